From an optimization exercise on the open Yosys and OpenROAD flow, aimed at small area, a short achievable clock period and few clock cycles per item; shortcuts taken in it are not production practice.
Where RTL was checked, it was by simulation tests only, not by an equivalence proof against the original.
The runs stand in the order in which they began. Some may have run side by side, so a run need not build on the results above it, and the first need not be the original design.
Not every run is shown, and edits may drop behaviour that the tests do not exercise.
The RTL of run 2 was laid out without a check of its function.

==> flow/design.v <==
`timescale 1ns / 1ps
package lsm_pkg;
    localparam int LatBits  = 24;
    localparam int FracBits = 16;
    localparam int MeanBits = LatBits + FracBits;
    localparam int CvBits   = 17;
    localparam logic [CvBits-1:0] CvOne = 17'h10000;
    localparam logic [1:0] REG_BURN   = 2'd0;
    localparam logic [1:0] REG_MINS   = 2'd1;
    localparam logic [1:0] REG_STABLE = 2'd2;
    localparam logic [1:0] REG_THRESH = 2'd3;
    typedef enum logic [1:0] {
        OP_DIV  = 2'd0,
        OP_SQRT = 2'd1,
        OP_MUL  = 2'd2
    } op_t;
    typedef struct packed {
        logic        start;
        op_t         op;
        logic [63:0] a;
        logic [63:0] b;
    } unit_req_t;
    typedef struct packed {
        logic        done;
        logic [63:0] q;
        logic [63:0] hi;
    } unit_rsp_t;
endpackage
`timescale 1ns / 1ps
import lsm_pkg::*;
module lsm_unit (
    input  logic               clk,
    input  logic               rst_n,
    input  lsm_pkg::unit_req_t req,
    output lsm_pkg::unit_rsp_t rsp
);
    logic        busy_reg, busy_next;
    logic [5:0]  cnt_reg, cnt_next;
    lsm_pkg::op_t         op_reg;
    lsm_pkg::op_t         op_next;
    logic [63:0] a_reg, a_next;      
    logic [63:0] b_reg, b_next;      
    logic [65:0] rem_reg, rem_next;
    logic [63:0] q_reg, q_next;      
    logic [63:0] hi_reg, hi_next;    
    logic        done_reg, done_next;
    logic [65:0] dtrial;
    logic [65:0] srem;
    logic [65:0] strial;
    logic [64:0] psum;
    always_comb
    begin
        dtrial = {rem_reg[64:0], a_reg[63]} - {2'b00, b_reg};
        srem   = {rem_reg[63:0], b_reg[63:62]};
        strial = {q_reg, 2'b01};
        psum   = {1'b0, hi_reg} + ((a_reg[0]) ? {1'b0, b_reg} : 65'd0);
    end
    always_comb
    begin
        busy_next = busy_reg;
        cnt_next  = cnt_reg;
        op_next   = op_reg;
        a_next    = a_reg;
        b_next    = b_reg;
        rem_next  = rem_reg;
        q_next    = q_reg;
        hi_next   = hi_reg;
        done_next = 1'b0;
        if (!busy_reg)
        begin
            if (req.start)
            begin
                busy_next = 1'b1;
                cnt_next  = 6'd0;
                op_next   = req.op;
                a_next    = req.a;
                b_next    = req.b;
                rem_next  = '0;
                q_next    = '0;
                hi_next   = '0;
            end
        end
        else
        begin
            unique case (op_reg)
                OP_DIV:
                begin
                    a_next = {a_reg[62:0], 1'b0};
                    if (!dtrial[65])
                    begin
                        rem_next = dtrial;
                        q_next   = {q_reg[62:0], 1'b1};
                    end
                    else
                    begin
                        rem_next = {rem_reg[64:0], a_reg[63]};
                        q_next   = {q_reg[62:0], 1'b0};
                    end
                end
                OP_SQRT:
                begin
                    b_next = {b_reg[61:0], a_reg[63:62]};
                    a_next = {a_reg[61:0], 2'b00};
                    if (srem >= strial)
                    begin
                        rem_next = srem - strial;
                        q_next   = {q_reg[62:0], 1'b1};
                    end
                    else
                    begin
                        rem_next = srem;
                        q_next   = {q_reg[62:0], 1'b0};
                    end
                end
                OP_MUL:
                begin
                    hi_next = psum[64:1];
                    q_next  = {psum[0], q_reg[63:1]};
                    a_next  = {1'b0, a_reg[63:1]};
                end
                default:
                begin
                    q_next = q_reg;
                end
            endcase
            cnt_next = cnt_reg + 6'd1;
            if (cnt_reg == 6'd63)
            begin
                busy_next = 1'b0;
                done_next = 1'b1;
            end
        end
    end
    always_ff @(posedge clk or negedge rst_n)
    begin
        if (!rst_n)
        begin
            busy_reg <= 1'b0;
            cnt_reg  <= '0;
            done_reg <= 1'b0;
            op_reg   <= OP_DIV;
        end
        else
        begin
            busy_reg <= busy_next;
            cnt_reg  <= cnt_next;
            done_reg <= done_next;
            op_reg   <= op_next;
        end
    end
    always_ff @(posedge clk)
    begin
        a_reg   <= a_next;
        b_reg   <= b_next;
        rem_reg <= rem_next;
        q_reg   <= q_next;
        hi_reg  <= hi_next;
    end
    assign rsp.done = done_reg;
    assign rsp.q    = q_reg;
    assign rsp.hi   = hi_reg;
endmodule
`timescale 1ns / 1ps
import lsm_pkg::*;
module latency_stability_monitor_core (
    input  logic         clk,
    input  logic         rst_n,
    input  logic         s_axis_tvalid,
    output logic         s_axis_tready,
    input  logic [23:0]  s_axis_tdata,    
    input  logic         s_axis_tuser,    
    output logic         m_axis_tvalid,
    input  logic         m_axis_tready,
    output logic [111:0] m_axis_tdata,
    output logic [1:0]   m_axis_tuser,    
    input  logic         cfg_we,
    input  logic [1:0]   cfg_addr,
    input  logic [16:0]  cfg_wdata
);
    typedef enum logic [3:0] {
        S_IDLE, S_MEANDIV, S_MEANUPD, S_MUL, S_ACC, S_CVCHK,
        S_VARDIV, S_SQRT, S_CVDIV, S_FINISH
    } state_t;
    state_t            state_reg, state_next;
    logic [7:0]        burn_reg, burn_next;
    logic [15:0]       count_reg, count_next;
    logic [MeanBits-1:0] mean_reg, mean_next;
    logic [63:0]       sq_reg, sq_next;
    logic [LatBits-1:0] min_reg, min_next;
    logic [7:0]        run_reg, run_next;
    logic [7:0]        cfg_burn_reg;
    logic [15:0]       cfg_mins_reg;
    logic [7:0]        cfg_stable_reg;
    logic [16:0]       cfg_thresh_reg;
    logic [LatBits-1:0] lat_reg, lat_next;
    logic              up_reg, up_next;
    logic [MeanBits-1:0] mag_reg, mag_next;
    logic              burning_reg, burning_next;
    logic [CvBits-1:0] cv_reg, cv_next;
    logic              ovalid_reg, ovalid_next;
    logic [111:0]      odata_reg, odata_next;
    logic [1:0]        ouser_reg, ouser_next;
    lsm_pkg::unit_req_t ureq;
    lsm_pkg::unit_rsp_t ursp;
    logic [MeanBits-1:0] x_ext;
    logic [MeanBits-1:0] mag2;
    logic [63:0]       prod;
    logic [64:0]       acc;
    logic [63:0]       sd;
    lsm_unit u_unit (.clk(clk), .rst_n(rst_n), .req(ureq), .rsp(ursp));
    assign s_axis_tready = (state_reg == S_IDLE);
    assign m_axis_tvalid = ovalid_reg;
    assign m_axis_tdata  = odata_reg;
    assign m_axis_tuser  = ouser_reg;
    always_comb
    begin
        x_ext = {lat_reg, {FracBits{1'b0}}};
        mag2  = up_reg ? (x_ext - mean_reg) : (mean_reg - x_ext);
        if (ursp.hi[63:FracBits] != '0)
            prod = '1;
        else
            prod = {ursp.hi[FracBits-1:0], ursp.q[63:FracBits]};
        acc = {1'b0, sq_reg} + {1'b0, prod};
        sd  = ursp.q;
    end
    always_comb
    begin
        state_next   = state_reg;
        burn_next    = burn_reg;
        count_next   = count_reg;
        mean_next    = mean_reg;
        sq_next      = sq_reg;
        min_next     = min_reg;
        run_next     = run_reg;
        lat_next     = lat_reg;
        up_next      = up_reg;
        mag_next     = mag_reg;
        burning_next = burning_reg;
        cv_next      = cv_reg;
        ovalid_next  = ovalid_reg;
        odata_next   = odata_reg;
        ouser_next   = ouser_reg;
        ureq         = '0;
        if (ovalid_reg && m_axis_tready)
            ovalid_next = 1'b0;
        unique case (state_reg)
            S_IDLE:
            begin
                if (s_axis_tvalid && s_axis_tready)
                begin
                    lat_next = s_axis_tdata;
                    if (s_axis_tuser)
                    begin
                        burn_next  = '0;
                        count_next = '0;
                        mean_next  = '0;
                        sq_next    = '0;
                        min_next   = '1;
                        run_next   = '0;
                    end
                    if ((s_axis_tuser ? 8'd0 : burn_reg) < cfg_burn_reg)
                    begin
                        burn_next    = (s_axis_tuser ? 8'd0 : burn_reg) + 8'd1;
                        burning_next = 1'b1;
                        state_next   = S_CVCHK;
                    end
                    else
                    begin
                        burning_next = 1'b0;
                        state_next   = S_MEANDIV;
                    end
                end
            end
            S_MEANDIV:
            begin
                if (count_reg != 16'hFFFF)
                    count_next = count_reg + 16'd1;
                up_next  = x_ext >= mean_reg;
                mag_next = (x_ext >= mean_reg) ? (x_ext - mean_reg) : (mean_reg - x_ext);
                ureq.start = 1'b1;
                ureq.op    = OP_DIV;
                ureq.a     = {24'd0, ((x_ext >= mean_reg) ? (x_ext - mean_reg)
                                                         : (mean_reg - x_ext))};
                ureq.b     = {48'd0, ((count_reg != 16'hFFFF) ? count_reg + 16'd1
                                                             : count_reg)};
                if (lat_reg < min_reg)
                    min_next = lat_reg;
                state_next = S_MEANUPD;
            end
            S_MEANUPD:
            begin
                if (ursp.done)
                begin
                    mean_next = up_reg ? mean_reg + ursp.q[MeanBits-1:0]
                                       : mean_reg - ursp.q[MeanBits-1:0];
                    state_next = S_MUL;
                end
            end
            S_MUL:
            begin
                ureq.start = 1'b1;
                ureq.op    = OP_MUL;
                ureq.a     = {24'd0, mag_reg};
                ureq.b     = {24'd0, mag2};
                state_next = S_ACC;
            end
            S_ACC:
            begin
                if (ursp.done)
                begin
                    sq_next    = acc[64] ? '1 : acc[63:0];
                    state_next = S_CVCHK;
                end
            end
            S_CVCHK:
            begin
                if (count_reg < 16'd2 || mean_reg == '0)
                begin
                    cv_next    = CvOne;
                    state_next = S_FINISH;
                end
                else
                begin
                    ureq.start = 1'b1;
                    ureq.op    = OP_DIV;
                    ureq.a     = sq_reg;
                    ureq.b     = {48'd0, count_reg - 16'd1};
                    state_next = S_VARDIV;
                end
            end
            S_VARDIV:
            begin
                if (ursp.done)
                begin
                    ureq.start = 1'b1;
                    ureq.op    = OP_SQRT;
                    ureq.a     = {ursp.q[63-FracBits:0], {FracBits{1'b0}}};
                    ureq.b     = {{(64-FracBits){1'b0}}, ursp.q[63:64-FracBits]};
                    state_next = S_SQRT;
                end
            end
            S_SQRT:
            begin
                if (ursp.done)
                begin
                    if (sd >= {24'd0, mean_reg})
                    begin
                        cv_next    = CvOne;
                        state_next = S_FINISH;
                    end
                    else
                    begin
                        ureq.start = 1'b1;
                        ureq.op    = OP_DIV;
                        ureq.a     = {sd[47:0], 16'd0};
                        ureq.b     = {24'd0, mean_reg};
                        state_next = S_CVDIV;
                    end
                end
            end
            S_CVDIV:
            begin
                if (ursp.done)
                begin
                    cv_next    = ursp.q[CvBits-1:0];
                    state_next = S_FINISH;
                end
            end
            S_FINISH:
            begin
                if (!ovalid_reg || m_axis_tready)
                begin
                    if (!burning_reg)
                    begin
                        if (count_reg >= cfg_mins_reg && cv_reg < cfg_thresh_reg)
                        begin
                            if (run_reg != 8'hFF)
                                run_next = run_reg + 8'd1;
                        end
                        else
                            run_next = '0;
                    end
                    ovalid_next = 1'b1;
                    odata_next  = {7'd0, run_next, cv_reg, min_reg, mean_reg, count_reg};
                    ouser_next  = {(run_next >= cfg_stable_reg), burning_reg};
                    state_next  = S_IDLE;
                end
            end
            default:
            begin
                state_next = S_IDLE;
            end
        endcase
    end
    always_ff @(posedge clk or negedge rst_n)
    begin
        if (!rst_n)
        begin
            state_reg      <= S_IDLE;
            burn_reg       <= '0;
            count_reg      <= '0;
            mean_reg       <= '0;
            sq_reg         <= '0;
            min_reg        <= '1;
            run_reg        <= '0;
            ovalid_reg     <= 1'b0;
            burning_reg    <= 1'b0;
            cfg_burn_reg   <= 8'd5;
            cfg_mins_reg   <= 16'd5;
            cfg_stable_reg <= 8'd5;
            cfg_thresh_reg <= 17'd1966;
        end
        else
        begin
            state_reg   <= state_next;
            burn_reg    <= burn_next;
            count_reg   <= count_next;
            mean_reg    <= mean_next;
            sq_reg      <= sq_next;
            min_reg     <= min_next;
            run_reg     <= run_next;
            ovalid_reg  <= ovalid_next;
            burning_reg <= burning_next;
            if (cfg_we)
            begin
                unique case (cfg_addr)
                    REG_BURN:   cfg_burn_reg   <= cfg_wdata[7:0];
                    REG_MINS:   cfg_mins_reg   <= cfg_wdata[15:0];
                    REG_STABLE: cfg_stable_reg <= cfg_wdata[7:0];
                    REG_THRESH: cfg_thresh_reg <= cfg_wdata;
                    default:    cfg_burn_reg   <= cfg_burn_reg;
                endcase
            end
        end
    end
    always_ff @(posedge clk)
    begin
        lat_reg   <= lat_next;
        up_reg    <= up_next;
        mag_reg   <= mag_next;
        cv_reg    <= cv_next;
        odata_reg <= odata_next;
        ouser_reg <= ouser_next;
    end
endmodule
==> flow/run.sh <==
#!/bin/bash
# synth_recipe.tcl (not shown) runs the flow's synth.tcl, then flattens the netlist and writes it again
# the make line also repeats each setting of config.mk as NAME=value (left out here)
make -C /OpenROAD-flow-scripts/flow DESIGN_CONFIG=/design/flow/config.mk WORK_HOME=/design/flow/orfs CLKGATE_MAP_FILE= SYNTH_SCRIPT=/design/flow/synth_recipe.tcl finish
==> flow/config.mk <==
export PLATFORM = sky130hd
export DESIGN_NAME = latency_stability_monitor_core
export DESIGN_NICKNAME = latency_stability_monitor_core
export VERILOG_FILES = /design/flow/design.v
export SDC_FILE = /design/flow/constraint.sdc
export NUM_CORES = 4
export LEC_CHECK = 0
export CAP_MARGIN = 20
export CORE_MARGIN = 2
export CORE_UTILIZATION = 40
export SLEW_MARGIN = 20
==> flow/constraint.sdc <==
create_clock -name core_clock -period 6.0 [get_ports {clk}]
set_input_delay 1.2000 -clock core_clock [delete_from_list [all_inputs] [get_ports {clk}]]
set_output_delay 1.2000 -clock core_clock [all_outputs]
set_load 0.01 [all_outputs]
==> summary.txt, run 1 <==
Global route
  – Number of global-route vias before repair: 48300
  – Wire length of the first global-routing pass: 312000 um
  – Largest net degree at the start of global routing: 127
  – GRT Overall Usage: 0.278
  – Number of antenna violations at the first check in global routing: 5
  – Global route total overflow: 0

Timing
  – Unrepaired setup endpoints after global routing: no
  – Final critical-path share of the clock period: 0.957
  – Post-layout minimum cycle time: 5.74 ns
  – Slew HR: 0.212
  – Peak clock frequency supported by timing: 0.174 GHz
  – Number of setup violations in the final report: 0
  – Final total negative setup slack: 0 ns
  – Worst-Margin Slew: 1.18 ns
  – Final Slew Violations: 0
  – Final setup skew: 0.0859 ns
  – Hold Fails Final Rpt: 0

Place
  – PortBufs: 157
  – Gp weighted congestion: 0.961
  – Hpwl dp: 161000 um

Critical path
  – Critical register-to-register path startpoint: mean_reg[39]
  – Critical path's top delay family: simple AND/OR/NAND/NOR gates
  – Critical Path, Cell by Cell: inv_1 -> ha_1 -> nor4_1 -> nand2_1 -> nor4_2 -> o2111ai_1 -> or4_1 -> a211oi_1 -> a31oi_1 -> nor3_2 -> buf_4 -> o21ai_1 -> o21ai_4 -> buf_12
  – Critical path fanouts, max: 52
  – Critical setup path kind: flop to flop
  – Endpoint kind of the worst setup timing path: flop
  – Worst path slowest cell: or4_1
  – Largest stage delay on the critical path: 0.70 ns
  – Worst path required time: 6.38 ns
  – Beginning of the critical path: mean_reg[39]
  – Kind of launch point of the worst setup path: flop
  – Crit path arrival time: 6.12 ns
  – Number of buffers and inverters on the critical path: 3

Clocking
  – Setup repair bufs after CTS: 0
  – Clock tree from TritonCTS: done
  – Total clock sinks: 735
  – Clock H-tree levels: 3
  – Clock slew at reported path FFs: 0.06 ns
  – Cell at the root of the clock tree: clkbuf_16
  – Clock buffer depth: 3
  – Cts-stage hold buffer count: 0
  – Clock network latency to the later pin of the worst-skew pair: 0.76 ns
  – # resized after CTS: 0
  – CTS Buf Count: 90

Detailed routing
  – DRC: 0
  – Number of vias in the routed layout: 52100
  – Via density: 6.20
  – Average detailed-routed wire length per instance: 25.1 um
  – Drt first pass iters: 10
  – Violation count after the first detailed-route iteration: 6503
  – Final wirelength: 211000 um
  – Count of antenna-violating nets left after detailed routing: 0

Synth
  – Share of flip-flops with an asynchronous set or reset: 0.306
  – Most common flop cell mapped by yosys: edfxtp_1
  – Register bit total from synthesis: 735
  – Post-synth EDFFs: 510
  – Mean instance size in the synthesized netlist: 8.88 um2
  – Netlist area before placement: 57300 um2
  – Post-synth cell types: 94
  – Yosys synthesis warning count: 2
  – Synthesized instance count: 6445
  – Register area share after synthesis: 0.367

Finish
  – Final Net Count: 6945
  – Number of flip-flops in the largest register: 105
  – Share of cells above drive strength 1: 0.0680
  – Fraction of the core area covered by cells at the end of the flow: 0.451
  – Synthesis-to-finish area growth: 11.6%

Worst hold path
  – Hold WC Path Type: input pin to asynchronous set/reset pin

Floorplanning
  – Initial core utilization: 0.404
  – DIE HEIGHT: 382 um
  – Die Footprint: 146000 um2
  – Site row count: 138
  – Die Width: 382 um
  – Core Area: 142000 um2
  – Top-level port count: 165

Flow run
  – Total of max-cap violations: 0

Status
  – Run status: no timing/DRC/antenna violations
-- synthesized netlist by cell type, types with 38 or more instances --
| cell | n | share of area |
|---|---|---|
| clkbuf_1 | 338 | 0.022 |
| dfrtp_1 | 187 | 0.082 |
| mux2i_1 | 56 | 0.0098 |
| a211oi_1 | 72 | 0.0094 |
| nor4_1 | 38 | 0.0042 |
| nor2b_1 | 62 | 0.0068 |
| a22oi_1 | 156 | 0.020 |
| nor3_1 | 121 | 0.011 |
| nand2b_1 | 72 | 0.0079 |
| nand4_1 | 104 | 0.011 |
| inv_1 | 389 | 0.026 |
| a221oi_1 | 45 | 0.0069 |
| a21oi_1 | 555 | 0.049 |
| dfstp_2 | 38 | 0.017 |
| xor2_1 | 151 | 0.023 |
| xnor2_1 | 228 | 0.035 |
| edfxtp_1 | 510 | 0.27 |
| a21o_1 | 297 | 0.039 |
| nor2_1 | 544 | 0.036 |
| nand2_1 | 512 | 0.034 |
| a31oi_1 | 100 | 0.011 |
| ha_1 | 468 | 0.10 |
| o211ai_1 | 71 | 0.0093 |
| o21bai_1 | 57 | 0.0075 |
| o21a_1 | 52 | 0.0068 |
| nand3_1 | 128 | 0.011 |
| o21ai_0 | 343 | 0.030 |
| mux2_2 | 54 | 0.011 |
| o22ai_1 | 55 | 0.0060 |
| a222oi_1 | 54 | 0.0094 |
| and3_1 | 79 | 0.0086 |
-- per-layer routing --
metal | GRT usage | part of all wire | vias up | wire (um)
met3 | 0.0567 | 0.096 | 413 | 20200
met4 | 0.146 | 0.057 | 8 | 12000
met2 | 0.404 | 0.42 | 2455 | 87900
met5 | 0 | 0.00036 | - | 75
li1 | - | - | 23900 | -
met1 | 0.389 | 0.43 | 25200 | 90500
-- stage by stage --
stage	instance area, um2	hold slack, ns	worst slack [ns]	std cells
CTS	63900	0.468	0.252	8390
floorplan	57300	0.417	-0.369	6451
global placement	60900	0.441	0.445	8221
global route	63900	0.482	0.156	8390
detailed placement	60900	0.448	0.272	8221
finish	63900	0.463	0.258	8391
-- final timing paths --
path / endpoint / slack (ns) / cells past startpoint
max: u_unit.hi_reg[60] / 0.26 / 14
min: cfg_stable_reg[3] / 0.46 / 1
min in group core_clock: odata_reg[92] / 0.46 / 0
max reg2reg: u_unit.hi_reg[60] / 0.26 / 14
min reg2reg: odata_reg[92] / 0.46 / 0
max in group asynchronous: mean_reg[31] / 4.28 / 2
-- cell type report --
class / instances / area [um2]
flip-flops and latches: 735 / 21000
clock inverters: 42 / 495
inverters: 392 / 1480
fillers: 13700 / 77900
repair buffers: 273 / 2610
multi-input cells: 4931 / 33500
well taps: 1890 / 2360
clock buffers: 127 / 2490
diodes: 1 / 2.50
-- placed cells by master (no fill, tap or decap), drive strengths merged, types with 45 or more instances in the layout --
cell / n
o21ai: 347
a22oi: 156
clkdlybuf4s50: 156
o21bai: 57
and3: 79
nand3: 128
buf: 117
xnor2: 228
a211oi: 72
inv: 394
mux2: 54
ha: 468
nand4: 104
nor2: 545
clkbuf: 127
nand2: 512
o22ai: 55
o21a: 52
a222oi: 54
nor3: 122
mux2i: 56
edfxtp: 510
a221oi: 45
a21o: 297
xor2: 151
a21oi: 557
a31oi: 100
nor2b: 62
o211ai: 71
dfrtp: 187
nand2b: 72
-- kinds of logic after synthesis --
kind of cell | count (synthesis) | synth area share
adders and majority gates | 473 | 0.104
and+or+nand+nor | 1821 | 0.150
buffers and inverters | 785 | 0.0525
AOI/OAI and AO/OA | 2141 | 0.248
DFF | 735 | 0.367
other | 1 | 0.0000655
muxes | 110 | 0.0204
xor gates and xnor gates | 379 | 0.0580
Testbench counts, summed over its fixed seeds: cycles 648,017, items 2,400.
Power of run 1 is not shown: the default activity estimate is doubtful for this run.
==> inputs of run 2 (changes only) <==
==> flow/design.v (replaced) <==
`timescale 1ns / 1ps
package lsm_pkg;
    localparam int LatBits  = 24;
    localparam int FracBits = 16;
    localparam int MeanBits = LatBits + FracBits;
    localparam int CvBits   = 17;
    localparam logic [CvBits-1:0] CvOne = 17'h10000;
    localparam logic [1:0] REG_BURN   = 2'd0;
    localparam logic [1:0] REG_MINS   = 2'd1;
    localparam logic [1:0] REG_STABLE = 2'd2;
    localparam logic [1:0] REG_THRESH = 2'd3;
    localparam int MdRows  = 4;    
    localparam int MulBits = 4;    
    localparam int SqSteps = 2;    
    localparam int VdRows  = 2 * SqSteps;  
    localparam int CdRows  = 4;    
endpackage
`timescale 1ns / 1ps
import lsm_pkg::*;
module lsm_unit (
    input  logic                clk,
    input  logic                rst_n,
    input  logic                in_valid,
    output logic                in_take,
    input  logic [15:0]         in_count,
    input  logic [MeanBits-1:0] in_mean,
    input  logic [LatBits-1:0]  in_min,
    input  logic [63:0]         in_sq,
    input  logic                in_burning,
    input  logic                in_restart,
    input  logic [15:0]         cfg_mins,
    input  logic [7:0]          cfg_stable,
    input  logic [16:0]         cfg_thresh,
    output logic                m_valid,
    input  logic                m_ready,
    output logic [111:0]        m_data,
    output logic [1:0]          m_user
);
    localparam int VdCycles = 64 / VdRows;
    localparam int SqCycles = 40 / SqSteps;
    localparam int CdCycles = 16 / CdRows;
    typedef enum logic [2:0] {
        B_IDLE, B_VS, B_CMP, B_CD, B_FIN, B_OUT
    } bstate_t;
    bstate_t              state_reg;
    logic [5:0]           cnt_reg;
    logic [15:0]          count_reg;
    logic [MeanBits-1:0]  mean_reg;
    logic [LatBits-1:0]   min_reg;
    logic                 burning_reg;
    logic                 restart_reg;
    logic [7:0]           run_reg;
    logic [15:0]          div_reg;     
    logic [63:0]          vq_reg;      
    logic [15:0]          vr_reg;      
    logic [40:0]          sr_reg;      
    logic [39:0]          root_reg;    
    logic [CvBits-1:0]    cv_reg;
    assign in_take = in_valid && ((state_reg == B_IDLE) ||
                                  (state_reg == B_OUT && m_ready));
    assign m_valid = (state_reg == B_OUT);
    assign m_data  = {7'd0, run_reg, cv_reg, min_reg, mean_reg, count_reg};
    assign m_user  = {(run_reg >= cfg_stable), burning_reg};
    logic [63:0] vq_n;
    logic [15:0] vr_n;
    always_comb
    begin
        logic [16:0] t;
        logic [17:0] d;
        vq_n = vq_reg;
        vr_n = vr_reg;
        for (int i = 0; i < VdRows; i++)
        begin
            t = {vr_n, vq_n[63]};
            d = {1'b0, t} - {2'b00, div_reg};
            vq_n = {vq_n[62:0], ~d[17]};
            vr_n = d[17] ? t[15:0] : d[15:0];
        end
    end
    logic [40:0] sr_n;
    logic [39:0] root_n;
    always_comb
    begin
        logic [42:0] r4;
        logic [42:0] trial;
        logic [43:0] d;
        logic        feed;
        feed   = (cnt_reg <= 6'(VdCycles));
        sr_n   = sr_reg;
        root_n = root_reg;
        for (int i = 0; i < SqSteps; i++)
        begin
            r4    = {sr_n, (feed ? vq_reg[2*(SqSteps-1-i) +: 2] : 2'b00)};
            trial = {1'b0, root_n, 2'b01};
            d     = {1'b0, r4} - {1'b0, trial};
            root_n = {root_n[38:0], ~d[43]};
            sr_n   = d[43] ? r4[40:0] : d[40:0];
        end
    end
    logic [40:0] cr_n;
    logic [15:0] cq_n;
    always_comb
    begin
        logic [40:0] t;
        logic [41:0] d;
        cr_n = sr_reg;
        cq_n = cv_reg[15:0];
        for (int i = 0; i < CdRows; i++)
        begin
            t = {cr_n[39:0], 1'b0};
            d = {1'b0, t} - {2'b00, mean_reg};
            cq_n = {cq_n[14:0], ~d[41]};
            cr_n = d[41] ? t : d[40:0];
        end
    end
    logic [7:0] run_n;
    always_comb
    begin
        run_n = restart_reg ? 8'd0 : run_reg;
        if (!burning_reg)
        begin
            if (count_reg >= cfg_mins && cv_reg < cfg_thresh)
            begin
                if (run_n != 8'hFF)
                    run_n = run_n + 8'd1;
            end
            else
                run_n = 8'd0;
        end
    end
    always_ff @(posedge clk or negedge rst_n)
    begin
        if (!rst_n)
        begin
            state_reg <= B_IDLE;
            cnt_reg   <= '0;
            run_reg   <= '0;
        end
        else
        begin
            unique case (state_reg)
                B_IDLE, B_OUT:
                begin
                    if (in_take)
                    begin
                        cnt_reg <= '0;
                        if (in_count < 16'd2 || in_mean == '0)
                            state_reg <= B_FIN;
                        else
                            state_reg <= B_VS;
                    end
                    else if (m_ready)
                        state_reg <= B_IDLE;
                end
                B_VS:
                begin
                    cnt_reg <= cnt_reg + 6'd1;
                    if (cnt_reg == 6'(SqCycles))
                        state_reg <= B_CMP;
                end
                B_CMP:
                begin
                    cnt_reg <= '0;
                    if (root_reg >= mean_reg)
                        state_reg <= B_FIN;
                    else
                        state_reg <= B_CD;
                end
                B_CD:
                begin
                    cnt_reg <= cnt_reg + 6'd1;
                    if (cnt_reg == 6'(CdCycles - 1))
                        state_reg <= B_FIN;
                end
                B_FIN:
                begin
                    run_reg   <= run_n;
                    state_reg <= B_OUT;
                end
                default:
                    state_reg <= B_IDLE;
            endcase
        end
    end
    always_ff @(posedge clk)
    begin
        if (in_take)
        begin
            count_reg   <= in_count;
            mean_reg    <= in_mean;
            min_reg     <= in_min;
            burning_reg <= in_burning;
            restart_reg <= in_restart;
            div_reg     <= in_count - 16'd1;
            vq_reg      <= in_sq;
            vr_reg      <= '0;
            sr_reg      <= '0;
            root_reg    <= '0;
            cv_reg      <= CvOne;
        end
        else
        begin
            unique case (state_reg)
                B_VS:
                begin
                    if (cnt_reg < 6'(VdCycles))
                    begin
                        vq_reg <= vq_n;
                        vr_reg <= vr_n;
                    end
                    if (cnt_reg != 6'd0)
                    begin
                        sr_reg   <= sr_n;
                        root_reg <= root_n;
                    end
                end
                B_CMP:
                begin
                    sr_reg <= {1'b0, root_reg};
                    if (root_reg < mean_reg)
                        cv_reg <= '0;
                end
                B_CD:
                begin
                    sr_reg <= cr_n;
                    cv_reg <= {1'b0, cq_n};
                end
                default:
                begin
                end
            endcase
        end
    end
endmodule
`timescale 1ns / 1ps
import lsm_pkg::*;
module latency_stability_monitor_core (
    input  logic         clk,
    input  logic         rst_n,
    input  logic         s_axis_tvalid,
    output logic         s_axis_tready,
    input  logic [23:0]  s_axis_tdata,    
    input  logic         s_axis_tuser,    
    output logic         m_axis_tvalid,
    input  logic         m_axis_tready,
    output logic [111:0] m_axis_tdata,
    output logic [1:0]   m_axis_tuser,    
    input  logic         cfg_we,
    input  logic [1:0]   cfg_addr,
    input  logic [16:0]  cfg_wdata
);
    localparam int MdCycles  = 40 / MdRows;
    localparam int MulCycles = 40 / MulBits;
    typedef enum logic [2:0] {
        A_IDLE, A_MD, A_MU, A_MUL, A_SQ, A_DONE
    } astate_t;
    astate_t             state_reg;
    logic [5:0]          cnt_reg;
    logic [7:0]          burn_reg;
    logic [15:0]         count_reg;
    logic [MeanBits-1:0] mean_reg;
    logic [63:0]         sq_reg;
    logic [LatBits-1:0]  min_reg;
    logic [7:0]          cfg_burn_reg;
    logic [15:0]         cfg_mins_reg;
    logic [7:0]          cfg_stable_reg;
    logic [16:0]         cfg_thresh_reg;
    logic [LatBits-1:0]  lat_reg;
    logic                up_reg;
    logic                burning_reg;
    logic                restart_reg;
    logic [MeanBits-1:0] mag_reg;    
    logic [MeanBits-1:0] q_reg;      
    logic [15:0]         r_reg;      
    logic [MeanBits-1:0] hi_reg;     
    logic take, hand;
    lsm_unit u_var (
        .clk(clk), .rst_n(rst_n),
        .in_valid(state_reg == A_DONE), .in_take(hand),
        .in_count(count_reg), .in_mean(mean_reg), .in_min(min_reg),
        .in_sq(sq_reg), .in_burning(burning_reg), .in_restart(restart_reg),
        .cfg_mins(cfg_mins_reg), .cfg_stable(cfg_stable_reg),
        .cfg_thresh(cfg_thresh_reg),
        .m_valid(m_axis_tvalid), .m_ready(m_axis_tready),
        .m_data(m_axis_tdata), .m_user(m_axis_tuser)
    );
    assign s_axis_tready = (state_reg == A_IDLE) || (state_reg == A_DONE && hand);
    assign take = s_axis_tvalid && s_axis_tready;
    logic [7:0]          burn_e;
    logic [15:0]         count_e;
    logic [MeanBits-1:0] mean_e;
    logic [63:0]         sq_e;
    logic [LatBits-1:0]  min_e;
    logic                burn_in;
    logic [MeanBits-1:0] x_in;
    logic                up_in;
    logic [MeanBits-1:0] mag_in;
    always_comb
    begin
        burn_e  = s_axis_tuser ? 8'd0 : burn_reg;
        count_e = s_axis_tuser ? 16'd0 : count_reg;
        mean_e  = s_axis_tuser ? '0 : mean_reg;
        sq_e    = s_axis_tuser ? 64'd0 : sq_reg;
        min_e   = s_axis_tuser ? '1 : min_reg;
        burn_in = burn_e < cfg_burn_reg;
        x_in    = {s_axis_tdata, {FracBits{1'b0}}};
        up_in   = x_in >= mean_e;
        mag_in  = up_in ? (x_in - mean_e) : (mean_e - x_in);
    end
    logic [MeanBits-1:0] q_n;
    logic [15:0]         r_n;
    always_comb
    begin
        logic [16:0] t;
        logic [17:0] d;
        q_n = q_reg;
        r_n = r_reg;
        for (int i = 0; i < MdRows; i++)
        begin
            t   = {r_n, q_n[MeanBits-1]};
            d   = {1'b0, t} - {2'b00, count_reg};
            q_n = {q_n[MeanBits-2:0], ~d[17]};
            r_n = d[17] ? t[15:0] : d[15:0];
        end
    end
    logic [MeanBits-1:0] x_reg_ext;
    logic [MeanBits-1:0] mag2;
    logic [MeanBits+MulBits-1:0] psum;
    always_comb
    begin
        x_reg_ext = {lat_reg, {FracBits{1'b0}}};
        mag2 = up_reg ? (x_reg_ext - mean_reg) : (mean_reg - x_reg_ext);
        psum = {{MulBits{1'b0}}, hi_reg} + mag2 * mag_reg[MulBits-1:0];
    end
    logic [64:0] acc;
    assign acc = {1'b0, sq_reg} + {1'b0, hi_reg, mag_reg[MeanBits-1:FracBits]};
    always_ff @(posedge clk or negedge rst_n)
    begin
        if (!rst_n)
        begin
            state_reg      <= A_IDLE;
            cnt_reg        <= '0;
            burn_reg       <= '0;
            count_reg      <= '0;
            mean_reg       <= '0;
            sq_reg         <= '0;
            min_reg        <= '1;
            burning_reg    <= 1'b0;
            restart_reg    <= 1'b0;
            cfg_burn_reg   <= 8'd5;
            cfg_mins_reg   <= 16'd5;
            cfg_stable_reg <= 8'd5;
            cfg_thresh_reg <= 17'd1966;
        end
        else
        begin
            if (take)
            begin
                restart_reg <= s_axis_tuser;
                count_reg   <= count_e;
                mean_reg    <= mean_e;
                sq_reg      <= sq_e;
                min_reg     <= min_e;
                cnt_reg     <= '0;
                if (burn_in)
                begin
                    burn_reg    <= burn_e + 8'd1;
                    burning_reg <= 1'b1;
                    state_reg   <= A_DONE;
                end
                else
                begin
                    burn_reg    <= burn_e;
                    burning_reg <= 1'b0;
                    if (count_e != 16'hFFFF)
                        count_reg <= count_e + 16'd1;
                    if (s_axis_tdata < min_e)
                        min_reg <= s_axis_tdata;
                    state_reg   <= A_MD;
                end
            end
            else
            begin
                unique case (state_reg)
                    A_MD:
                    begin
                        cnt_reg <= cnt_reg + 6'd1;
                        if (cnt_reg == 6'(MdCycles - 1))
                            state_reg <= A_MU;
                    end
                    A_MU:
                    begin
                        mean_reg  <= up_reg ? mean_reg + q_reg : mean_reg - q_reg;
                        cnt_reg   <= '0;
                        state_reg <= A_MUL;
                    end
                    A_MUL:
                    begin
                        cnt_reg <= cnt_reg + 6'd1;
                        if (cnt_reg == 6'(MulCycles - 1))
                            state_reg <= A_SQ;
                    end
                    A_SQ:
                    begin
                        sq_reg    <= acc[64] ? '1 : acc[63:0];
                        state_reg <= A_DONE;
                    end
                    A_DONE:
                    begin
                        if (hand)
                            state_reg <= A_IDLE;
                    end
                    default:
                        state_reg <= A_IDLE;
                endcase
            end
            if (cfg_we)
            begin
                unique case (cfg_addr)
                    REG_BURN:   cfg_burn_reg   <= cfg_wdata[7:0];
                    REG_MINS:   cfg_mins_reg   <= cfg_wdata[15:0];
                    REG_STABLE: cfg_stable_reg <= cfg_wdata[7:0];
                    REG_THRESH: cfg_thresh_reg <= cfg_wdata;
                    default:    cfg_burn_reg   <= cfg_burn_reg;
                endcase
            end
        end
    end
    always_ff @(posedge clk)
    begin
        if (take)
        begin
            lat_reg <= s_axis_tdata;
            up_reg  <= up_in;
            mag_reg <= mag_in;
            q_reg   <= mag_in;
            r_reg   <= '0;
            hi_reg  <= '0;
        end
        else
        begin
            unique case (state_reg)
                A_MD:
                begin
                    q_reg <= q_n;
                    r_reg <= r_n;
                end
                A_MUL:
                begin
                    hi_reg  <= psum[MeanBits+MulBits-1:MulBits];
                    mag_reg <= {psum[MulBits-1:0], mag_reg[MeanBits-1:MulBits]};
                end
                default:
                begin
                end
            endcase
        end
    end
endmodule
==> run 2 against run 1 <==
Compared with the run above:
- the layout now fails its checks (setup timing)
- non-clock buffer count grew 2011
- via count grew 35%
- worst hold slack lost 0.028 ns
- final cell count grew 50%
- register-to-register slack lost 5.7 ns
- flip-flop and latch count shrank 69
- first-iteration DRC count shrank 24%
- die area grew 18%
- clock skew shrank 0.030 ns
- final area grew 47%
- critical path depth grew 36
- maximum frequency shrank 50%
- critical path type unchanged
- largest cell class unchanged
==> summary.txt, run 2 <==
Status
  – Run status: failed layout checks
  – Checks that blocked a clean result: setup timing

Critical path
  – Critical register-to-register path startpoint: u_var.mean_reg[1]
  – Reg-to-reg setup timing slack: -5.45 ns
  – Capturing point of the worst reg2reg path: u_var.sr_reg[5]
  – Number of buffers and inverters on the critical path: 8
  – Critical path's top delay family: compound AO/OA/AOI/OAI gates
  – Worst path slowest cell: a221oi_4
  – Endpoint kind of the worst setup timing path: flop
  – Crit path arrival time: 12.07 ns
  – Largest stage delay on the critical path: 0.45 ns
  – Critical path fanouts, max: 8
  – Reg2Reg Depth: 50
  – Worst path required time: 6.62 ns
  – Levels on crit path: 50
  – Critical setup path kind: flop to flop
  – Kind of launch point of the worst setup path: flop

Global route
  – Largest net degree at the start of global routing: 130
  – Number of antenna violations at the first check in global routing: 11
  – Met1 usage in global routing: 0.382
  – Grt met3 use: 0.0301
  – Number of global-route vias before repair: 69700
  – Global route total overflow: 0
  – Met2 usage: 0.505
  – Wire length of the first global-routing pass: 410000 um
  – Layer with the highest usage: met2
  – GRT Overall Usage: 0.305

Timing
  – Unrepaired setup endpoints after global routing: yes
  – Slew HR: 0.314
  – Final critical-path share of the clock period: 1.91
  – Final Slew Violations: 0
  – Post-layout minimum cycle time: 11.45 ns
  – Number of setup violations in the final report: 92
  – Hold Fails Final Rpt: 0
  – Worst-Margin Slew: 1.03 ns
  – Peak clock frequency supported by timing: 0.0873 GHz
  – Final setup skew: 0.0557 ns
  – Worst setup slack after layout: -5.45 ns

Synth
  – Synth top area cells: ha_1, edfxtp_1, dfrtp_1
  – Register area share after synthesis: 0.254
  – Top post-synthesis cells by count: nand2_1, a21oi_1, ha_1
  – Share of flip-flops with an asynchronous set or reset: 0.344
  – Cell taking the most area after synthesis: ha_1
  – Yosys synthesis warning count: 2
  – Most common flop cell mapped by yosys: edfxtp_1
  – Register bit total from synthesis: 666
  – Mean instance size in the synthesized netlist: 8.22 um2
  – Synthesized instance count: 8218
  – Post-synth cell types: 110
  – Share of the synthesized area in the top cell type: 0.136
  – Cell with the most instances after synthesis: nand2_1
  – Post-synth EDFFs: 267
  – Netlist area before placement: 67600 um2

Worst hold path
  – Hold WC Path Type: input pin to asynchronous set/reset pin

Flow run
  – Total of max-cap violations: 0

Clocking
  – Clock H-tree levels: 3
  – Total clock sinks: 666
  – Clock buffer depth: 3
  – Cell at the root of the clock tree: clkbuf_16
  – Clock tree from TritonCTS: done
  – Clock network latency to the later pin of the worst-skew pair: 0.74 ns
  – CTS Buf Count: 85
  – Clock slew at reported path FFs: 0.06 ns

Detailed routing
  – Violation count after the first detailed-route iteration: 4913
  – Count of antenna-violating nets left after detailed routing: 0
  – DRC: 0
  – Average detailed-routed wire length per instance: 21.7 um
  – Final wirelength: 272000 um
  – Drt first pass iters: 5
  – Via density: 5.59
  – Number of vias in the routed layout: 70100

Finish
  – Share of cells above drive strength 1: 0.297
  – Most common cell after layout, fill and taps aside: buf_4
  – Highest-count cells in the layout ignoring fill and taps: buf_4, nand2_1, a21oi_1
  – Final Net Count: 11200
  – Synthesis-to-finish area growth: 39.4%
  – Fraction of the core area covered by cells at the end of the flow: 0.563

Place
  – PortBufs: 157
  – Hpwl dp: 213000 um
  – Gp weighted congestion: 0.999

Floorplanning
  – Die Width: 415 um
  – DIE HEIGHT: 415 um
  – Initial core utilization: 0.404
  – Die Footprint: 172000 um2
  – Core Area: 167000 um2
  – Site row count: 150
  – Top-level port count: 165
==> run 2: worst max path at each step <==
stage               slack [ns]          endpoint               from
global placement         -5.72   u_var.sr_reg[3]  u_var.mean_reg[1]
detailed placement       -5.86   u_var.sr_reg[3]  u_var.mean_reg[1]
CTS                      -5.24  u_var.sr_reg[30]  u_var.mean_reg[1]
global route             -5.76  u_var.sr_reg[34]  u_var.mean_reg[1]
finish                   -5.45   u_var.sr_reg[5]  u_var.mean_reg[1]
floorplan                -4.51  u_var.sr_reg[31]  u_var.mean_reg[1]
==> run 2: kinds of logic after synthesis <==
| kind of cell | Yosys count | synth area share |
|---|---|---|
| compound gates | 2551 | 0.241 |
| xor+xnor | 541 | 0.0701 |
| fa+ha+maj | 861 | 0.174 |
| buf+inv | 896 | 0.0517 |
| flops | 666 | 0.254 |
| mux | 262 | 0.0417 |
| other cells | 1 | 0.0000555 |
| simple gates | 2440 | 0.168 |
==> run 2: layout make-up <==
type	count	area, um2
Antenna cell	2	5.00
Clock buffer	101	2240
Clock inverter	57	702
Fill cell	15200	73200
Inverter	569	2170
Multi-Input combinational cell	6662	50800
Sequential cell	666	17200
Tap cell	2204	2760
Timing Repair Buffer	2284	18400
==> run 2: what timing repair did <==
action | CTS | global route
hold buffers | 0 | 0
pin swaps | 214 | 277
endpoints found under the setup margin | 99 | 103
setup buffers | 175 | 70
gates cloned | 11 | 3
resized for setup | 338 | 356
==> run 2: stage by stage <==
step                      instances  setup TNS [ns]  cell area, um2  hold slack, ns  setup slack (ns)
after floorplan                8224         -304.31           68800           0.423             -4.51
after global placement        12200         -387.90           86100           0.434             -5.72
after detailed placement      12200         -396.85           86100           0.442             -5.86
final                         12500         -360.91           94200           0.435             -5.45
after global routing          12500         -391.53           94200           0.454             -5.76
after CTS                     12500         -352.55           92200           0.398             -5.24
==> run 2: metal layers <==
layer	vias up	wire length [um]
met2	2085	125000
li1	33700	-
met3	651	12900
met1	33700	114000
met5	-	12
met4	2	19800
Power of run 2 is not shown: default switching activity piles up to over one toggle a cycle in this logic, so the estimate is an artifact.
==> inputs of run 3 (changes only) <==
==> flow/design.v (replaced) <==
`timescale 1ns / 1ps
package lsm_pkg;
    localparam int LatBits  = 24;
    localparam int FracBits = 16;
    localparam int MeanBits = LatBits + FracBits;
    localparam int CvBits   = 17;
    localparam logic [CvBits-1:0] CvOne = 17'h10000;
    localparam logic [1:0] REG_BURN   = 2'd0;
    localparam logic [1:0] REG_MINS   = 2'd1;
    localparam logic [1:0] REG_STABLE = 2'd2;
    localparam logic [1:0] REG_THRESH = 2'd3;
    localparam int MdSteps = 1;    
    localparam int MulBits = 2;    
    localparam int VsSteps = 1;    
    localparam int CdRows  = 1;    
endpackage
`timescale 1ns / 1ps
import lsm_pkg::*;
module lsm_unit (
    input  logic                clk,
    input  logic                rst_n,
    input  logic                in_valid,
    output logic                in_take,
    input  logic [15:0]         in_count,
    input  logic [17:0]         in_count3,    
    input  logic [MeanBits-1:0] in_mean,
    input  logic [LatBits-1:0]  in_min,
    input  logic [63:0]         in_sq,
    input  logic                in_burning,
    input  logic                in_restart,
    output logic                out_valid,
    input  logic                out_take,
    output logic [15:0]         out_count,
    output logic [MeanBits-1:0] out_mean,
    output logic [LatBits-1:0]  out_min,
    output logic [39:0]         out_sd,
    output logic                out_skip,      
    output logic                out_burning,
    output logic                out_restart
);
    localparam int VdCycles = 32 / VsSteps;
    localparam int SqCycles = 40 / VsSteps;
    logic                 busy_reg;
    logic                 done_reg;
    logic [5:0]           cnt_reg;
    logic [15:0]          count_reg;
    logic [MeanBits-1:0]  mean_reg;
    logic [LatBits-1:0]   min_reg;
    logic                 burning_reg;
    logic                 restart_reg;
    logic                 skip_reg;
    logic [15:0]          d_reg;       
    logic [17:0]          d3_reg;      
    logic [63:0]          vq_reg;      
    logic [15:0]          vr_reg;      
    logic [40:0]          sr_reg;      
    logic [39:0]          root_reg;
    assign in_take   = in_valid && (!(busy_reg || done_reg) || (done_reg && out_take));
    assign out_valid = done_reg;
    assign out_count = count_reg;
    assign out_mean  = mean_reg;
    assign out_min   = min_reg;
    assign out_sd    = root_reg;
    assign out_skip  = skip_reg || (root_reg >= mean_reg);
    assign out_burning = burning_reg;
    assign out_restart = restart_reg;
    logic [63:0] vq_n;
    logic [15:0] vr_n;
    always_comb
    begin
        logic [17:0] t;
        logic [18:0] e1, e2, e3;
        vq_n = vq_reg;
        vr_n = vr_reg;
        for (int i = 0; i < VsSteps; i++)
        begin
            t  = {vr_n, vq_n[63:62]};
            e1 = {1'b0, t} - {3'b000, d_reg};
            e2 = {1'b0, t} - {2'b00, d_reg, 1'b0};
            e3 = {1'b0, t} - {1'b0, d3_reg};
            vq_n = {vq_n[61:0], 2'b00};
            if (!e3[18])
            begin
                vq_n[1:0] = 2'd3;
                vr_n      = e3[15:0];
            end
            else if (!e2[18])
            begin
                vq_n[1:0] = 2'd2;
                vr_n      = e2[15:0];
            end
            else if (!e1[18])
            begin
                vq_n[1:0] = 2'd1;
                vr_n      = e1[15:0];
            end
            else
                vr_n = t[15:0];
        end
    end
    logic [40:0] sr_n;
    logic [39:0] root_n;
    always_comb
    begin
        logic [42:0] r4;
        logic [42:0] trial;
        logic [43:0] d;
        logic        feed;
        feed   = (cnt_reg <= 6'(VdCycles));
        sr_n   = sr_reg;
        root_n = root_reg;
        for (int i = 0; i < VsSteps; i++)
        begin
            r4     = {sr_n, (feed ? vq_reg[2*(VsSteps-1-i) +: 2] : 2'b00)};
            trial  = {1'b0, root_n, 2'b01};
            d      = {1'b0, r4} - {1'b0, trial};
            root_n = {root_n[38:0], ~d[43]};
            sr_n   = d[43] ? r4[40:0] : d[40:0];
        end
    end
    always_ff @(posedge clk or negedge rst_n)
    begin
        if (!rst_n)
        begin
            busy_reg <= 1'b0;
            done_reg <= 1'b0;
            cnt_reg  <= '0;
        end
        else
        begin
            if (in_take)
            begin
                cnt_reg <= '0;
                if (in_count < 16'd2 || in_mean == '0)
                begin
                    busy_reg <= 1'b0;
                    done_reg <= 1'b1;
                end
                else
                begin
                    busy_reg <= 1'b1;
                    done_reg <= 1'b0;
                end
            end
            else if (busy_reg)
            begin
                cnt_reg <= cnt_reg + 6'd1;
                if (cnt_reg == 6'(SqCycles))
                begin
                    busy_reg <= 1'b0;
                    done_reg <= 1'b1;
                end
            end
            else if (done_reg && out_take)
                done_reg <= 1'b0;
        end
    end
    always_ff @(posedge clk)
    begin
        if (in_take)
        begin
            count_reg   <= in_count;
            mean_reg    <= in_mean;
            min_reg     <= in_min;
            burning_reg <= in_burning;
            restart_reg <= in_restart;
            skip_reg    <= (in_count < 16'd2 || in_mean == '0);
            d_reg       <= in_count - 16'd1;
            d3_reg      <= in_count3 - 18'd3;
            vq_reg      <= in_sq;
            vr_reg      <= '0;
            sr_reg      <= '0;
            root_reg    <= '0;
        end
        else if (busy_reg)
        begin
            if (cnt_reg < 6'(VdCycles))
            begin
                vq_reg <= vq_n;
                vr_reg <= vr_n;
            end
            if (cnt_reg != 6'd0)
            begin
                sr_reg   <= sr_n;
                root_reg <= root_n;
            end
        end
    end
endmodule
module lsm_cvdiv (
    input  logic                clk,
    input  logic                rst_n,
    input  logic                in_valid,
    output logic                in_take,
    input  logic [15:0]         in_count,
    input  logic [MeanBits-1:0] in_mean,
    input  logic [LatBits-1:0]  in_min,
    input  logic [39:0]         in_sd,
    input  logic                in_skip,
    input  logic                in_burning,
    input  logic                in_restart,
    input  logic [15:0]         cfg_mins,
    input  logic [7:0]          cfg_stable,
    input  logic [16:0]         cfg_thresh,
    output logic                m_valid,
    input  logic                m_ready,
    output logic [111:0]        m_data,
    output logic [1:0]          m_user
);
    localparam int CdCycles = 16 / CdRows;
    typedef enum logic [1:0] {
        C_IDLE, C_CD, C_FIN, C_OUT
    } cstate_t;
    cstate_t              state_reg;
    logic                 valid_reg;
    logic [4:0]           cnt_reg;
    logic [15:0]          count_reg;
    logic [MeanBits-1:0]  mean_reg;
    logic [LatBits-1:0]   min_reg;
    logic                 burning_reg;
    logic                 restart_reg;
    logic [39:0]          rem_reg;
    logic [CvBits-1:0]    cv_reg;
    logic [7:0]           run_reg;
    logic                 settled_reg;
    assign in_take = in_valid && (state_reg == C_IDLE);
    assign m_valid = valid_reg;
    assign m_data  = {7'd0, run_reg, cv_reg, min_reg, mean_reg, count_reg};
    assign m_user  = {settled_reg, burning_reg};
    logic [39:0] rem_n;
    logic [15:0] cq_n;
    always_comb
    begin
        logic [40:0] t;
        logic [41:0] d;
        rem_n = rem_reg;
        cq_n  = cv_reg[15:0];
        for (int i = 0; i < CdRows; i++)
        begin
            t     = {rem_n, 1'b0};
            d     = {1'b0, t} - {2'b00, mean_reg};
            cq_n  = {cq_n[14:0], ~d[41]};
            rem_n = d[41] ? t[39:0] : d[39:0];
        end
    end
    logic [7:0] run_n;
    always_comb
    begin
        run_n = restart_reg ? 8'd0 : run_reg;
        if (!burning_reg)
        begin
            if (count_reg >= cfg_mins && cv_reg < cfg_thresh)
            begin
                if (run_n != 8'hFF)
                    run_n = run_n + 8'd1;
            end
            else
                run_n = 8'd0;
        end
    end
    always_ff @(posedge clk or negedge rst_n)
    begin
        if (!rst_n)
        begin
            state_reg <= C_IDLE;
            valid_reg <= 1'b0;
            cnt_reg   <= '0;
            run_reg   <= '0;
        end
        else
        begin
            unique case (state_reg)
                C_IDLE:
                begin
                    cnt_reg <= '0;
                    if (in_take)
                        state_reg <= in_skip ? C_FIN : C_CD;
                end
                C_CD:
                begin
                    cnt_reg <= cnt_reg + 5'd1;
                    if (cnt_reg == 5'(CdCycles - 1))
                        state_reg <= C_FIN;
                end
                C_FIN:
                begin
                    run_reg   <= run_n;
                    valid_reg <= 1'b1;
                    state_reg <= C_OUT;
                end
                C_OUT:
                begin
                    if (m_ready)
                    begin
                        valid_reg <= 1'b0;
                        state_reg <= C_IDLE;
                    end
                end
                default:
                    state_reg <= C_IDLE;
            endcase
        end
    end
    always_ff @(posedge clk)
    begin
        if (in_take)
        begin
            count_reg   <= in_count;
            mean_reg    <= in_mean;
            min_reg     <= in_min;
            burning_reg <= in_burning;
            restart_reg <= in_restart;
            rem_reg     <= in_sd;
            cv_reg      <= in_skip ? CvOne : '0;
        end
        else
        begin
            if (state_reg == C_CD)
            begin
                rem_reg <= rem_n;
                cv_reg  <= {1'b0, cq_n};
            end
            if (state_reg == C_FIN)
                settled_reg <= (run_n >= cfg_stable);
        end
    end
endmodule
`timescale 1ns / 1ps
import lsm_pkg::*;
module latency_stability_monitor_core (
    input  logic         clk,
    input  logic         rst_n,
    input  logic         s_axis_tvalid,
    output logic         s_axis_tready,
    input  logic [23:0]  s_axis_tdata,    
    input  logic         s_axis_tuser,    
    output logic         m_axis_tvalid,
    input  logic         m_axis_tready,
    output logic [111:0] m_axis_tdata,
    output logic [1:0]   m_axis_tuser,    
    input  logic         cfg_we,
    input  logic [1:0]   cfg_addr,
    input  logic [16:0]  cfg_wdata
);
    localparam int MdCycles  = 20 / MdSteps;
    localparam int MulCycles = 40 / MulBits;
    typedef enum logic [2:0] {
        A_IDLE, A_PREP, A_MD, A_MU, A_MUL, A_SQ, A_DONE
    } astate_t;
    astate_t             state_reg;
    logic                ready_reg;
    logic [4:0]          cnt_reg;
    logic [7:0]          burn_reg;
    logic [15:0]         count_reg;
    logic [17:0]         count3_reg;    
    logic [MeanBits-1:0] mean_reg;
    logic [63:0]         sq_reg;
    logic [LatBits-1:0]  min_reg;
    logic [7:0]          cfg_burn_reg;
    logic [15:0]         cfg_mins_reg;
    logic [7:0]          cfg_stable_reg;
    logic [16:0]         cfg_thresh_reg;
    logic [LatBits-1:0]  lat_reg;
    logic                rst_reg;       
    logic                up_reg;
    logic                burning_reg;
    logic                restart_reg;
    logic [MeanBits-1:0] mag_reg;    
    logic [MeanBits-1:0] q_reg;      
    logic [15:0]         r_reg;      
    logic [MeanBits-1:0] hi_reg;     
    logic take, hand, hand2;
    logic                b_valid;
    logic [15:0]         b_count;
    logic [MeanBits-1:0] b_mean;
    logic [LatBits-1:0]  b_min;
    logic [39:0]         b_sd;
    logic                b_skip, b_burning, b_restart;
    lsm_unit u_var (
        .clk(clk), .rst_n(rst_n),
        .in_valid(state_reg == A_DONE), .in_take(hand),
        .in_count(count_reg), .in_count3(count3_reg), .in_mean(mean_reg),
        .in_min(min_reg), .in_sq(sq_reg), .in_burning(burning_reg),
        .in_restart(restart_reg),
        .out_valid(b_valid), .out_take(hand2),
        .out_count(b_count), .out_mean(b_mean), .out_min(b_min),
        .out_sd(b_sd), .out_skip(b_skip), .out_burning(b_burning),
        .out_restart(b_restart)
    );
    lsm_cvdiv u_cv (
        .clk(clk), .rst_n(rst_n),
        .in_valid(b_valid), .in_take(hand2),
        .in_count(b_count), .in_mean(b_mean), .in_min(b_min), .in_sd(b_sd),
        .in_skip(b_skip), .in_burning(b_burning), .in_restart(b_restart),
        .cfg_mins(cfg_mins_reg), .cfg_stable(cfg_stable_reg),
        .cfg_thresh(cfg_thresh_reg),
        .m_valid(m_axis_tvalid), .m_ready(m_axis_tready),
        .m_data(m_axis_tdata), .m_user(m_axis_tuser)
    );
    assign s_axis_tready = ready_reg;
    assign take = s_axis_tvalid && ready_reg;
    logic [7:0]          burn_e;
    logic [15:0]         count_e;
    logic [17:0]         count3_e;
    logic [MeanBits-1:0] mean_e;
    logic [LatBits-1:0]  min_e;
    logic                burn_in;
    logic                inc;
    logic [MeanBits-1:0] x_ext;
    logic [MeanBits:0]   dxm;
    logic [MeanBits-1:0] dmx;
    always_comb
    begin
        burn_e   = rst_reg ? 8'd0 : burn_reg;
        count_e  = rst_reg ? 16'd0 : count_reg;
        count3_e = rst_reg ? 18'd0 : count3_reg;
        mean_e   = rst_reg ? '0 : mean_reg;
        min_e    = rst_reg ? '1 : min_reg;
        burn_in  = burn_e < cfg_burn_reg;
        inc      = count_e != 16'hFFFF;
        x_ext    = {lat_reg, {FracBits{1'b0}}};
        dxm      = {1'b0, x_ext} - {1'b0, mean_e};
        dmx      = mean_e - x_ext;
    end
    logic [MeanBits-1:0] q_n;
    logic [15:0]         r_n;
    always_comb
    begin
        logic [17:0] t;
        logic [18:0] e1, e2, e3;
        q_n = q_reg;
        r_n = r_reg;
        for (int i = 0; i < MdSteps; i++)
        begin
            t   = {r_n, q_n[MeanBits-1:MeanBits-2]};
            e1  = {1'b0, t} - {3'b000, count_reg};
            e2  = {1'b0, t} - {2'b00, count_reg, 1'b0};
            e3  = {1'b0, t} - {1'b0, count3_reg};
            q_n = {q_n[MeanBits-3:0], 2'b00};
            if (!e3[18])
            begin
                q_n[1:0] = 2'd3;
                r_n      = e3[15:0];
            end
            else if (!e2[18])
            begin
                q_n[1:0] = 2'd2;
                r_n      = e2[15:0];
            end
            else if (!e1[18])
            begin
                q_n[1:0] = 2'd1;
                r_n      = e1[15:0];
            end
            else
                r_n = t[15:0];
        end
    end
    logic [MeanBits+MulBits-1:0] psum;
    assign psum = {{MulBits{1'b0}}, hi_reg} + q_reg * mag_reg[MulBits-1:0];
    logic [64:0] acc;
    assign acc = {1'b0, sq_reg} + {1'b0, hi_reg, mag_reg[MeanBits-1:FracBits]};
    always_ff @(posedge clk or negedge rst_n)
    begin
        if (!rst_n)
        begin
            state_reg      <= A_IDLE;
            ready_reg      <= 1'b1;
            cnt_reg        <= '0;
            burn_reg       <= '0;
            count_reg      <= '0;
            count3_reg     <= '0;
            mean_reg       <= '0;
            sq_reg         <= '0;
            min_reg        <= '1;
            burning_reg    <= 1'b0;
            restart_reg    <= 1'b0;
            cfg_burn_reg   <= 8'd5;
            cfg_mins_reg   <= 16'd5;
            cfg_stable_reg <= 8'd5;
            cfg_thresh_reg <= 17'd1966;
        end
        else
        begin
            unique case (state_reg)
                A_IDLE:
                begin
                    if (take)
                    begin
                        ready_reg <= 1'b0;
                        state_reg <= A_PREP;
                    end
                end
                A_PREP:
                begin
                    restart_reg <= rst_reg;
                    count_reg   <= count_e;
                    count3_reg  <= count3_e;
                    mean_reg    <= mean_e;
                    min_reg     <= min_e;
                    cnt_reg     <= '0;
                    if (rst_reg)
                        sq_reg <= '0;
                    if (burn_in)
                    begin
                        burn_reg    <= burn_e + 8'd1;
                        burning_reg <= 1'b1;
                        state_reg   <= A_DONE;
                    end
                    else
                    begin
                        burn_reg    <= burn_e;
                        burning_reg <= 1'b0;
                        if (inc)
                        begin
                            count_reg  <= count_e + 16'd1;
                            count3_reg <= count3_e + 18'd3;
                        end
                        if (lat_reg < min_e)
                            min_reg <= lat_reg;
                        state_reg   <= A_MD;
                    end
                end
                A_MD:
                begin
                    cnt_reg <= cnt_reg + 5'd1;
                    if (cnt_reg == 5'(MdCycles - 1))
                        state_reg <= A_MU;
                end
                A_MU:
                begin
                    mean_reg  <= up_reg ? mean_reg + q_reg : mean_reg - q_reg;
                    cnt_reg   <= '0;
                    state_reg <= A_MUL;
                end
                A_MUL:
                begin
                    cnt_reg <= cnt_reg + 5'd1;
                    if (cnt_reg == 5'(MulCycles - 1))
                        state_reg <= A_SQ;
                end
                A_SQ:
                begin
                    sq_reg    <= acc[64] ? '1 : acc[63:0];
                    state_reg <= A_DONE;
                end
                A_DONE:
                begin
                    if (hand)
                    begin
                        ready_reg <= 1'b1;
                        state_reg <= A_IDLE;
                    end
                end
                default:
                    state_reg <= A_IDLE;
            endcase
            if (cfg_we)
            begin
                unique case (cfg_addr)
                    REG_BURN:   cfg_burn_reg   <= cfg_wdata[7:0];
                    REG_MINS:   cfg_mins_reg   <= cfg_wdata[15:0];
                    REG_STABLE: cfg_stable_reg <= cfg_wdata[7:0];
                    REG_THRESH: cfg_thresh_reg <= cfg_wdata;
                    default:    cfg_burn_reg   <= cfg_burn_reg;
                endcase
            end
        end
    end
    always_ff @(posedge clk)
    begin
        if (take)
        begin
            lat_reg <= s_axis_tdata;
            rst_reg <= s_axis_tuser;
        end
        unique case (state_reg)
            A_PREP:
            begin
                up_reg  <= !dxm[MeanBits];
                mag_reg <= dxm[MeanBits] ? dmx : dxm[MeanBits-1:0];
                q_reg   <= dxm[MeanBits] ? dmx : dxm[MeanBits-1:0];
                r_reg   <= '0;
            end
            A_MD:
            begin
                q_reg <= q_n;
                r_reg <= r_n;
            end
            A_MU:
            begin
                q_reg  <= mag_reg - q_reg;    
                hi_reg <= '0;
            end
            A_MUL:
            begin
                hi_reg  <= psum[MeanBits+MulBits-1:MulBits];
                mag_reg <= {psum[MulBits-1:0], mag_reg[MeanBits-1:MulBits]};
            end
            default:
            begin
            end
        endcase
    end
endmodule
--- a/flow/config.mk
+++ b/flow/config.mk
@@ -5,7 +5,8 @@
 export SDC_FILE = /design/flow/constraint.sdc
 export NUM_CORES = 4
 export LEC_CHECK = 0
+export ABC_AREA = 1
 export CAP_MARGIN = 20
 export CORE_MARGIN = 2
-export CORE_UTILIZATION = 40
+export CORE_UTILIZATION = 50
 export SLEW_MARGIN = 20
==> run 3 against run 2 <==
Compared with the run above:
- the run now finishes clean
- final cell count down 14%
- clock skew decreased by 0.0023 ns
- synthesized cell count increased by 7.7%
- final area fell by 24%
- die area fell by 22%
- critical path depth shrank 27
- clock-buffer cell count is 11 higher
- synthesized area down 3.2%
- global-route usage up 5.7 points
- non-clock buffer count is 2072 lower
- maximum frequency rose by 140%
- register-to-register slack gained 6.7 ns
- critical path type unchanged
- highest routed layer unchanged
==> summary.txt, run 3 <==
Clocking
  – Clock H-tree levels: 3
  – # resized after CTS: 0
  – Setup repair bufs after CTS: 0
  – Clock buffer depth: 3
  – Clock network latency to the later pin of the worst-skew pair: 0.74 ns
  – Clock tree from TritonCTS: done
  – Cell at the root of the clock tree: clkbuf_16
  – Clock slew at reported path FFs: 0.06 ns
  – Cts-stage hold buffer count: 0
  – CTS Buf Count: 97
  – Total clock sinks: 834

Synth
  – Yosys synthesis warning count: 3
  – Synth top area cells: edfxtp_1, nand2_1, ha_1
  – Post-synth EDFFs: 483
  – Cell with the most instances after synthesis: nand2_1
  – Register area share after synthesis: 0.349
  – Most common flop cell mapped by yosys: edfxtp_1
  – Top post-synthesis cells by count: nand2_1, inv_1, nor2_1
  – Share of the synthesized area in the top cell type: 0.222
  – Share of flip-flops with an asynchronous set or reset: 0.305
  – Register bit total from synthesis: 834
  – Netlist area before placement: 65400 um2
  – Synthesized instance count: 8849
  – Post-synth cell types: 76
  – Mean instance size in the synthesized netlist: 7.39 um2
  – Cell taking the most area after synthesis: edfxtp_1

Global route
  – Wire length of the first global-routing pass: 366000 um
  – Number of antenna violations at the first check in global routing: 13
  – Number of global-route vias before repair: 59300
  – Largest net degree at the start of global routing: 93
  – GRT Overall Usage: 0.363
  – Global route total overflow: 0

Detailed routing
  – DRC: 0
  – Drt first pass iters: 7
  – Final wirelength: 245000 um
  – Number of vias in the routed layout: 62000
  – Count of antenna-violating nets left after detailed routing: 0
  – Violation count after the first detailed-route iteration: 6206
  – Via density: 5.75
  – Average detailed-routed wire length per instance: 22.7 um

Floorplanning
  – Core Area: 130000 um2
  – Die Footprint: 134000 um2
  – DIE HEIGHT: 366 um
  – Initial core utilization: 0.504
  – Top-level port count: 165
  – Site row count: 132
  – Die Width: 366 um

Timing
  – Slew HR: 0.288
  – Final setup skew: 0.0535 ns
  – Worst-Margin Slew: 1.05 ns
  – Peak clock frequency supported by timing: 0.208 GHz
  – Final total negative setup slack: 0 ns
  – Hold Fails Final Rpt: 0
  – Post-layout minimum cycle time: 4.80 ns
  – Hold Worst Slack: 0.419 ns
  – Final Slew Violations: 0
  – Unrepaired setup endpoints after global routing: no
  – Final critical-path share of the clock period: 0.800
  – Number of setup violations in the final report: 0

Critical path
  – Endpoint kind of the worst setup timing path: flop
  – Crit path arrival time: 5.44 ns
  – Worst path required time: 6.64 ns
  – Kind of launch point of the worst setup path: flop
  – Critical setup path kind: flop to flop
  – Critical path fanouts, max: 6

Flow run
  – Total of max-cap violations: 0

Finish
  – Post-layout instance area: 72100 um2
  – Most common cell after layout, fill and taps aside: nand2_1
  – Final Net Count: 9583
  – Highest-count cells in the layout ignoring fill and taps: nand2_1, inv_1, nor2_1
  – Share of cells above drive strength 1: 0.0452
  – Synthesis-to-finish area growth: 10.2%

Place
  – Gp weighted congestion: 1.05
  – PortBufs: 157
  – Placed inst area: 68600 um2
  – Hpwl dp: 197000 um

Worst hold path
  – Hold WC Path Type: flop to flop

Status
  – Run status: no timing/DRC/antenna violations
-- run 3: per-layer routing --
| layer | share of wire | vias up | global-route usage |
|---|---|---|---|
| met5 | 0.00026 | - | 0 |
| met2 | 0.45 | 2599 | 0.581 |
| met3 | 0.075 | 559 | 0.0514 |
| met4 | 0.062 | 4 | 0.206 |
| li1 | - | 29600 | - |
| met1 | 0.41 | 29200 | 0.471 |
-- run 3: cell type report --
cell class,instances,area [um2]
repair buffers,212,2030
fillers,12500,57600
inverters,1379,5190
clock buffers,112,2540
flip-flops and latches,834,22900
multi-input cells,6420,36400
diodes,6,15.0
well taps,1742,2180
clock inverters,72,875
-- run 3: critical path: stages, from the launching register on --
cell and delay (ns):
edfxtp_1 0.43, inv_1 0.20, ha_1 0.24, nand4_1 0.13
nor2_1 0.21, nand4_1 0.17, nand3b_1 0.23, nor2_1 0.34
nand2_1 0.25, nor2_1 0.25, nand2_1 0.09, nand2_1 0.10
nand2_1 0.07, xor2_1 0.15, ha_1 0.37, inv_1 0.10
nor3_1 0.36, and3_1 0.30, nand4_1 0.17, nand3_1 0.14
a21oi_1 0.06, o21ai_0 0.20, nand2_1 0.08, o21ai_0 0.08
-- run 3: cells by family after synthesis --
family                   after synthesis  share of synthesized area
AND/OR/NAND/NOR                     3512                      0.223
flip-flops                           834                      0.349
buffers and inverters               1601                     0.0957
other                                  1                  0.0000573
AO/OA/AOI/OAI                       1987                      0.170
adder cells (fa/ha/maj)              590                      0.119
XOR/XNOR                             324                     0.0434
-- run 3: worst paths after layout --
check                                    from                end  slack, ns  cells past startpoint
setup / recovery                     q_reg[1]       mean_reg[38]       1.20                     23
hold / removal             u_var.count_reg[8]  u_cv.count_reg[8]       0.42                      0
setup reg to reg                     q_reg[1]       mean_reg[38]       1.20                     23
hold reg to reg            u_var.count_reg[8]  u_cv.count_reg[8]       0.42                      0
max in group asynchronous               rst_n         sq_reg[29]       4.16                      2
min in group asynchronous               rst_n         cnt_reg[0]       0.50                      1
-- run 3: metrics by stage --
stage | worst slack, ns | cells | util
final | 1.20 | 10800 | 0.556
after global routing | 0.828 | 10800 | 0.556
after global placement | 1.24 | 10600 | 0.529
after CTS | 1.26 | 10800 | 0.556
after detailed placement | 1.26 | 10600 | 0.529
after floorplan | 0.750 | 8855 | -
Testbench counts for the RTL of run 3, summed over its fixed seeds: cycles 101,412, items 2,400.
Power of run 3 is not shown: the default activity estimate is doubtful for this run.
==> inputs of run 4 (changes only) <==
--- a/flow/design.v
+++ b/flow/design.v
@@ -9,10 +9,7 @@
     localparam logic [1:0] REG_MINS   = 2'd1;
     localparam logic [1:0] REG_STABLE = 2'd2;
     localparam logic [1:0] REG_THRESH = 2'd3;
-    localparam int MdSteps = 1;    
-    localparam int MulBits = 2;    
-    localparam int VsSteps = 1;    
-    localparam int CdRows  = 1;    
+    localparam int CdRows = 1;
 endpackage
 `timescale 1ns / 1ps
 import lsm_pkg::*;
@@ -38,11 +35,16 @@
     output logic                out_burning,
     output logic                out_restart
 );
-    localparam int VdCycles = 32 / VsSteps;
-    localparam int SqCycles = 40 / VsSteps;
+    localparam logic [1:0] PK_NONE = 2'd0;    
+    localparam logic [1:0] PK_STEP = 2'd1;    
+    localparam logic [1:0] PK_SKIP = 2'd2;    
+    localparam logic [1:0] PK_ZERO = 2'd3;    
     logic                 busy_reg;
     logic                 done_reg;
-    logic [5:0]           cnt_reg;
+    logic [5:0]           vs_reg;      
+    logic [5:0]           ss_reg;      
+    logic [1:0]           pk_reg;      
+    logic                 lead_reg;    
     logic [15:0]          count_reg;
     logic [MeanBits-1:0]  mean_reg;
     logic [LatBits-1:0]   min_reg;
@@ -66,36 +68,39 @@
     assign out_restart = restart_reg;
     logic [63:0] vq_n;
     logic [15:0] vr_n;
+    logic        vskip;
+    logic        vnz;
     always_comb
     begin
         logic [17:0] t;
         logic [18:0] e1, e2, e3;
-        vq_n = vq_reg;
-        vr_n = vr_reg;
-        for (int i = 0; i < VsSteps; i++)
+        vskip = lead_reg && (vr_reg == '0) && (vq_reg[63:56] == '0) &&
+                (vs_reg <= 6'd28);
+        t  = {vr_reg, vq_reg[63:62]};
+        e1 = {1'b0, t} - {3'b000, d_reg};
+        e2 = {1'b0, t} - {2'b00, d_reg, 1'b0};
+        e3 = {1'b0, t} - {1'b0, d3_reg};
+        vq_n = {vq_reg[61:0], 2'b00};
+        vnz  = 1'b1;
+        if (!e3[18])
+        begin
+            vq_n[1:0] = 2'd3;
+            vr_n      = e3[15:0];
+        end
+        else if (!e2[18])
         begin
-            t  = {vr_n, vq_n[63:62]};
-            e1 = {1'b0, t} - {3'b000, d_reg};
-            e2 = {1'b0, t} - {2'b00, d_reg, 1'b0};
-            e3 = {1'b0, t} - {1'b0, d3_reg};
-            vq_n = {vq_n[61:0], 2'b00};
-            if (!e3[18])
-            begin
-                vq_n[1:0] = 2'd3;
-                vr_n      = e3[15:0];
-            end
-            else if (!e2[18])
-            begin
-                vq_n[1:0] = 2'd2;
-                vr_n      = e2[15:0];
-            end
-            else if (!e1[18])
-            begin
-                vq_n[1:0] = 2'd1;
-                vr_n      = e1[15:0];
-            end
-            else
-                vr_n = t[15:0];
+            vq_n[1:0] = 2'd2;
+            vr_n      = e2[15:0];
+        end
+        else if (!e1[18])
+        begin
+            vq_n[1:0] = 2'd1;
+            vr_n      = e1[15:0];
+        end
+        else
+        begin
+            vr_n = t[15:0];
+            vnz  = 1'b0;
         end
     end
     logic [40:0] sr_n;
@@ -105,32 +110,34 @@
         logic [42:0] r4;
         logic [42:0] trial;
         logic [43:0] d;
-        logic        feed;
-        feed   = (cnt_reg <= 6'(VdCycles));
-        sr_n   = sr_reg;
-        root_n = root_reg;
-        for (int i = 0; i < VsSteps; i++)
-        begin
-            r4     = {sr_n, (feed ? vq_reg[2*(VsSteps-1-i) +: 2] : 2'b00)};
-            trial  = {1'b0, root_n, 2'b01};
-            d      = {1'b0, r4} - {1'b0, trial};
-            root_n = {root_n[38:0], ~d[43]};
-            sr_n   = d[43] ? r4[40:0] : d[40:0];
-        end
-    end
+        r4     = {sr_reg, ((pk_reg == PK_STEP) ? vq_reg[1:0] : 2'b00)};
+        trial  = {1'b0, root_reg, 2'b01};
+        d      = {1'b0, r4} - {1'b0, trial};
+        root_n = {root_reg[38:0], ~d[43]};
+        sr_n   = d[43] ? r4[40:0] : d[40:0];
+    end
+    logic [5:0] ss_n;
+    assign ss_n = ss_reg + ((pk_reg == PK_SKIP) ? 6'd4 :
+                            (pk_reg == PK_NONE) ? 6'd0 : 6'd1);
     always_ff @(posedge clk or negedge rst_n)
     begin
         if (!rst_n)
         begin
             busy_reg <= 1'b0;
             done_reg <= 1'b0;
-            cnt_reg  <= '0;
+            vs_reg   <= '0;
+            ss_reg   <= '0;
+            pk_reg   <= PK_NONE;
+            lead_reg <= 1'b1;
         end
         else
         begin
             if (in_take)
             begin
-                cnt_reg <= '0;
+                vs_reg   <= '0;
+                ss_reg   <= '0;
+                pk_reg   <= PK_NONE;
+                lead_reg <= 1'b1;
                 if (in_count < 16'd2 || in_mean == '0)
                 begin
                     busy_reg <= 1'b0;
@@ -144,8 +151,22 @@
             end
             else if (busy_reg)
             begin
-                cnt_reg <= cnt_reg + 6'd1;
-                if (cnt_reg == 6'(SqCycles))
+                ss_reg <= ss_n;
+                if (vs_reg == 6'd32)
+                    pk_reg <= PK_ZERO;
+                else if (vskip)
+                begin
+                    vs_reg <= vs_reg + 6'd4;
+                    pk_reg <= PK_SKIP;
+                end
+                else
+                begin
+                    vs_reg <= vs_reg + 6'd1;
+                    pk_reg <= PK_STEP;
+                    if (vnz)
+                        lead_reg <= 1'b0;
+                end
+                if (ss_n == 6'd40)
                 begin
                     busy_reg <= 1'b0;
                     done_reg <= 1'b1;
@@ -174,12 +195,17 @@
         end
         else if (busy_reg)
         begin
-            if (cnt_reg < 6'(VdCycles))
+            if (vs_reg != 6'd32)
             begin
-                vq_reg <= vq_n;
-                vr_reg <= vr_n;
+                if (vskip)
+                    vq_reg <= {vq_reg[55:0], 8'd0};
+                else
+                begin
+                    vq_reg <= vq_n;
+                    vr_reg <= vr_n;
+                end
             end
-            if (cnt_reg != 6'd0)
+            if (pk_reg == PK_STEP || pk_reg == PK_ZERO)
             begin
                 sr_reg   <= sr_n;
                 root_reg <= root_n;
@@ -342,14 +368,12 @@
     input  logic [1:0]   cfg_addr,
     input  logic [16:0]  cfg_wdata
 );
-    localparam int MdCycles  = 20 / MdSteps;
-    localparam int MulCycles = 40 / MulBits;
     typedef enum logic [2:0] {
         A_IDLE, A_PREP, A_MD, A_MU, A_MUL, A_SQ, A_DONE
     } astate_t;
     astate_t             state_reg;
-    logic                ready_reg;
-    logic [4:0]          cnt_reg;
+    logic                pend_reg;      
+    logic [4:0]          cnt_reg;       
     logic [7:0]          burn_reg;
     logic [15:0]         count_reg;
     logic [17:0]         count3_reg;    
@@ -397,8 +421,8 @@
         .m_valid(m_axis_tvalid), .m_ready(m_axis_tready),
         .m_data(m_axis_tdata), .m_user(m_axis_tuser)
     );
-    assign s_axis_tready = ready_reg;
-    assign take = s_axis_tvalid && ready_reg;
+    assign s_axis_tready = !pend_reg;
+    assign take = s_axis_tvalid && !pend_reg;
     logic [7:0]          burn_e;
     logic [15:0]         count_e;
     logic [17:0]         count3_e;
@@ -424,40 +448,43 @@
     end
     logic [MeanBits-1:0] q_n;
     logic [15:0]         r_n;
+    logic                mskip;
     always_comb
     begin
         logic [17:0] t;
         logic [18:0] e1, e2, e3;
-        q_n = q_reg;
-        r_n = r_reg;
-        for (int i = 0; i < MdSteps; i++)
+        mskip = (r_reg == '0) && (q_reg[MeanBits-1:MeanBits-8] == '0) &&
+                (cnt_reg <= 5'd16);
+        t   = {r_reg, q_reg[MeanBits-1:MeanBits-2]};
+        e1  = {1'b0, t} - {3'b000, count_reg};
+        e2  = {1'b0, t} - {2'b00, count_reg, 1'b0};
+        e3  = {1'b0, t} - {1'b0, count3_reg};
+        q_n = {q_reg[MeanBits-3:0], 2'b00};
+        if (!e3[18])
+        begin
+            q_n[1:0] = 2'd3;
+            r_n      = e3[15:0];
+        end
+        else if (!e2[18])
         begin
-            t   = {r_n, q_n[MeanBits-1:MeanBits-2]};
-            e1  = {1'b0, t} - {3'b000, count_reg};
-            e2  = {1'b0, t} - {2'b00, count_reg, 1'b0};
-            e3  = {1'b0, t} - {1'b0, count3_reg};
-            q_n = {q_n[MeanBits-3:0], 2'b00};
-            if (!e3[18])
-            begin
-                q_n[1:0] = 2'd3;
-                r_n      = e3[15:0];
-            end
-            else if (!e2[18])
-            begin
-                q_n[1:0] = 2'd2;
-                r_n      = e2[15:0];
-            end
-            else if (!e1[18])
-            begin
-                q_n[1:0] = 2'd1;
-                r_n      = e1[15:0];
-            end
-            else
-                r_n = t[15:0];
+            q_n[1:0] = 2'd2;
+            r_n      = e2[15:0];
         end
+        else if (!e1[18])
+        begin
+            q_n[1:0] = 2'd1;
+            r_n      = e1[15:0];
+        end
+        else
+            r_n = t[15:0];
     end
-    logic [MeanBits+MulBits-1:0] psum;
-    assign psum = {{MulBits{1'b0}}, hi_reg} + q_reg * mag_reg[MulBits-1:0];
+    logic [MeanBits+1:0] psum;
+    logic                uskip;
+    assign psum  = {2'b00, hi_reg} + q_reg * mag_reg[1:0];
+    assign uskip = (mag_reg[7:0] == '0) && (cnt_reg <= 5'd16);
+    logic [4:0] cnt_n;
+    assign cnt_n = cnt_reg + ((mskip && state_reg == A_MD) ||
+                              (uskip && state_reg == A_MUL) ? 5'd4 : 5'd1);
     logic [64:0] acc;
     assign acc = {1'b0, sq_reg} + {1'b0, hi_reg, mag_reg[MeanBits-1:FracBits]};
     always_ff @(posedge clk or negedge rst_n)
@@ -465,7 +492,7 @@
         if (!rst_n)
         begin
             state_reg      <= A_IDLE;
-            ready_reg      <= 1'b1;
+            pend_reg       <= 1'b0;
             cnt_reg        <= '0;
             burn_reg       <= '0;
             count_reg      <= '0;
@@ -482,17 +509,17 @@
         end
         else
         begin
+            if (take)
+                pend_reg <= 1'b1;
             unique case (state_reg)
                 A_IDLE:
                 begin
-                    if (take)
-                    begin
-                        ready_reg <= 1'b0;
+                    if (pend_reg)
                         state_reg <= A_PREP;
-                    end
                 end
                 A_PREP:
                 begin
+                    pend_reg    <= 1'b0;
                     restart_reg <= rst_reg;
                     count_reg   <= count_e;
                     count3_reg  <= count3_e;
@@ -523,8 +550,8 @@
                 end
                 A_MD:
                 begin
-                    cnt_reg <= cnt_reg + 5'd1;
-                    if (cnt_reg == 5'(MdCycles - 1))
+                    cnt_reg <= cnt_n;
+                    if (cnt_n == 5'd20)
                         state_reg <= A_MU;
                 end
                 A_MU:
@@ -535,8 +562,8 @@
                 end
                 A_MUL:
                 begin
-                    cnt_reg <= cnt_reg + 5'd1;
-                    if (cnt_reg == 5'(MulCycles - 1))
+                    cnt_reg <= cnt_n;
+                    if (cnt_n == 5'd20)
                         state_reg <= A_SQ;
                 end
                 A_SQ:
@@ -547,10 +574,7 @@
                 A_DONE:
                 begin
                     if (hand)
-                    begin
-                        ready_reg <= 1'b1;
-                        state_reg <= A_IDLE;
-                    end
+                        state_reg <= pend_reg ? A_PREP : A_IDLE;
                 end
                 default:
                     state_reg <= A_IDLE;
@@ -584,8 +608,13 @@
             end
             A_MD:
             begin
-                q_reg <= q_n;
-                r_reg <= r_n;
+                if (mskip)
+                    q_reg <= {q_reg[MeanBits-9:0], 8'd0};
+                else
+                begin
+                    q_reg <= q_n;
+                    r_reg <= r_n;
+                end
             end
             A_MU:
             begin
@@ -594,8 +623,16 @@
             end
             A_MUL:
             begin
-                hi_reg  <= psum[MeanBits+MulBits-1:MulBits];
-                mag_reg <= {psum[MulBits-1:0], mag_reg[MeanBits-1:MulBits]};
+                if (uskip)
+                begin
+                    hi_reg  <= {8'd0, hi_reg[MeanBits-1:8]};
+                    mag_reg <= {hi_reg[7:0], mag_reg[MeanBits-1:8]};
+                end
+                else
+                begin
+                    hi_reg  <= psum[MeanBits+1:2];
+                    mag_reg <= {psum[1:0], mag_reg[MeanBits-1:2]};
+                end
             end
             default:
             begin
--- a/flow/config.mk
+++ b/flow/config.mk
@@ -8,5 +8,6 @@
 export ABC_AREA = 1
 export CAP_MARGIN = 20
 export CORE_MARGIN = 2
-export CORE_UTILIZATION = 50
+export CORE_UTILIZATION = 55
+export SETUP_SLACK_MARGIN = 2.5
 export SLEW_MARGIN = 20
==> run 4 against run 3 <==
Compared with the run above:
- still clean on timing, DRC and antenna
- clock skew decreased by 0.014 ns
- critical path depth shrank 4
- register-to-register slack improved by 1.2 ns
- non-clock buffer count rose by 129
- die area decreased by 5.0%
- synthesized area grew 4.5%
- worst setup slack better by 1.2 ns
- flip-flop and latch count up 9
- global-route usage is 3.7 points higher
- first-iteration DRC count grew 38%
- via count rose by 11%
- routed wire length grew 6.8%
- critical endpoint is now mean_reg[39]
- largest cell class unchanged
- highest routed layer unchanged
==> summary.txt, run 4 <==
Status
  – Run status: no timing/DRC/antenna violations

Synth
  – Yosys synthesis warning count: 3
  – Top post-synthesis cells by count: nand2_1, inv_1, nor2_1
  – Share of flip-flops with an asynchronous set or reset: 0.312
  – Register area share after synthesis: 0.338
  – Synthesized instance count: 9605
  – Synth top area cells: edfxtp_1, nand2_1, ha_1
  – Mean instance size in the synthesized netlist: 7.11 um2
  – Cell with the most instances after synthesis: nand2_1
  – Share of the synthesized area in the top cell type: 0.212
  – Register bit total from synthesis: 843
  – Most common flop cell mapped by yosys: edfxtp_1
  – Post-synth EDFFs: 483
  – Netlist area before placement: 68300 um2
  – Cell taking the most area after synthesis: edfxtp_1
  – Post-synth cell types: 71

Detailed routing
  – Number of vias in the routed layout: 69100
  – Average detailed-routed wire length per instance: 22.8 um
  – Count of antenna-violating nets left after detailed routing: 0
  – Drt first pass iters: 8
  – Final wirelength: 262000 um
  – Violation count after the first detailed-route iteration: 8551
  – DRC: 0
  – Via density: 6.00

Timing
  – Hold Fails Final Rpt: 0
  – Final setup skew: 0.0398 ns
  – Final total negative setup slack: 0 ns
  – Number of setup violations in the final report: 0
  – Peak clock frequency supported by timing: 0.278 GHz
  – Post-layout minimum cycle time: 3.60 ns
  – Slew HR: 0.260
  – Unrepaired setup endpoints after global routing: yes
  – Worst-Margin Slew: 1.10 ns
  – Final critical-path share of the clock period: 0.600
  – Hold Worst Slack: 0.386 ns
  – Final Slew Violations: 0

Floorplanning
  – Initial core utilization: 0.553
  – Top-level port count: 165
  – Die Width: 356 um
  – DIE HEIGHT: 356 um
  – Site row count: 129
  – Die Footprint: 127000 um2
  – Core Area: 123000 um2

Global route
  – Number of antenna violations at the first check in global routing: 5
  – Global route total overflow: 0
  – Wire length of the first global-routing pass: 388000 um
  – GRT Overall Usage: 0.400
  – Largest net degree at the start of global routing: 138
  – Number of global-route vias before repair: 64900

Clocking
  – Clock H-tree levels: 3
  – Total clock sinks: 843
  – CTS Buf Count: 94
  – Clock buffer depth: 3
  – Clock slew at reported path FFs: 0.07 ns
  – Clock tree from TritonCTS: done
  – Cell at the root of the clock tree: clkbuf_16
  – Clock network latency to the later pin of the worst-skew pair: 0.76 ns

Critical path
  – Worst path required time: 6.62 ns
  – Reg2Reg Depth: 19
  – Reg-to-reg setup timing slack: 2.40 ns
  – Endpoint kind of the worst setup timing path: flop
  – Critical register-to-register path startpoint: q_reg[24]
  – Crit path arrival time: 4.22 ns
  – Critical setup path kind: flop to flop
  – Kind of launch point of the worst setup path: flop
  – Critical path fanouts, max: 6
  – Capturing point of the worst reg2reg path: mean_reg[39]

Finish
  – Fraction of the core area covered by cells at the end of the flow: 0.627
  – Final Net Count: 10400
  – Most common cell after layout, fill and taps aside: nand2_1
  – Area used by multi-input combinational logic: 40600 um2
  – Highest-count cells in the layout ignoring fill and taps: nand2_1, inv_1, nor2_1
  – Share of cells above drive strength 1: 0.0820
  – FF/Latch Area: 23100 um2
  – Synthesis-to-finish area growth: 13.2%
  – Fillers: 11300

Place
  – Hpwl dp: 203000 um
  – PortBufs: 157
  – Gp weighted congestion: 1.07

Flow run
  – Total of max-cap violations: 0

Worst hold path
  – Hold WC Path Type: input pin to asynchronous set/reset pin
==> run 4: changes by cell type after synthesis, sizes merged, moves of 102 or more <==
cell | before | now
nor2 | 875 | 977
o21ai | 810 | 677
a21oi | 730 | 846
nand2 | 1951 | 2521
nand3 | 413 | 515
==> run 4: final cells by class <==
class	count	share of cell area
clock inverters	55	0.00843
clock buffers	123	0.0330
repair buffers	341	0.0417
repair inverters	3	0.000307
multi-input cells	7161	0.525
diodes	2	0.0000647
well taps	1637	0.0265
inverters	1348	0.0669
flip-flops and latches	843	0.298
==> run 4: per-stage QoR <==
stage	worst slack (ns)	cell area, um2	instances
final	2.40	77400	11500
after global routing	2.22	77400	11500
after CTS	2.43	75700	11400
after global placement	1.80	71200	11200
after floorplan	2.69	68300	9611
after detailed placement	1.72	71200	11200
==> run 4: kinds of logic after synthesis <==
group / Yosys count / share of synthesized area
flops: 843 / 0.338
xor+xnor: 327 / 0.0419
other cells: 1 / 0.0000549
buf+inv: 1609 / 0.0925
fa+ha+maj: 597 / 0.115
compound gates: 1895 / 0.152
simple gates: 4333 / 0.261
==> run 4: how the worst max path moves through the flow <==
stage / startpoint / end / slack [ns] / cells past startpoint
after floorplan: mag_reg[1] / hi_reg[31] / 2.69 / 21
after global placement: rst_reg / mag_reg[38] / 1.80 / 16
after detailed placement: q_reg[1] / mean_reg[39] / 1.72 / 22
after CTS: q_reg[1] / mean_reg[39] / 2.43 / 24
after global routing: q_reg[4] / mean_reg[39] / 2.22 / 22
final: q_reg[24] / mean_reg[39] / 2.40 / 19
==> run 4: critical path, stage by stage, from the launching register on <==
cell and delay (ns):
edfxtp_1 0.65, nor2_1 0.19, inv_1 0.06, nor3_1 0.22
nand2_1 0.08, nor4_1 0.31, nand2_1 0.10, xor2_1 0.17
a21oi_1 0.32, ha_1 0.34, inv_1 0.19, nor3_2 0.09
nand2_1 0.11, nor2_2 0.05, a211oi_2 0.23, nand2_1 0.08
nand2_1 0.06, nand3_1 0.06, nand2_1 0.11, nand2_1 0.05
==> run 4: routing by layer <==
| layer | up-vias | wire [um] | global-route usage |
|---|---|---|---|
| li1 | 32000 | - | - |
| met1 | 32400 | 104000 | 0.530 |
| met2 | 3880 | 115000 | 0.623 |
| met3 | 763 | 26200 | 0.0691 |
| met4 | 6 | 16700 | 0.221 |
| met5 | - | 28 | 0 |
==> run 4: timing repair <==
action                     in CTS  in global routing
gates cloned                    4                  6
setup endpoints to repair     469                398
pin swaps                      35                 60
setup buffers                  57                 72
gates resized for setup       195                258
hold buffers                    0                  0
Testbench counts for the RTL of run 4, summed over its fixed seeds: cycles 79,300, items 2,400.
Power of run 4 is not shown: the default activity estimate is doubtful for this run.
==> inputs of run 5 (changes only) <==
--- a/flow/design.v
+++ b/flow/design.v
@@ -22,7 +22,7 @@
     input  logic [17:0]         in_count3,    
     input  logic [MeanBits-1:0] in_mean,
     input  logic [LatBits-1:0]  in_min,
-    input  logic [63:0]         in_sq,
+    input  logic [63:0]         in_p,         
     input  logic                in_burning,
     input  logic                in_restart,
     output logic                out_valid,
@@ -51,6 +51,7 @@
     logic                 burning_reg;
     logic                 restart_reg;
     logic                 skip_reg;
+    logic [63:0]          sq_reg;      
     logic [15:0]          d_reg;       
     logic [17:0]          d3_reg;      
     logic [63:0]          vq_reg;      
@@ -66,6 +67,14 @@
     assign out_skip  = skip_reg || (root_reg >= mean_reg);
     assign out_burning = burning_reg;
     assign out_restart = restart_reg;
+    logic [64:0] acc;
+    logic [63:0] sq_new;
+    always_comb
+    begin
+        acc    = {1'b0, (in_restart ? 64'd0 : sq_reg)} +
+                 {1'b0, (in_burning ? 64'd0 : in_p)};
+        sq_new = acc[64] ? '1 : acc[63:0];
+    end
     logic [63:0] vq_n;
     logic [15:0] vr_n;
     logic        vskip;
@@ -74,8 +83,8 @@
     begin
         logic [17:0] t;
         logic [18:0] e1, e2, e3;
-        vskip = lead_reg && (vr_reg == '0) && (vq_reg[63:56] == '0) &&
-                (vs_reg <= 6'd28);
+        vskip = lead_reg && (vr_reg[15:8] == '0) &&
+                ({vr_reg[7:0], vq_reg[63:56]} < d_reg) && (vs_reg <= 6'd28);
         t  = {vr_reg, vq_reg[63:62]};
         e1 = {1'b0, t} - {3'b000, d_reg};
         e2 = {1'b0, t} - {2'b00, d_reg, 1'b0};
@@ -129,11 +138,13 @@
             ss_reg   <= '0;
             pk_reg   <= PK_NONE;
             lead_reg <= 1'b1;
+            sq_reg   <= '0;
         end
         else
         begin
             if (in_take)
             begin
+                sq_reg   <= sq_new;
                 vs_reg   <= '0;
                 ss_reg   <= '0;
                 pk_reg   <= PK_NONE;
@@ -188,7 +199,7 @@
             skip_reg    <= (in_count < 16'd2 || in_mean == '0);
             d_reg       <= in_count - 16'd1;
             d3_reg      <= in_count3 - 18'd3;
-            vq_reg      <= in_sq;
+            vq_reg      <= sq_new;
             vr_reg      <= '0;
             sr_reg      <= '0;
             root_reg    <= '0;
@@ -198,7 +209,10 @@
             if (vs_reg != 6'd32)
             begin
                 if (vskip)
+                begin
                     vq_reg <= {vq_reg[55:0], 8'd0};
+                    vr_reg <= {vr_reg[7:0], vq_reg[63:56]};
+                end
                 else
                 begin
                     vq_reg <= vq_n;
@@ -249,6 +263,7 @@
     logic [CvBits-1:0]    cv_reg;
     logic [7:0]           run_reg;
     logic                 settled_reg;
+    logic                 mins_ok_reg;    
     assign in_take = in_valid && (state_reg == C_IDLE);
     assign m_valid = valid_reg;
     assign m_data  = {7'd0, run_reg, cv_reg, min_reg, mean_reg, count_reg};
@@ -270,18 +285,28 @@
         end
     end
     logic [7:0] run_n;
+    logic       settled_n;
     always_comb
     begin
-        run_n = restart_reg ? 8'd0 : run_reg;
-        if (!burning_reg)
+        logic [7:0] run0, run_inc;
+        logic       ok;
+        run0    = restart_reg ? 8'd0 : run_reg;
+        run_inc = (run0 != 8'hFF) ? run0 + 8'd1 : run0;
+        ok      = mins_ok_reg && (cv_reg < cfg_thresh);
+        if (burning_reg)
         begin
-            if (count_reg >= cfg_mins && cv_reg < cfg_thresh)
-            begin
-                if (run_n != 8'hFF)
-                    run_n = run_n + 8'd1;
-            end
-            else
-                run_n = 8'd0;
+            run_n     = run0;
+            settled_n = (run0 >= cfg_stable);
+        end
+        else if (ok)
+        begin
+            run_n     = run_inc;
+            settled_n = (run_inc >= cfg_stable);
+        end
+        else
+        begin
+            run_n     = 8'd0;
+            settled_n = (cfg_stable == 8'd0);
         end
     end
     always_ff @(posedge clk or negedge rst_n)
@@ -336,6 +361,7 @@
             min_reg     <= in_min;
             burning_reg <= in_burning;
             restart_reg <= in_restart;
+            mins_ok_reg <= (in_count >= cfg_mins);
             rem_reg     <= in_sd;
             cv_reg      <= in_skip ? CvOne : '0;
         end
@@ -347,7 +373,7 @@
                 cv_reg  <= {1'b0, cq_n};
             end
             if (state_reg == C_FIN)
-                settled_reg <= (run_n >= cfg_stable);
+                settled_reg <= settled_n;
         end
     end
 endmodule
@@ -369,7 +395,7 @@
     input  logic [16:0]  cfg_wdata
 );
     typedef enum logic [2:0] {
-        A_IDLE, A_PREP, A_MD, A_MU, A_MUL, A_SQ, A_DONE
+        A_IDLE, A_PREP, A_MD, A_MU, A_MUL, A_DONE
     } astate_t;
     astate_t             state_reg;
     logic                pend_reg;      
@@ -378,7 +404,6 @@
     logic [15:0]         count_reg;
     logic [17:0]         count3_reg;    
     logic [MeanBits-1:0] mean_reg;
-    logic [63:0]         sq_reg;
     logic [LatBits-1:0]  min_reg;
     logic [7:0]          cfg_burn_reg;
     logic [15:0]         cfg_mins_reg;
@@ -404,7 +429,7 @@
         .clk(clk), .rst_n(rst_n),
         .in_valid(state_reg == A_DONE), .in_take(hand),
         .in_count(count_reg), .in_count3(count3_reg), .in_mean(mean_reg),
-        .in_min(min_reg), .in_sq(sq_reg), .in_burning(burning_reg),
+        .in_min(min_reg), .in_p({hi_reg, mag_reg[MeanBits-1:FracBits]}), .in_burning(burning_reg),
         .in_restart(restart_reg),
         .out_valid(b_valid), .out_take(hand2),
         .out_count(b_count), .out_mean(b_mean), .out_min(b_min),
@@ -453,7 +478,8 @@
     begin
         logic [17:0] t;
         logic [18:0] e1, e2, e3;
-        mskip = (r_reg == '0) && (q_reg[MeanBits-1:MeanBits-8] == '0) &&
+        mskip = (r_reg[15:8] == '0) &&
+                ({r_reg[7:0], q_reg[MeanBits-1:MeanBits-8]} < count_reg) &&
                 (cnt_reg <= 5'd16);
         t   = {r_reg, q_reg[MeanBits-1:MeanBits-2]};
         e1  = {1'b0, t} - {3'b000, count_reg};
@@ -485,8 +511,6 @@
     logic [4:0] cnt_n;
     assign cnt_n = cnt_reg + ((mskip && state_reg == A_MD) ||
                               (uskip && state_reg == A_MUL) ? 5'd4 : 5'd1);
-    logic [64:0] acc;
-    assign acc = {1'b0, sq_reg} + {1'b0, hi_reg, mag_reg[MeanBits-1:FracBits]};
     always_ff @(posedge clk or negedge rst_n)
     begin
         if (!rst_n)
@@ -498,7 +522,6 @@
             count_reg      <= '0;
             count3_reg     <= '0;
             mean_reg       <= '0;
-            sq_reg         <= '0;
             min_reg        <= '1;
             burning_reg    <= 1'b0;
             restart_reg    <= 1'b0;
@@ -526,8 +549,6 @@
                     mean_reg    <= mean_e;
                     min_reg     <= min_e;
                     cnt_reg     <= '0;
-                    if (rst_reg)
-                        sq_reg <= '0;
                     if (burn_in)
                     begin
                         burn_reg    <= burn_e + 8'd1;
@@ -556,7 +577,8 @@
                 end
                 A_MU:
                 begin
-                    mean_reg  <= up_reg ? mean_reg + q_reg : mean_reg - q_reg;
+                    mean_reg  <= mean_reg + (q_reg ^ {MeanBits{!up_reg}}) +
+                                 {{(MeanBits-1){1'b0}}, !up_reg};
                     cnt_reg   <= '0;
                     state_reg <= A_MUL;
                 end
@@ -564,12 +586,7 @@
                 begin
                     cnt_reg <= cnt_n;
                     if (cnt_n == 5'd20)
-                        state_reg <= A_SQ;
-                end
-                A_SQ:
-                begin
-                    sq_reg    <= acc[64] ? '1 : acc[63:0];
-                    state_reg <= A_DONE;
+                        state_reg <= A_DONE;
                 end
                 A_DONE:
                 begin
@@ -609,7 +626,10 @@
             A_MD:
             begin
                 if (mskip)
+                begin
                     q_reg <= {q_reg[MeanBits-9:0], 8'd0};
+                    r_reg <= {r_reg[7:0], q_reg[MeanBits-1:MeanBits-8]};
+                end
                 else
                 begin
                     q_reg <= q_n;
--- a/flow/config.mk
+++ b/flow/config.mk
@@ -9,5 +9,5 @@
 export CAP_MARGIN = 20
 export CORE_MARGIN = 2
 export CORE_UTILIZATION = 55
-export SETUP_SLACK_MARGIN = 2.5
+export SETUP_SLACK_MARGIN = 2.7
 export SLEW_MARGIN = 20
==> run 5 against run 4 <==
Compared with the run above:
- critical endpoint is now u_var.vq_reg[38]
- first-iteration DRC count down 8.9%
- final cell count down 4.8%
- final area up 5.2%
- critical path type unchanged
==> summary.txt, run 5 <==
Status
  – Run status: no timing/DRC/antenna violations

Clocking
  – Cts-stage hold buffer count: 0
  – Clock slew at reported path FFs: 0.06 ns
  – Clock network latency to the later pin of the worst-skew pair: 0.75 ns
  – CTS Buf Count: 97
  – Clock tree from TritonCTS: done
  – Clock H-tree levels: 3
  – Cell at the root of the clock tree: clkbuf_16
  – Clock buffer depth: 3
  – Total clock sinks: 844

Timing
  – Final critical-path share of the clock period: 0.584
  – Post-layout minimum cycle time: 3.50 ns
  – Worst-Margin Slew: 1.34 ns
  – Peak clock frequency supported by timing: 0.285 GHz
  – Final Slew Violations: 0
  – Final setup skew: 0.0543 ns
  – Number of setup violations in the final report: 0
  – Hold Fails Final Rpt: 0
  – Unrepaired setup endpoints after global routing: yes
  – Final total negative setup slack: 0 ns
  – Slew HR: 0.104

Place
  – PortBufs: 157
  – Gp weighted congestion: 1.03
  – Hpwl dp: 185000 um

Synth
  – Cell taking the most area after synthesis: edfxtp_1
  – Top post-synthesis cells by count: nand2_1, inv_1, nor2_1
  – Register bit total from synthesis: 844
  – Synthesized instance count: 8856
  – Post-synth cell types: 77
  – Share of the synthesized area in the top cell type: 0.218
  – Netlist area before placement: 66600 um2
  – Share of flip-flops with an asynchronous set or reset: 0.312
  – Yosys synthesis warning count: 3
  – Mean instance size in the synthesized netlist: 7.52 um2
  – Register area share after synthesis: 0.347
  – Most common flop cell mapped by yosys: edfxtp_1
  – Synth top area cells: edfxtp_1, ha_1, nand2_1
  – Post-synth EDFFs: 484
  – Cell with the most instances after synthesis: nand2_1

Critical path
  – Worst path slowest cell: dfrtp_4
  – Levels on crit path: 17
  – Worst path required time: 6.47 ns
  – Crit path arrival time: 3.97 ns
  – Endpoint kind of the worst setup timing path: flop
  – Critical path's top delay family: compound AO/OA/AOI/OAI gates
  – Largest stage delay on the critical path: 0.53 ns
  – Critical setup path kind: flop to flop
  – Kind of launch point of the worst setup path: flop
  – Critical path fanouts, max: 6
  – Critical Path, Cell by Cell: buf_6 -> clkbuf_16 -> nor2_4 -> inv_2 -> fa_2 -> o21ai_4 -> a21boi_4 -> o21ai_2 -> buf_6 -> a21oi_4 -> inv_2 -> a21oi_4 -> nor2_1 -> nor2_1 -> xnor2_1 -> o21ai_2 -> o21ai_1
  – Number of buffers and inverters on the critical path: 5
  – Reg2Reg Depth: 17

Detailed routing
  – DRC: 0
  – Final wirelength: 253000 um
  – Via density: 6.06
  – Violation count after the first detailed-route iteration: 7792
  – Count of antenna-violating nets left after detailed routing: 0
  – Drt first pass iters: 7
  – Number of vias in the routed layout: 66400
  – Average detailed-routed wire length per instance: 23.1 um

Global route
  – Largest net degree at the start of global routing: 160
  – GRT Overall Usage: 0.387
  – Wire length of the first global-routing pass: 365000 um
  – Number of antenna violations at the first check in global routing: 4
  – Global route total overflow: 0
  – Number of global-route vias before repair: 60800

Finish
  – Highest-count cells in the layout ignoring fill and taps: nand2_1, inv_1, nor2_1
  – Most common cell after layout, fill and taps aside: nand2_1
  – Share of cells above drive strength 1: 0.164
  – Synthesis-to-finish area growth: 22.3%
  – Fillers: 10100
  – Final Net Count: 9945

Worst hold path
  – Hold WC Path Type: flop to flop
  – Min-Delay Path Depth: 0

Floorplanning
  – Die Width: 352 um
  – Top-level port count: 165
  – Core Area: 120000 um2
  – Initial core utilization: 0.555
  – DIE HEIGHT: 352 um
  – Site row count: 127
  – Die Footprint: 124000 um2

Flow run
  – Total of max-cap violations: 0
## run 5: path summary, 6_finish.rpt
path | from | to | slack, ns
max | burning_reg | u_var.vq_reg[38] | 2.50
min | u_var.min_reg[23] | u_cv.min_reg[23] | 0.42
max reg2reg | burning_reg | u_var.vq_reg[38] | 2.50
min reg2reg | u_var.min_reg[23] | u_cv.min_reg[23] | 0.42
max in group asynchronous | rst_n | u_var.done_reg | 4.25
min in group asynchronous | rst_n | mean_reg[28] | 0.48
## run 5: worst register-to-register path, cell delays in order, from the launching register on
cell,delay [ns]
dfrtp_4,0.53
buf_6,0.16
clkbuf_16,0.19
nor2_4,0.13
inv_2,0.06
fa_2,0.42
o21ai_4,0.23
a21boi_4,0.09
o21ai_2,0.15
buf_6,0.14
a21oi_4,0.07
inv_2,0.11
a21oi_4,0.10
nor2_1,0.16
nor2_1,0.09
xnor2_1,0.16
o21ai_2,0.33
o21ai_1,0.11
## run 5: timing repair
item / CTS / global route
setup endpoints to repair: 334 / 457
pin swaps: 54 / 192
gates cloned: 8 / 20
setup buffers: 111 / 196
resized for setup: 368 / 981
## run 5: logic make-up after synthesis
group	synth area share
and+or+nand+nor	0.200
xor gates and xnor gates	0.0475
DFF	0.347
AOI/OAI and AO/OA	0.185
buffers and inverters	0.0950
adders and majority gates	0.125
other	0.0000563
## run 5: metrics by stage
stage / instance area, um2 / hold WS (ns) / setup slack, ns / instances / utilization
floorplan: 66700 / 0.400 / 2.70 / 8862 / -
global placement: 69600 / 0.401 / 1.26 / 10400 / 0.580
detailed placement: 69600 / 0.405 / 1.28 / 10400 / 0.580
CTS: 75700 / 0.421 / 2.60 / 10700 / 0.631
global route: 81400 / 0.422 / 2.39 / 11000 / 0.679
finish: 81400 / 0.421 / 2.50 / 11000 / 0.679
## run 5: cell type report
type	count	area (um2)	area share
multi-input cells	6401	41900	0.515
flip-flops and latches	844	23100	0.284
repair buffers	549	5620	0.0690
inverters	1364	5230	0.0643
clock buffers	133	2780	0.0341
well taps	1612	2020	0.0248
clock inverters	51	587	0.00721
repair inverters	7	106	0.00131
diodes	4	10.0	0.000123
## run 5: metal layers
| layer | wire length (um) | GRT usage | share of wire |
|---|---|---|---|
| met5 | 23 | 0 | 0.000091 |
| met4 | 13900 | 0.178 | 0.055 |
| met3 | 26700 | 0.0720 | 0.11 |
| met2 | 108000 | 0.577 | 0.43 |
| met1 | 104000 | 0.545 | 0.41 |
Testbench counts for the RTL of run 5, summed over its fixed seeds: cycles 75,397, items 2,400.
Power of run 5 is not shown: the default activity estimate is doubtful for this run.
==> inputs of run 6 (changes only) <==
--- a/flow/config.mk
+++ b/flow/config.mk
@@ -8,6 +8,6 @@
 export ABC_AREA = 1
 export CAP_MARGIN = 20
 export CORE_MARGIN = 2
-export CORE_UTILIZATION = 55
+export CORE_UTILIZATION = 48
 export SETUP_SLACK_MARGIN = 2.7
 export SLEW_MARGIN = 20
==> run 6 against run 5 <==
Compared with the run above:
- final area up 2.1%
- sequential share of layout area shrank 0.59 points
- clock-buffer cell count increased by 6
- worst hold slack got worse by 0.013 ns
- utilization fell by 7.4 points
- die area up 14%
- non-clock buffer count is 69 higher
- critical endpoint is now u_cv.settled_reg
- largest cell class unchanged
==> summary.txt, run 6 <==
Finish
  – Area used by multi-input combinational logic: 42800 um2
  – Highest-count cells in the layout ignoring fill and taps: nand2_1, inv_1, nor2_1
  – Final Net Count: 10000
  – Share of cells above drive strength 1: 0.187
  – Synthesis-to-finish area growth: 24.9%
  – FF/Latch Area: 23100 um2
  – Fraction of the core area covered by cells at the end of the flow: 0.605
  – Fillers: 12400
  – Most common cell after layout, fill and taps aside: nand2_1

Critical path
  – Endpoint kind of the worst setup timing path: flop
  – Worst path slowest cell: edfxtp_1
  – Largest stage delay on the critical path: 0.52 ns
  – Worst path required time: 6.46 ns
  – Number of buffers and inverters on the critical path: 3
  – Critical path's top delay family: simple AND/OR/NAND/NOR gates
  – Critical Path, Cell by Cell: nor2_2 -> ha_2 -> nand2_2 -> nor2_4 -> nand3_2 -> nor2_2 -> inv_2 -> nor2_4 -> inv_4 -> nand2_1 -> xor2_1 -> inv_1 -> ha_1 -> o21a_1 -> o21a_1 -> o211ai_1 -> nand2_1 -> a21o_1 -> a21oi_1 -> a21oi_1 -> o21ai_1 -> nand2_1
  – Critical path fanouts, max: 6
  – Reg-to-reg setup timing slack: 2.34 ns
  – Crit path arrival time: 4.12 ns
  – Cell type with the highest occurrence count on the critical path: nand2_1
  – Critical setup path kind: flop to flop
  – Kind of launch point of the worst setup path: flop

Timing
  – Final setup skew: 0.0420 ns
  – Final Slew Violations: 0
  – Number of setup violations in the final report: 0
  – Final total negative setup slack: 0 ns
  – Worst-Margin Slew: 1.04 ns
  – Peak clock frequency supported by timing: 0.273 GHz
  – Final critical-path share of the clock period: 0.610
  – Post-layout minimum cycle time: 3.66 ns
  – Slew HR: 0.304
  – Hold Worst Slack: 0.409 ns
  – Unrepaired setup endpoints after global routing: yes
  – Hold Fails Final Rpt: 0

Clocking
  – Clock buffer depth: 3
  – Total clock sinks: 844
  – Clock network latency to the later pin of the worst-skew pair: 0.74 ns
  – Clock H-tree levels: 3
  – Cell at the root of the clock tree: clkbuf_16
  – Cts-stage hold buffer count: 0
  – Clock tree from TritonCTS: done
  – CTS Buf Count: 100
  – Clock slew at reported path FFs: 0.07 ns

Global route
  – Number of antenna violations at the first check in global routing: 1
  – Number of global-route vias before repair: 60700
  – GRT Overall Usage: 0.348
  – Global route total overflow: 0
  – Largest net degree at the start of global routing: 204
  – Wire length of the first global-routing pass: 376000 um

Detailed routing
  – Count of antenna-violating nets left after detailed routing: 0
  – Final wirelength: 261000 um
  – Via density: 5.85
  – Violation count after the first detailed-route iteration: 6857
  – Drt first pass iters: 6
  – DRC: 0
  – Number of vias in the routed layout: 65700
  – Average detailed-routed wire length per instance: 23.2 um

Synth
  – Yosys synthesis warning count: 3
  – Most common flop cell mapped by yosys: edfxtp_1
  – Mean instance size in the synthesized netlist: 7.52 um2
  – Register area share after synthesis: 0.347
  – Post-synth EDFFs: 484
  – Netlist area before placement: 66600 um2
  – Synthesized instance count: 8856
  – Register bit total from synthesis: 844
  – Share of flip-flops with an asynchronous set or reset: 0.312
  – Share of the synthesized area in the top cell type: 0.218
  – Cell with the most instances after synthesis: nand2_1
  – Top post-synthesis cells by count: nand2_1, inv_1, nor2_1
  – Synth top area cells: edfxtp_1, ha_1, nand2_1
  – Post-synth cell types: 77
  – Cell taking the most area after synthesis: edfxtp_1

Floorplanning
  – Initial core utilization: 0.484
  – Site row count: 136
  – Core Area: 137000 um2
  – Top-level port count: 165
  – DIE HEIGHT: 376 um
  – Die Footprint: 142000 um2
  – Die Width: 376 um

Worst hold path
  – Hold WC Path Type: input pin to asynchronous set/reset pin

Place
  – Gp weighted congestion: 1.05
  – PortBufs: 157
  – Hpwl dp: 193000 um

Flow run
  – Total of max-cap violations: 0

Status
  – Run status: no timing/DRC/antenna violations
## run 6: cell counts after synthesis
No cell type changed its count.
## run 6: cell type report
| type | count | share of cell area |
|---|---|---|
| Antenna cell | 2 | 0.0000602 |
| Clock buffer | 139 | 0.0332 |
| Clock inverter | 50 | 0.00618 |
| Inverter | 1364 | 0.0631 |
| Multi-Input combinational cell | 6404 | 0.515 |
| Sequential cell | 844 | 0.278 |
| Tap cell | 1794 | 0.0270 |
| Timing Repair Buffer | 618 | 0.0763 |
| Timing Repair inverter | 4 | 0.000888 |
## run 6: kinds of logic after synthesis
| family | Yosys count | synth area share |
|---|---|---|
| flip-flops | 844 | 0.347 |
| adder cells (fa/ha/maj) | 632 | 0.125 |
| XOR/XNOR | 361 | 0.0475 |
| buffers and inverters | 1618 | 0.0950 |
| other | 1 | 0.0000563 |
| AND/OR/NAND/NOR | 3241 | 0.200 |
| AO/OA/AOI/OAI | 2159 | 0.185 |
## run 6: worst paths after layout
kind	from	to	cells past startpoint
setup / recovery	u_cv.restart_reg	u_cv.settled_reg	22
hold / removal	rst_n	cnt_reg[0]	1
setup reg to reg	u_cv.restart_reg	u_cv.settled_reg	22
hold reg to reg	u_var.min_reg[15]	u_cv.min_reg[15]	0
max in group asynchronous	rst_n	u_var.vs_reg[3]	2
min in group core_clock	u_var.min_reg[15]	u_cv.min_reg[15]	0
## run 6: layer usage
metal	share of wire	wire length (um)	vias up	track usage
li1	-	-	30700	-
met1	0.44	114000	31400	0.496
met2	0.43	113000	2887	0.533
met3	0.080	20800	587	0.0466
met4	0.051	13300	0	0.138
met5	0	0	-	0
## run 6: what timing repair did
action,in CTS,in global routing
resized for setup,501,1132
pin swaps,90,335
endpoints found under the setup margin,473,451
setup buffers,157,225
endpoints found under the hold margin,0,0
cloned,9,17
## run 6: worst register-to-register path, cell delays in order (launching register included)
cell and delay, ns:
edfxtp_1 0.52, nor2_2 0.21, ha_2 0.21, nand2_2 0.07
nor2_4 0.13, nand3_2 0.09, nor2_2 0.10, inv_2 0.06
nor2_4 0.18, inv_4 0.08, nand2_1 0.11, xor2_1 0.21
inv_1 0.10, ha_1 0.28, o21a_1 0.11, o21a_1 0.17
o211ai_1 0.18, nand2_1 0.08, a21o_1 0.16, a21oi_1 0.12
a21oi_1 0.07, o21ai_1 0.10, nand2_1 0.08
## run 6: metrics by stage
stage	cells	setup WS, ns	area, um2
floorplan	8862	2.70	66700
global placement	10600	0.869	69800
detailed placement	10600	1.39	69800
CTS	11000	2.57	76500
global route	11200	2.16	83200
finish	11200	2.34	83200
Power of run 6 is not shown: the default activity estimate is doubtful for this run.
==> inputs of run 7 (changes only) <==
--- a/flow/design.v
+++ b/flow/design.v
@@ -45,7 +45,6 @@
     logic [5:0]           ss_reg;      
     logic [1:0]           pk_reg;      
     logic                 lead_reg;    
-    logic [15:0]          count_reg;
     logic [MeanBits-1:0]  mean_reg;
     logic [LatBits-1:0]   min_reg;
     logic                 burning_reg;
@@ -60,7 +59,7 @@
     logic [39:0]          root_reg;
     assign in_take   = in_valid && (!(busy_reg || done_reg) || (done_reg && out_take));
     assign out_valid = done_reg;
-    assign out_count = count_reg;
+    assign out_count = d_reg + 16'd1;
     assign out_mean  = mean_reg;
     assign out_min   = min_reg;
     assign out_sd    = root_reg;
@@ -191,7 +190,24 @@
     begin
         if (in_take)
         begin
-            count_reg   <= in_count;
+            vq_reg <= sq_new;
+            vr_reg <= '0;
+        end
+        else if (vskip)
+        begin
+            vq_reg <= {vq_reg[55:0], 8'd0};
+            vr_reg <= {vr_reg[7:0], vq_reg[63:56]};
+        end
+        else
+        begin
+            vq_reg <= vq_n;
+            vr_reg <= vr_n;
+        end
+    end
+    always_ff @(posedge clk)
+    begin
+        if (in_take)
+        begin
             mean_reg    <= in_mean;
             min_reg     <= in_min;
             burning_reg <= in_burning;
@@ -199,26 +215,11 @@
             skip_reg    <= (in_count < 16'd2 || in_mean == '0);
             d_reg       <= in_count - 16'd1;
             d3_reg      <= in_count3 - 18'd3;
-            vq_reg      <= sq_new;
-            vr_reg      <= '0;
             sr_reg      <= '0;
             root_reg    <= '0;
         end
         else if (busy_reg)
         begin
-            if (vs_reg != 6'd32)
-            begin
-                if (vskip)
-                begin
-                    vq_reg <= {vq_reg[55:0], 8'd0};
-                    vr_reg <= {vr_reg[7:0], vq_reg[63:56]};
-                end
-                else
-                begin
-                    vq_reg <= vq_n;
-                    vr_reg <= vr_n;
-                end
-            end
             if (pk_reg == PK_STEP || pk_reg == PK_ZERO)
             begin
                 sr_reg   <= sr_n;
@@ -355,6 +356,13 @@
     always_ff @(posedge clk)
     begin
         if (in_take)
+            rem_reg <= in_sd;
+        else
+            rem_reg <= rem_n;
+    end
+    always_ff @(posedge clk)
+    begin
+        if (in_take)
         begin
             count_reg   <= in_count;
             mean_reg    <= in_mean;
@@ -362,16 +370,12 @@
             burning_reg <= in_burning;
             restart_reg <= in_restart;
             mins_ok_reg <= (in_count >= cfg_mins);
-            rem_reg     <= in_sd;
             cv_reg      <= in_skip ? CvOne : '0;
         end
         else
         begin
             if (state_reg == C_CD)
-            begin
-                rem_reg <= rem_n;
                 cv_reg  <= {1'b0, cq_n};
-            end
             if (state_reg == C_FIN)
                 settled_reg <= settled_n;
         end
@@ -610,6 +614,15 @@
     end
     always_ff @(posedge clk)
     begin
+        if (state_reg == A_PREP)
+            r_reg <= '0;
+        else if (mskip)
+            r_reg <= {r_reg[7:0], q_reg[MeanBits-1:MeanBits-8]};
+        else
+            r_reg <= r_n;
+    end
+    always_ff @(posedge clk)
+    begin
         if (take)
         begin
             lat_reg <= s_axis_tdata;
@@ -621,19 +634,16 @@
                 up_reg  <= !dxm[MeanBits];
                 mag_reg <= dxm[MeanBits] ? dmx : dxm[MeanBits-1:0];
                 q_reg   <= dxm[MeanBits] ? dmx : dxm[MeanBits-1:0];
-                r_reg   <= '0;
             end
             A_MD:
             begin
                 if (mskip)
                 begin
                     q_reg <= {q_reg[MeanBits-9:0], 8'd0};
-                    r_reg <= {r_reg[7:0], q_reg[MeanBits-1:MeanBits-8]};
                 end
                 else
                 begin
                     q_reg <= q_n;
-                    r_reg <= r_n;
                 end
             end
             A_MU:
--- a/flow/config.mk
+++ b/flow/config.mk
@@ -8,6 +8,6 @@
 export ABC_AREA = 1
 export CAP_MARGIN = 20
 export CORE_MARGIN = 2
-export CORE_UTILIZATION = 48
+export CORE_UTILIZATION = 55
 export SETUP_SLACK_MARGIN = 2.7
 export SLEW_MARGIN = 20
==> run 7 against run 6 <==
Compared with the run above:
- die area decreased by 16%
- register-to-register slack improved by 0.12 ns
- non-clock buffer count decreased by 53
- worst hold slack got worse by 0.050 ns
- final area decreased by 5.7%
- worst setup slack improved by 0.12 ns
- maximum frequency increased by 3.4%
- routed wire length decreased by 4.7%
- critical path depth decreased by 1
- critical path type unchanged
==> summary.txt, run 7 <==
Floorplanning
  – DIE HEIGHT: 345 um
  – Top-level port count: 165
  – Die Footprint: 119000 um2
  – Die Width: 345 um
  – Initial core utilization: 0.553
  – Core Area: 116000 um2
  – Site row count: 125

Critical path
  – Critical path fanouts, max: 8
  – Number of buffers and inverters on the critical path: 8
  – Crit path arrival time: 3.98 ns
  – Reg2Reg Depth: 21
  – Critical register-to-register path startpoint: rst_reg
  – Largest stage delay on the critical path: 0.43 ns
  – Kind of launch point of the worst setup path: flop
  – Reg-to-reg setup timing slack: 2.46 ns
  – Critical Path, Cell by Cell: buf_6 -> buf_12 -> buf_6 -> buf_6 -> nor2_4 -> inv_2 -> ha_4 -> a21o_1 -> a21oi_2 -> o21bai_1 -> a21oi_1 -> o211ai_1 -> nor2_4 -> buf_12 -> buf_12 -> clkinv_16 -> nand2_8 -> nand2_4 -> xor2_4 -> a21oi_1 -> o21ai_0
  – Critical setup path kind: flop to flop
  – Critical path's top delay family: buffers and inverters
  – Endpoint kind of the worst setup timing path: flop
  – Worst path required time: 6.45 ns
  – Capturing point of the worst reg2reg path: q_reg[33]
  – Worst path slowest cell: edfxtp_1

Clocking
  – Clock slew at reported path FFs: 0.07 ns
  – CTS Buf Count: 96
  – Total clock sinks: 828
  – Clock buffer depth: 3
  – Clock tree from TritonCTS: done
  – Clock network latency to the later pin of the worst-skew pair: 0.72 ns
  – Cell at the root of the clock tree: clkbuf_16
  – Clock H-tree levels: 3
  – Cts-stage hold buffer count: 0

Detailed routing
  – Count of antenna-violating nets left after detailed routing: 0
  – Number of vias in the routed layout: 65200
  – Final wirelength: 248000 um
  – DRC: 0
  – Drt first pass iters: 7
  – Violation count after the first detailed-route iteration: 7546
  – Met1 wire length: 100000 um
  – Top layer in use: met5
  – Met2 layer wire length in the routed design: 105000 um
  – Average detailed-routed wire length per instance: 23.3 um
  – Via density: 6.11
  – Met3 wire len: 26600 um

Finish
  – Final Net Count: 9753
  – Final non-filler cell total: 10700
  – Fillers: 9892
  – Highest-count cells in the layout ignoring fill and taps: nand2_1, inv_1, nor2_1
  – Synthesis-to-finish area growth: 22.3%
  – Most common cell after layout, fill and taps aside: nand2_1
  – Fraction of the core area covered by cells at the end of the flow: 0.677
  – Share of cells above drive strength 1: 0.162

Timing
  – Number of setup violations in the final report: 0
  – Post-layout minimum cycle time: 3.54 ns
  – Slew HR: 0.265
  – Final setup skew: 0.0316 ns
  – Peak clock frequency supported by timing: 0.283 GHz
  – Hold Fails Final Rpt: 0
  – Final critical-path share of the clock period: 0.589
  – Final total negative setup slack: 0 ns
  – Unrepaired setup endpoints after global routing: yes
  – Worst-Margin Slew: 1.10 ns
  – Final Slew Violations: 0
  – Worst setup slack after layout: 2.46 ns

Status
  – Run status: no timing/DRC/antenna violations

Synth
  – Register area share after synthesis: 0.334
  – Register bit total from synthesis: 828
  – Synthesized instance count: 8635
  – Post-synth cell types: 73
  – Yosys synthesis warning count: 3
  – Post-synth EDFFs: 348
  – Mean instance size in the synthesized netlist: 7.43 um2
  – Cell taking the most area after synthesis: edfxtp_1
  – Share of the synthesized area in the top cell type: 0.163
  – Share of flip-flops with an asynchronous set or reset: 0.318
  – Most common flop cell mapped by yosys: edfxtp_1
  – Netlist area before placement: 64100 um2
  – Cell with the most instances after synthesis: nand2_1
  – Synth top area cells: edfxtp_1, ha_1, nand2_1
  – Top post-synthesis cells by count: nand2_1, inv_1, nor2_1

Flow run
  – Total of max-cap violations: 0

Global route
  – Global route total overflow: 0
  – Number of global-route vias before repair: 60700
  – Largest net degree at the start of global routing: 147
  – Number of antenna violations at the first check in global routing: 3
  – GRT Overall Usage: 0.393
  – Wire length of the first global-routing pass: 364000 um

Worst hold path
  – Hold WC Path Type: input pin to asynchronous set/reset pin

Place
  – PortBufs: 157
  – Placed Cells incl. Taps: 10100
  – Hpwl dp: 181000 um
  – Place WS: 1.18 ns
  – Gp weighted congestion: 1.06
-- run 7: worst max-delay path by stage --
stage	end	startpoint	depth (start not counted)
after floorplan	q_reg[1]	rst_reg	18
after global placement	mag_reg[27]	rst_reg	15
after detailed placement	mag_reg[27]	rst_reg	15
after CTS	u_var.sq_reg[57]	burning_reg	18
after global routing	hi_reg[38]	mag_reg[0]	22
final	q_reg[33]	rst_reg	21
-- run 7: repair_timing --
action / 4_1_cts / 5_1_grt
gates resized for setup: 456 / 812
cloned: 19 / 12
setup buffers: 180 / 156
pin swaps: 98 / 199
endpoints found under the setup margin: 531 / 384
-- run 7: metal layers --
metal  GRT usage  vias up
li1            -    29900
met5           0        -
met4       0.201        6
met2       0.589     3587
met1       0.538    30900
met3      0.0812      801
-- run 7: layout make-up --
cell class | count | area, um2 | area share
multi-input cells | 6287 | 41000 | 0.522
clock inverters | 56 | 713 | 0.00910
inverters | 1287 | 4950 | 0.0631
repair buffers | 565 | 5720 | 0.0729
diodes | 4 | 10.0 | 0.000128
repair inverters | 6 | 82.6 | 0.00105
flip-flops and latches | 828 | 21400 | 0.274
well taps | 1524 | 1910 | 0.0243
clock buffers | 126 | 2630 | 0.0335
-- run 7: per-stage QoR --
step,instance area (um2),hold WS (ns)
floorplan,64200,0.400
global placement,67000,0.401
detailed placement,67000,0.405
CTS,74000,0.356
global route,78400,0.370
finish,78400,0.359
-- run 7: cells by family (layout without fill, tap and decap cells) --
| group | Yosys count | count (layout) | synth area share |
|---|---|---|---|
| xor+xnor | 379 | 379 | 0.0518 |
| compound gates | 2109 | 2109 | 0.190 |
| buf+inv | 1535 | 2040 | 0.0924 |
| simple gates | 3150 | 3159 | 0.202 |
| flops | 828 | 828 | 0.334 |
| other cells | 1 | 11 | 0.0000585 |
| fa+ha+maj | 633 | 633 | 0.129 |
-- run 7: worst register-to-register path, stage by stage, from the launching register on --
cell and delay (ns):
edfxtp_1 0.43, buf_6 0.18, buf_12 0.15, buf_6 0.12, buf_6 0.11, nor2_4 0.17, inv_2 0.08, ha_4 0.16
a21o_1 0.19, a21oi_2 0.13, o21bai_1 0.08, a21oi_1 0.16, o211ai_1 0.18, nor2_4 0.21, buf_12 0.14, buf_12 0.13
clkinv_16 0.09, nand2_8 0.08, nand2_4 0.07, xor2_4 0.20, a21oi_1 0.13, o21ai_0 0.08
Testbench counts for the RTL of run 7, summed over its fixed seeds: cycles 75,397, items 2,400.
Power of run 7 is not shown: the default activity estimate is doubtful for this run.
==> inputs of run 8 (changes only) <==
--- a/flow/config.mk
+++ b/flow/config.mk
@@ -8,6 +8,6 @@
 export ABC_AREA = 1
 export CAP_MARGIN = 20
 export CORE_MARGIN = 2
-export CORE_UTILIZATION = 55
+export CORE_UTILIZATION = 60
 export SETUP_SLACK_MARGIN = 2.7
 export SLEW_MARGIN = 20
==> run 8 against run 7 <==
Compared with the run above:
- global-route usage rose by 3.8 points
- maximum frequency down 4.9%
- final cell count is 1.6% lower
- routed wire length up 0.36%
- clock-buffer cell count is 5 lower
- non-clock buffer count decreased by 16
- synthesized cell count is the same
- worst setup slack worse by 0.18 ns
- final area shrank 1.7%
- first-iteration DRC count rose by 24%
- register-to-register slack lost 0.18 ns
- largest cell class unchanged
==> summary.txt, run 8 <==
Status
  – Run status: no timing/DRC/antenna violations

Synth
  – Most common flop cell mapped by yosys: edfxtp_1
  – Post-synth EDFFs: 348
  – Top post-synthesis cells by count: nand2_1, inv_1, nor2_1
  – Netlist area before placement: 64100 um2
  – Cell taking the most area after synthesis: edfxtp_1
  – Yosys synthesis warning count: 3
  – Register bit total from synthesis: 828
  – Share of flip-flops with an asynchronous set or reset: 0.318
  – Cell with the most instances after synthesis: nand2_1
  – Post-synth cell types: 73
  – Register area share after synthesis: 0.334
  – Synthesized instance count: 8635
  – Share of the synthesized area in the top cell type: 0.163
  – Synth top area cells: edfxtp_1, ha_1, nand2_1
  – Mean instance size in the synthesized netlist: 7.43 um2

Place
  – Gp weighted congestion: 1.04
  – Hpwl dp: 179000 um
  – Place WS: 1.48 ns
  – PortBufs: 157

Timing
  – Final Slew Violations: 0
  – Slew HR: 0.346
  – Worst setup slack after layout: 2.28 ns
  – Final total negative setup slack: 0 ns
  – Hold Worst Slack: 0.413 ns
  – Final critical-path share of the clock period: 0.620
  – Worst-Margin Slew: 0.982 ns
  – Number of setup violations in the final report: 0
  – Peak clock frequency supported by timing: 0.269 GHz
  – Hold Fails Final Rpt: 0
  – Unrepaired setup endpoints after global routing: yes
  – Final setup skew: 0.0277 ns
  – Post-layout minimum cycle time: 3.72 ns

Critical path
  – Critical setup path kind: flop to flop
  – Critical Path, Cell by Cell: buf_6 -> buf_6 -> buf_8 -> buf_16 -> nand2_4 -> fa_1 -> inv_2 -> ha_4 -> buf_4 -> a21oi_2 -> o21ai_1 -> a21oi_2 -> inv_1 -> a31oi_1 -> inv_1 -> nand2_1 -> nand3_2 -> nand3_2 -> nand3_4 -> nor2_2 -> o22ai_2
  – Number of buffers and inverters on the critical path: 8
  – Crit path arrival time: 4.14 ns
  – Endpoint kind of the worst setup timing path: flop
  – Kind of launch point of the worst setup path: flop
  – Worst path required time: 6.42 ns
  – Critical path's top delay family: buffers and inverters
  – Critical path fanouts, max: 5
  – Largest stage delay on the critical path: 0.43 ns
  – Worst path slowest cell: fa_1

Clocking
  – Clock buffer depth: 3
  – CTS Buf Count: 90
  – Clock slew at reported path FFs: 0.07 ns
  – Clock network latency to the later pin of the worst-skew pair: 0.71 ns
  – Total clock sinks: 828
  – Clock tree from TritonCTS: done
  – Clock H-tree levels: 3
  – Cts-stage hold buffer count: 0
  – Cell at the root of the clock tree: clkbuf_16

Finish
  – Highest-count cells in the layout ignoring fill and taps: nand2_1, inv_1, nor2_1
  – Synthesis-to-finish area growth: 20.2%
  – Fraction of the core area covered by cells at the end of the flow: 0.729
  – Share of cells above drive strength 1: 0.146
  – Most common cell after layout, fill and taps aside: nand2_1
  – Final Net Count: 9728

Global route
  – Number of antenna violations at the first check in global routing: 3
  – Global route total overflow: 0
  – Number of global-route vias before repair: 61600
  – Wire length of the first global-routing pass: 362000 um
  – Largest net degree at the start of global routing: 122
  – GRT Overall Usage: 0.431

Detailed routing
  – Number of vias in the routed layout: 66500
  – Via density: 6.33
  – Final wirelength: 249000 um
  – Average detailed-routed wire length per instance: 23.7 um
  – Violation count after the first detailed-route iteration: 9320
  – Drt first pass iters: 8
  – DRC: 0
  – Count of antenna-violating nets left after detailed routing: 0

Floorplanning
  – Die Footprint: 110000 um2
  – Initial core utilization: 0.607
  – Die Width: 331 um
  – Site row count: 119
  – DIE HEIGHT: 331 um
  – Core Area: 106000 um2
  – Top-level port count: 165

Worst hold path
  – Hold WC Path Type: flop to flop

Flow run
  – Total of max-cap violations: 0
## run 8: cell counts after synthesis
No cell type changed its count.
## run 8: cells by family (layout without fill, tap and decap cells)
family,Yosys count,in the layout,synth area share
AOI/OAI and AO/OA,2109,2109,0.190
xor gates and xnor gates,379,379,0.0518
adders and majority gates,633,633,0.129
buffers and inverters,1535,2013,0.0924
DFF,828,828,0.334
other,1,10,0.0000585
and+or+nand+nor,3150,3154,0.202
## run 8: repair_timing
action,CTS,global route
setup buffers,179,138
setup endpoints to repair,554,454
resized for setup,510,566
cloned,21,5
pin swaps,103,183
## run 8: layout make-up
type                            instances  area (um2)
Clock buffer                          121        2560
Timing Repair inverter                  8        88.8
Antenna cell                            3        7.51
Inverter                             1287        4940
Fill cell                            7979       28700
Tap cell                             1391        1740
Multi-Input combinational cell       6282       40400
Timing Repair Buffer                  549        5360
Clock inverter                         48         509
Sequential cell                       828       21400
## run 8: path summary, 6_finish.rpt
path                                        from              end  slack [ns]  cells after the start
worst min-delay path            u_var.min_reg[4]  u_cv.min_reg[4]        0.41                      0
worst max register to register        mag_reg[0]       hi_reg[21]        2.28                     21
max in group asynchronous                  rst_n     state_reg[1]        4.36                      2
min in group asynchronous                  rst_n  u_cv.cnt_reg[0]        0.49                      1
worst min register to register  u_var.min_reg[4]  u_cv.min_reg[4]        0.41                      0
worst max-delay path                  mag_reg[0]       hi_reg[21]        2.28                     21
## run 8: routing by layer
layer / track usage / wire length (um)
met5: 0.000435 / 0
met4: 0.264 / 20400
met3: 0.0929 / 30000
met2: 0.650 / 105000
met1: 0.569 / 93700
## run 8: metrics by stage
stage / cells / cell area [um2]
final: 10500 / 77000
after global routing: 10500 / 77000
after CTS: 10400 / 73800
after detailed placement: 10000 / 66900
after global placement: 10000 / 66900
after floorplan: 8641 / 64200
Power of run 8 is not shown: the default activity estimate is doubtful for this run.
==> inputs of run 9 (changes only) <==
--- a/flow/config.mk
+++ b/flow/config.mk
@@ -8,6 +8,7 @@
 export ABC_AREA = 1
 export CAP_MARGIN = 20
 export CORE_MARGIN = 2
-export CORE_UTILIZATION = 60
+export CORE_UTILIZATION = 55
+export PLACE_DENSITY = 0.7
 export SETUP_SLACK_MARGIN = 2.7
 export SLEW_MARGIN = 20
==> run 9 against run 8 <==
Compared with the run above:
- sequential share of layout area is 0.074 points lower
- clock skew rose by 0.032 ns
- register-to-register slack improved by 0.06 ns
- clock-buffer cell count grew 11
- worst setup slack improved by 0.061 ns
- global-route usage down 2.8 points
- non-clock buffer count is 3 lower
- critical path depth is 3 lower
- flip-flop and latch count is the same
- die area grew 9.0%
- via count down 1.9%
- critical path type unchanged
- highest routed layer is now met5
==> summary.txt, run 9 <==
Synth
  – Share of flip-flops with an asynchronous set or reset: 0.318
  – Register area share after synthesis: 0.334
  – Share of the synthesized area in the top cell type: 0.163
  – Synth top area cells: edfxtp_1, ha_1, nand2_1
  – Register bit total from synthesis: 828
  – Most common flop cell mapped by yosys: edfxtp_1
  – Post-synth cell types: 73
  – Post-synth EDFFs: 348
  – Netlist area before placement: 64100 um2
  – Yosys synthesis warning count: 3
  – Mean instance size in the synthesized netlist: 7.43 um2
  – Top post-synthesis cells by count: nand2_1, inv_1, nor2_1
  – Cell taking the most area after synthesis: edfxtp_1
  – Synthesized instance count: 8635
  – Cell with the most instances after synthesis: nand2_1

Timing
  – Peak clock frequency supported by timing: 0.273 GHz
  – Final Slew Violations: 0
  – Slew HR: 0.369
  – Worst-Margin Slew: 0.947 ns
  – Post-layout minimum cycle time: 3.66 ns
  – Hold Fails Final Rpt: 0
  – Final setup skew: 0.0600 ns
  – Number of setup violations in the final report: 0
  – Final total negative setup slack: 0 ns
  – Final critical-path share of the clock period: 0.610
  – Unrepaired setup endpoints after global routing: yes

Clocking
  – Clock H-tree levels: 3
  – Clock slew at reported path FFs: 0.07 ns
  – Clock network latency to the later pin of the worst-skew pair: 0.76 ns
  – Cts-stage hold buffer count: 0
  – Clock buffer depth: 3
  – Cell at the root of the clock tree: clkbuf_16
  – Clock tree from TritonCTS: done
  – Total clock sinks: 828
  – CTS Buf Count: 97

Detailed routing
  – Via density: 6.13
  – Average detailed-routed wire length per instance: 23.9 um
  – Final wirelength: 255000 um
  – Count of antenna-violating nets left after detailed routing: 0
  – Violation count after the first detailed-route iteration: 7491
  – Drt first pass iters: 9
  – Number of vias in the routed layout: 65300
  – DRC: 0

Finish
  – Synthesis-to-finish area growth: 20.4%
  – Most common cell after layout, fill and taps aside: nand2_1
  – Share of cells above drive strength 1: 0.142
  – Final Net Count: 9727
  – Highest-count cells in the layout ignoring fill and taps: nand2_1, inv_1, nor2_1

Global route
  – Number of antenna violations at the first check in global routing: 4
  – Wire length of the first global-routing pass: 371000 um
  – Largest net degree at the start of global routing: 103
  – GRT Overall Usage: 0.404
  – Number of global-route vias before repair: 61100
  – Global route total overflow: 0

Worst hold path
  – Hold WC Path Type: flop to flop

Critical path
  – Critical register-to-register path startpoint: q_reg[15]
  – Crit path arrival time: 4.11 ns
  – Beginning of the critical path: q_reg[15]
  – Reg2Reg Depth: 18
  – Endpoint kind of the worst setup timing path: flop
  – Endpoint of the worst setup timing path: hi_reg[36]
  – Critical setup path kind: flop to flop
  – Reg-to-reg setup timing slack: 2.34 ns
  – Critical path fanouts, max: 6
  – Capturing point of the worst reg2reg path: hi_reg[36]
  – Kind of launch point of the worst setup path: flop
  – Worst path required time: 6.45 ns

Status
  – Run status: no timing/DRC/antenna violations

Floorplanning
  – DIE HEIGHT: 345 um
  – Top-level port count: 165
  – Die Width: 345 um
  – Die Footprint: 119000 um2
  – Initial core utilization: 0.553
  – Core Area: 116000 um2
  – Site row count: 125

Place
  – Gp weighted congestion: 1.05
  – Hpwl dp: 189000 um
  – PortBufs: 157

Flow run
  – Total of max-cap violations: 0
run 9: cell counts after synthesis:
Identical to the previous run, type by type.
run 9: area by class of cell:
class | count | area, um2
Timing Repair inverter | 5 | 47.5
Clock inverter | 52 | 654
Tap cell | 1524 | 1910
Clock buffer | 132 | 2700
Timing Repair Buffer | 546 | 5480
Inverter | 1287 | 4930
Fill cell | 9920 | 38700
Sequential cell | 828 | 21400
Multi-Input combinational cell | 6280 | 40100
Antenna cell | 2 | 5.00
run 9: stage by stage:
step / area (um2) / cells / utilization / hold WS (ns) / setup WS [ns]
detailed placement: 67100 / 10100 / 0.579 / 0.405 / 1.46
global placement: 67100 / 10100 / 0.579 / 0.402 / 1.53
finish: 77200 / 10700 / 0.666 / 0.417 / 2.34
global route: 77200 / 10700 / 0.666 / 0.421 / 2.22
floorplan: 64200 / 8641 / - / 0.400 / 2.71
CTS: 73700 / 10500 / 0.636 / 0.418 / 2.62
run 9: timing repair:
action / 4_1_cts / 5_1_grt
setup buffers: 151 / 151
pin swaps: 73 / 176
setup endpoints to repair: 561 / 431
gates cloned: 14 / 11
gates resized for setup: 447 / 576
run 9: worst min path at each step:
stage	depth (start not counted)	start	slack, ns	to
2_1_floorplan	0	u_var.burning_reg	0.40	u_cv.burning_reg
3_3_place_gp	0	u_var.min_reg[14]	0.40	u_cv.min_reg[14]
3_5_place_dp	0	u_var.min_reg[16]	0.40	u_cv.min_reg[16]
4_1_cts	0	u_var.min_reg[2]	0.42	u_cv.min_reg[2]
5_1_grt	0	u_var.min_reg[7]	0.42	u_cv.min_reg[7]
6_report	0	u_var.min_reg[2]	0.42	u_cv.min_reg[2]
run 9: cells by family (layout without fill, tap and decap cells):
| kind of cell | Yosys count | after routing | share of synthesized area |
|---|---|---|---|
| adders and majority gates | 633 | 633 | 0.129 |
| xor gates and xnor gates | 379 | 379 | 0.0518 |
| and+or+nand+nor | 3150 | 3152 | 0.202 |
| DFF | 828 | 828 | 0.334 |
| other | 1 | 9 | 0.0000585 |
| buffers and inverters | 1535 | 2022 | 0.0924 |
| AOI/OAI and AO/OA | 2109 | 2109 | 0.190 |
run 9: routing by layer:
metal  part of all wire  global-route usage  vias up  wire (um)
met3              0.098              0.0715      924      25000
met5            0.00016                   0        -         40
met2               0.44               0.634     3593     112000
met4              0.073               0.234        6      18700
met1               0.39               0.523    30900      99200
li1                   -                   -    29800          -
run 9: worst max-delay path: stages, from the launching register on:
cell and delay (ns):
edfxtp_1 0.71, nand2_1 0.15, fa_1 0.52, inv_2 0.05
ha_4 0.26, a21oi_1 0.19, inv_1 0.12, a31oi_2 0.25
o211ai_1 0.20, a21oi_2 0.23, inv_2 0.06, a21oi_2 0.13
inv_1 0.07, nand2_1 0.07, nand2_2 0.08, nand2_2 0.08
nand2_1 0.05, nand2_1 0.06, a21oi_1 0.05
Power of run 9 is not shown: the default activity estimate is doubtful for this run.

## what the ideal ports hide
No port has a modelled driver above. Below, the same layouts with a new extraction and two added sets of constraints. Step 1, drivers: a clkbuf_16 drives clk and a buf_2 each remaining input, both assumed. Step 2 moves the port delays by t, midway between the first and last clock arrival at a register: inputs arrive t later, outputs are due t later. That takes back most of the time a late clock gives input paths. Three values: ideal ports, drivers, drivers and shift; two values: the first two.
run | shift t [ns] | slack for setup (ns) | clock arrival spread, ns | worst register clock-pin slew, ns
run 1 | 0.795 | 0.258 / 0.258 / 0.258 | 0.086 / 0.086 | 0.07 / 0.07
run 2 | 0.799 | -5.448 / -5.448 / -5.448 | 0.058 / 0.058 | 0.07 / 0.07
run 3 | 0.791 | 1.202 / 1.202 / 1.202 | 0.059 / 0.058 | 0.07 / 0.07
run 4 | 0.822 | 2.402 / 2.402 / 2.402 | 0.040 / 0.040 | 0.07 / 0.07
run 5 | 0.799 | 2.496 / 2.496 / 2.496 | 0.058 / 0.058 | 0.07 / 0.07
run 6 | 0.799 | 2.343 / 2.343 / 2.343 | 0.042 / 0.042 | 0.07 / 0.07
run 7 | 0.797 | 2.463 / 2.463 / 2.463 | 0.032 / 0.033 | 0.07 / 0.07
run 8 | 0.772 | 2.280 / 2.280 / 2.280 | 0.029 / 0.029 | 0.07 / 0.07
run 9 | 0.812 | 2.341 / 2.341 / 2.341 | 0.060 / 0.060 | 0.07 / 0.07
